From an optimization exercise on the open Yosys and OpenROAD flow, aimed at small area and a short achievable clock period; shortcuts taken in it are not production practice.
Where RTL was checked, it was by simulation tests only, not by an equivalence proof against the original.
Order is by start time. A run may have started before the one above it ended, and the first run may already hold edits.
The series may have gaps, and a smaller design here may also do less where the tests do not look.
No functional check of the RTL was part of runs 2 to 4, 7 and 8.
No driver is modelled on the clock port, so clocking that relies on it looks cheaper here than on a real chip.

**flow/design.v**
```verilog
module fmultiplier (
  input  logic        clk,
  input  logic        reset_n,
  input  logic [31:0] A,
  input  logic [31:0] B,
  output logic [31:0] result,
  output logic        exception
);
  localparam int unsigned ExpW  = 8;
  localparam int unsigned FracW = 23;
  localparam int unsigned SigW  = FracW + 1;
  localparam int unsigned ProdW = 2 * SigW;
  localparam int unsigned EsumW = 10;
  typedef enum logic [1:0] {
    CLS_NORM = 2'd0,
    CLS_ZERO = 2'd1,
    CLS_INF  = 2'd2,
    CLS_NAN  = 2'd3
  } cls_e;
  logic                    sign_q, sign_d;
  logic signed [EsumW-1:0] exp_q, exp_d;
  logic [ProdW-1:0]        prod_q, prod_d;
  cls_e                    cls_q, cls_d;
  logic [31:0] result_d;
  logic        exception_d;
  logic [ExpW-1:0]  exp_a, exp_b;
  logic [FracW-1:0] frac_a, frac_b;
  logic             a_nan, a_inf, a_zero, b_nan, b_inf, b_zero;
  always_comb begin
    exp_a  = A[30:23];
    exp_b  = B[30:23];
    frac_a = A[22:0];
    frac_b = B[22:0];
    a_nan  = (&exp_a) & (|frac_a);
    a_inf  = (&exp_a) & ~(|frac_a);
    a_zero = ~(|exp_a);
    b_nan  = (&exp_b) & (|frac_b);
    b_inf  = (&exp_b) & ~(|frac_b);
    b_zero = ~(|exp_b);
    sign_d = A[31] ^ B[31];
    exp_d  = $signed({2'b00, exp_a}) + $signed({2'b00, exp_b}) - 10'sd127;
    prod_d = ProdW'({1'b1, frac_a}) * ProdW'({1'b1, frac_b});
    if (a_nan | b_nan | (a_zero & b_inf) | (a_inf & b_zero)) begin
      cls_d = CLS_NAN;
    end else if (a_inf | b_inf) begin
      cls_d = CLS_INF;
    end else if (a_zero | b_zero) begin
      cls_d = CLS_ZERO;
    end else begin
      cls_d = CLS_NORM;
    end
  end
  logic                    norm;
  logic [FracW-1:0]        mant;
  logic                    g_bit, r_bit, s_bit, rnd_up;
  logic [SigW-1:0]         mant_r;
  logic signed [EsumW-1:0] exp_n, exp_f;
  logic [FracW-1:0]        frac_f;
  always_comb begin
    norm   = prod_q[47];
    mant   = norm ? prod_q[46:24] : prod_q[45:23];
    g_bit  = norm ? prod_q[23] : prod_q[22];
    r_bit  = norm ? prod_q[22] : prod_q[21];
    s_bit  = norm ? (|prod_q[21:0]) : (|prod_q[20:0]);
    exp_n  = exp_q + (norm ? 10'sd1 : 10'sd0);
    rnd_up = g_bit & (r_bit | s_bit | mant[0]);
    mant_r = {1'b0, mant} + SigW'(rnd_up);
    exp_f  = exp_n + (mant_r[23] ? 10'sd1 : 10'sd0);
    frac_f = mant_r[23] ? '0 : mant_r[22:0];
    result_d    = 32'h0000_0000;
    exception_d = 1'b0;
    case (cls_q)
      CLS_NAN: begin
        result_d    = 32'h7FC0_0000;
        exception_d = 1'b1;
      end
      CLS_INF: begin
        result_d    = {sign_q, 8'hFF, 23'd0};
        exception_d = 1'b1;
      end
      CLS_ZERO: begin
        result_d = {sign_q, 31'd0};
      end
      default: begin
        if (exp_f <= 10'sd0) begin
          result_d = {sign_q, 31'd0};
        end else if (exp_f >= 10'sd255) begin
          result_d    = {sign_q, 8'hFF, 23'd0};
          exception_d = 1'b1;
        end else begin
          result_d = {sign_q, exp_f[7:0], frac_f};
        end
      end
    endcase
  end
  always_ff @(posedge clk or negedge reset_n) begin
    if (!reset_n) begin
      sign_q    <= 1'b0;
      exp_q     <= '0;
      prod_q    <= '0;
      cls_q     <= CLS_NORM;
      result    <= 32'h0000_0000;
      exception <= 1'b0;
    end else begin
      sign_q    <= sign_d;
      exp_q     <= exp_d;
      prod_q    <= prod_d;
      cls_q     <= cls_d;
      result    <= result_d;
      exception <= exception_d;
    end
  end
endmodule
```
**flow/constraint.sdc**
```tcl
create_clock -name core_clock -period 10.0 [get_ports {clk}]
set_input_delay 2.0000 -clock core_clock [delete_from_list [all_inputs] [get_ports {clk}]]
set_output_delay 2.0000 -clock core_clock [all_outputs]
set_load 0.01 [all_outputs]
```
**flow/run.sh**
```bash
#!/bin/bash
# synth_recipe.tcl (not shown) runs the flow's synth.tcl, then flattens the netlist and writes it again
# the make line also repeats each setting of config.mk as NAME=value (left out here)
make -C /OpenROAD-flow-scripts/flow DESIGN_CONFIG=/design/flow/config.mk WORK_HOME=/design/flow/orfs CLKGATE_MAP_FILE= SYNTH_SCRIPT=/design/flow/synth_recipe.tcl finish
```
**flow/config.mk**
```make
export PLATFORM = sky130hd
export DESIGN_NAME = fmultiplier
export DESIGN_NICKNAME = fmultiplier
export VERILOG_FILES = /design/flow/design.v
export SDC_FILE = /design/flow/constraint.sdc
export NUM_CORES = 4
export LEC_CHECK = 0
export CAP_MARGIN = 20
export CORE_MARGIN = 2
export CORE_UTILIZATION = 40
export PLACE_DENSITY = 0.6
export SLEW_MARGIN = 20
```
==> results of run 1 <==
## critical path: stages
cell and delay, ns:
clkdlybuf4s50_1 1.16, nand2_1 0.19, fa_1 0.59, inv_1 0.05
fa_1 0.48, inv_1 0.06, fa_1 0.53, inv_1 0.05
fa_1 0.49, inv_1 0.05, fa_1 0.53, inv_1 0.05
fa_1 0.48, inv_1 0.05, fa_1 0.47, inv_1 0.04
ha_1 0.40, and2_1 0.21, nand3_1 0.21, a31oi_2 0.42
a211oi_2 0.16, o221ai_2 0.24, nand4_1 0.17, a31oi_1 0.24
xor2_1 0.16
## per-layer routing
metal | vias to the layer above | global-route usage (%)
li1 | 7601 | -
met1 | 8778 | 30.9
met2 | 612 | 36.6
met3 | 119 | 4.75
met4 | 2 | 6.17
met5 | - | 0
## worst max path at each step
stage / end / start / cells past startpoint / slack (ns)
2_1_floorplan: prod_q[45] / A[22] / 26 / 1.58
3_3_place_gp: prod_q[45] / A[13] / 25 / 0.59
3_5_place_dp: prod_q[45] / B[9] / 23 / 0.52
4_1_cts: prod_q[45] / A[13] / 25 / 0.89
5_1_grt: prod_q[45] / A[13] / 25 / 0.50
6_report: prod_q[45] / A[13] / 25 / 0.80
## registers in the layout, indices dropped and copies added, names as in the netlist
register / flops
prod_q: 48
result: 32
exp_q: 10
cls_q: 2
exception: 1
sign_q: 1
## logic make-up (layout without fill, tap and decap cells)
kind of cell    count (synthesis)  after routing  share of synthesized area [%]
compound gates                194            194                           5.84
buf+inv                       684            748                           11.2
xor+xnor                       88             88                           3.34
mux                             9              9                          0.396
flops                          94             94                           10.2
other cells                     0              1                              0
fa+ha+maj                     675            675                           52.4
simple gates                  768            768                           16.6
## per-stage QoR
| stage | instance area, sq um | hold slack, ns | worst slack, ns | util (%) |
|---|---|---|---|---|
| after floorplan | 23000 | 0.428 | 1.58 | - |
| after global placement | 25000 | 0.440 | 0.589 | 44.1 |
| after detailed placement | 25000 | 0.458 | 0.521 | 44.1 |
| after CTS | 25300 | 0.488 | 0.893 | 44.6 |
| after global routing | 25300 | 0.518 | 0.498 | 44.6 |
| final | 25300 | 0.488 | 0.796 | 44.6 |
## layout by cell type, fill, tap and decap left out, types with 5 or more instances in the layout
master	Yosys	routed
xnor2_1	52	52
and3_1	6	6
nand2b_1	6	6
mux2i_1	8	8
fa_1	484	484
clkdlybuf4s50_1	0	97
a211oi_2	7	7
a21oi_1	63	63
o21ai_0	21	21
inv_1	569	569
nor2b_1	16	16
o21ai_1	8	8
buf_4	2	61
o31ai_1	6	6
nor3_1	10	10
nor2_1	95	95
dfrtp_1	94	93
nand2_1	312	312
o21a_1	5	5
o21bai_1	12	12
xor2_1	36	36
nor4_1	19	19
clkinv_1	5	5
clkbuf_16	0	9
and2_1	239	239
nand3_1	20	20
a211oi_1	8	8
a31oi_1	7	7
nand4_1	18	18
ha_1	191	191
a21o_1	27	27
## final cells by class
cell class                      instances  share of cell area [%]
Tap cell                              756                    3.74
Timing Repair Buffer                  158                    5.65
Antenna cell                            1                 0.00989
Clock inverter                          7                   0.346
Clock buffer                            9                   0.890
Inverter                              574                    8.51
Multi-Input combinational cell       1734                    71.6
Sequential cell                        94                    9.30
==> impl_metrics.json, run 1 <==
{
  "status": "finished clean",
  "worstPathRequired_ns": 10.28,
  "core_sq_um": 56700,
  "dp.cells": 3316,
  "netlist_top_cells_count": "569 x inv_1, 484 x fa_1, 312 x nand2_1",
  "ff2ff_setup_slack_ns": 3.94,
  "hold_class": "register to register",
  "min_period_ns": 9.20,
  "rsz0062_at_grt": "false",
  "ant_nets": 0,
  "cp-start-kind": "input port",
  "holdCritStartpoint": "sign_q",
  "synth_top_cell_area_share_pct": 42.0,
  "die-width_um": 244,
  "cts_tree": "done",
  "cts.sinks": 94,
  "grt_overflow": 0,
  "synth_warnings": 1,
  "seqCellArea_sq_um": 2350,
  "report.final.setup_viol": 0,
  "num_vias": 17112,
  "cts_resized": 0,
  "rows": 87,
  "skew_ns": 0.0104,
  "multi_input_area_sq_um": 18100,
  "netlist_top_cells_area": "fa_1 42%, ha_1 10%, dfrtp_1 10%, inv_1 9.3%, and2_1 6.5%",
  "slew_headroom_pct": 30.2,
  "synth_ff_type": "dfrtp_1",
  "worstMarginPinSlew_ns": 1.04,
  "pin_count": 99,
  "yosysMostFrequentCell": "inv_1",
  "grt_pass1_wl_um": 104000,
  "clk_pin_slew_ns": 0.07,
  "nets": 3312,
  "dieArea_sq_um": 59600,
  "synth_edf_count": 0,
  "postCtsHoldBufs": 0,
  "syn-cell-area_sq_um": 23000,
  "wl_met2_um": 30900,
  "ys_seq_area_share_pct": 10.2,
  "grt_usage_pct": 22.6,
  "first_pass_iters": 5,
  "fin_setup_tns_ns": 0,
  "path_max_fanout": 14,
  "r2r_start": "prod_q[47]",
  "synthArstFlopShare_pct": 100,
  "drive_gt1_share_pct": 4.19,
  "cap_violations": 0,
  "drt-total-wl_um": 65900,
  "port_buffers": 98,
  "met1_length_um": 28000,
  "hpwl_um": 54800,
  "drc": 0,
  "routabilityCongestion": 0.901,
  "start_util_pct": 40.6,
  "clk_latency_ns": 0.36,
  "synth-seq-cells": 94,
  "worstSetupEndpointType": "register",
  "reg2reg_depth": 22,
  "critPathArrivalTime_ns": 9.49,
  "ctsLongestPathBuffers": 2,
  "wire_per_inst_um": 19.8,
  "finalHoldViolations": 0,
  "hold_depth": 1,
  "numCtsBuffers": 9,
  "wl_met3_um": 5120,
  "postCtsSetupBuffers": 0,
  "grt_pass1_vias": 18880,
  "synthCells": 2512,
  "fmax_mhz": 109,
  "worst_hold_path.endpoint": "result[31]",
  "synth_cell_type_count": 76,
  "yosys.area.top_type": "fa_1",
  "htreeDepth": 3,
  "syn2layout_area_growth_pct": 9.79,
  "fill_cells": 5466,
  "cts-root-buf": "clkbuf_16",
  "layout.cells.non_filler": 3333,
  "r2r_end": "result[12]",
  "drt_iter0_drc": 1038,
  "vias_per_cell": 5.13,
  "slew_violations": 0,
  "dieHeight_um": 244,
  "min_period_over_period_pct": 92.0,
  "top_layer": "met5",
  "synth_area_per_cell_sq_um": 9.18,
  "critPathKind": "input port to register",
  "antenna_found_initial": 3,
  "grt_max_degree": 59
}
Power of run 1 is left out: the tool's default activity adds up to more than one toggle a clock period on the data nets, which glitch-free logic cannot reach.
--- run 2: outline of the changes from run 1 ---
flow/design.v: 113 -> 1415 lines; modules unchanged: 0
  fmultiplier: edited, 113 -> 1396 lines, shown in part
  fmul_fa: new, 10 lines
  fmul_ha: new, 9 lines
==> module fmultiplier as of run 2, first 8 of 1396 lines <==
module fmultiplier (
  input  logic        clk,
  input  logic        reset_n,
  input  logic [31:0] A,
  input  logic [31:0] B,
  output logic [31:0] result,
  output logic        exception
);
==> module fmul_fa as of run 2 <==
module fmul_fa (
  input  logic A,
  input  logic B,
  input  logic CIN,
  output logic SUM,
  output logic COUT
);
  assign SUM  = A ^ B ^ CIN;
  assign COUT = (A & B) | (CIN & (A ^ B));
endmodule
==> module fmul_ha as of run 2 <==
module fmul_ha (
  input  logic A,
  input  logic B,
  output logic SUM,
  output logic COUT
);
  assign SUM  = A ^ B;
  assign COUT = A & B;
endmodule
removed: flow/run.sh
==> flow/flow/run.sh (new file) <==
#!/bin/bash
# Own layout flow: the standard layout (standard.sh), with the synthesis
# script changed by flow/mksynth.sh (full-adder modules mapped to the library's
# full-adder cell; no early abc -fast). Registers, their names and all steps
# after synthesis are the standard flow's.
set -euo pipefail
W=$PWD
bash flow/mksynth.sh "$W/synth_recipe.tcl" "$W" > flow_mksynth.log 2>&1
sed -e "s#$W/synth_recipe.tcl#$W/flow_synth.tcl#" standard.sh > flow_standard.sh
grep -q flow_synth.tcl flow_standard.sh
bash flow_standard.sh finish > flow_make.log 2>&1
==> flow/flow/mksynth.sh (new file) <==
#!/bin/bash
# usage: mksynth.sh FLOW_SYNTH_TCL OUTDIR
# Writes OUTDIR/flow_synth.tcl and OUTDIR/flow_synth_core.tcl: the standard flow's synthesis
# script (ORFS synthesis without fsm/share, then flatten and rename) with two
# changes: each fmul_fa / fmul_ha instance of the design becomes the library's
# full / half adder cell (the modules have the cells' pin names and functions),
# and Yosys's synth runs without its early "abc -fast" pass.
set -euo pipefail
src=$1; out=$2
core=$out/flow_synth_core.tcl
awk -v fa="${FA_CELL:-sky130_fd_sc_hd__fa_1}" '
  { print }
  /^hierarchy -check -top \$::env\(DESIGN_NAME\)$/ && !done {
    print "# map the design'"'"'s full-adder modules onto the library cell"
    print "chtype -map fmul_fa " fa
    print "chtype -map fmul_ha sky130_fd_sc_hd__ha_1"
    print "read_liberty -overwrite -setattr liberty_cell -lib {*}$::env(LIB_FILES)"
    print "hierarchy -check -top $::env(DESIGN_NAME)"
    done = 1
  }' "$FLOW_HOME/scripts/synth.tcl" > "$core"
grep -q "chtype -map fmul_fa" "$core"
sed -e 's/yosys synth -nofsm -noshare /yosys synth -nofsm -noshare -noabc /' \
    -e "s#source \$::env(SCRIPTS_DIR)/synth.tcl#source $core#" "$src" > "$out/flow_synth.tcl"
grep -q -- "-noabc" "$out/flow_synth.tcl"
grep -q "$core" "$out/flow_synth.tcl"
==> flow/standard.sh (new file) <==
#!/bin/bash
# synth_recipe.tcl (not shown) runs the flow's synth.tcl, then flattens the netlist and writes it again
# the make line also repeats each setting of config.mk as NAME=value (left out here)
make -C /OpenROAD-flow-scripts/flow DESIGN_CONFIG=/design/flow/config.mk WORK_HOME=/design/flow/orfs CLKGATE_MAP_FILE= SYNTH_SCRIPT=/design/flow/synth_recipe.tcl "${@:-finish}"
--- a/flow/config.mk
+++ b/flow/config.mk
@@ -8,5 +8,6 @@
 export CAP_MARGIN = 20
 export CORE_MARGIN = 2
-export CORE_UTILIZATION = 40
-export PLACE_DENSITY = 0.6
+export CORE_UTILIZATION = 55
+export PLACE_DENSITY = 0.7
+export SETUP_SLACK_MARGIN = 4
 export SLEW_MARGIN = 20
==> run 2 against run 1 <==
Synthesized cell count down 16%. Clock skew up 0.0024 ns. Routed wire length down 4.2%. Count of clock-buffer cells in the layout up 13. First-iteration DRC count up 51%. Hold slack worse by 0.018 ns. Setup slack better by 3.5 ns. Register-to-register slack better by 0.40 ns. Critical path depth down 10.
==> impl_metrics.json, run 2 <==
{
  "htreeDepth": 4,
  "slew_headroom_pct": 39.0,
  "multi_input_area_sq_um": 17100,
  "cap_violations": 0,
  "final_common_cell": "nand2_1",
  "critPathSlowestCell": "fa_1",
  "final_cell_mix": "593 x nand2_1, 507 x fa_1, 127 x dfxtp_1",
  "ys_seq_area_share_pct": 16.2,
  "finalHoldViolations": 0,
  "fin_setup_tns_ns": 0,
  "drt-total-wl_um": 63100,
  "synth-seq-cells": 164,
  "status": "finished clean",
  "largest_reg_flops": 117,
  "worstPathRequired_ns": 10.34,
  "yosys.area.top_type": "fa_1",
  "synth_cell_type_count": 88,
  "syn-cell-area_sq_um": 21500,
  "rows": 72,
  "fin_ws_ns": 4.34,
  "cts_tree": "done",
  "reg_top3": "pq (117), result (32), exp_q (10)",
  "fin_area_sq_um": 23400,
  "grt_pass1_vias": 17939,
  "cts-root-buf": "clkbuf_16",
  "first_pass_iters": 5,
  "hold_class": "register to register",
  "worstMarginPinSlew_ns": 0.908,
  "crit_top_cell": "fa_1",
  "synth_edf_count": 0,
  "dieArea_sq_um": 40600,
  "routabilityCongestion": 0.897,
  "report.final.setup_viol": 0,
  "syn2layout_area_growth_pct": 8.92,
  "critPathArrivalTime_ns": 6.00,
  "clk_latency_ns": 0.46,
  "drc": 0,
  "worstPathCellList": "fa_1 -> fa_1 -> fa_1 -> ha_1 -> nor2_1 -> ha_1 -> o211ai_1 -> nor4_2 -> nand3_1 -> or3_4 -> a2111oi_4 -> nor3_2 -> nor3_4 -> o211ai_4 -> a2111oi_2",
  "cts.sinks": 164,
  "path_max_fanout": 11,
  "die-width_um": 202,
  "clk_pin_slew_ns": 0.07,
  "critPathBufInv": 0,
  "slew_violations": 0,
  "synth_ff_type": "dfxtp_1",
  "worstSetupEndpointType": "register",
  "min_period_ns": 5.66,
  "synth_top_cell_area_share_pct": 47.3,
  "utilization_pct": 60.6,
  "pin_count": 99,
  "drive_gt1_share_pct": 6.50,
  "core_sq_um": 38600,
  "grt_overflow": 0,
  "port_buffers": 98,
  "num_vias": 16151,
  "netlist_top_cells_area": "fa_1 47%, dfxtp_1 12%, nand2_1 10%, ha_1 4.5%, dfrtp_1 4.2%",
  "antenna_found_initial": 1,
  "synthArstFlopShare_pct": 22.6,
  "n_antenna_cell": 0,
  "top_register": "pq",
  "synthCells": 2101,
  "synth_warnings": 3,
  "seqCellArea_sq_um": 3470,
  "fmax_mhz": 177,
  "path_delay_family": "adder cells",
  "min_period_over_period_pct": 56.6,
  "yosysMostFrequentCell": "nand2_1",
  "hpwl_um": 43100,
  "netlist_top_cells_count": "593 x nand2_1, 507 x fa_1, 158 x clkbuf_1",
  "numCtsBuffers": 17,
  "ctsLongestPathBuffers": 2,
  "vias_per_cell": 6.11,
  "start_util_pct": 55.7,
  "critPathKind": "register to register",
  "nets": 2761,
  "postCtsHoldBufs": 0,
  "dieHeight_um": 202,
  "cp-start-kind": "register",
  "wire_per_inst_um": 23.9,
  "grt_pass1_wl_um": 99700,
  "dpl-instance-area_sq_um": 22800,
  "grt_usage_pct": 32.3,
  "pre_cts_ws_ns": 3.80,
  "drt_iter0_drc": 1568,
  "ant_nets": 0,
  "skew_ns": 0.0128,
  "rsz0062_at_grt": "false",
  "synth_area_per_cell_sq_um": 10.2,
  "fill_cells": 3220,
  "grt_max_degree": 38,
  "slowest_delay_ns": 0.50
}
==> run 2: cell types whose count changed after synthesis, moves of 33 or more <==
cell,before,now
inv_1,569,76
ha_1,191,77
dfxtp_1,0,127
nand2_1,312,593
nor2_1,95,62
dfrtp_1,94,36
and2_1,239,5
clkbuf_1,105,158
==> run 2: final cells by class <==
type,count,area share [%]
Multi-Input combinational cell,1709,73.3
Sequential cell,164,14.8
Timing Repair Buffer,143,5.53
Tap cell,518,2.77
Clock buffer,22,1.99
Inverter,76,1.22
Clock inverter,10,0.305
==> run 2: path summary, 6_finish.rpt <==
check / from / to / slack [ns] / cells past startpoint
hold reg to reg: nan_q / result[31] / 0.47 / 1
min in group asynchronous: reset_n / result[29] / 1.61 / 1
hold / removal: nan_q / result[31] / 0.47 / 1
setup / recovery: pq[54] / result[15] / 4.34 / 15
max in group asynchronous: reset_n / result[10] / 7.91 / 1
setup reg to reg: pq[54] / result[15] / 4.34 / 15
==> run 2: routing by layer <==
layer	vias to the layer above	share of wire, %	global-route usage, %
met5	-	0.025	0
met2	1127	47	51.8
met4	2	3.6	13.1
met3	212	12	9.60
li1	6667	-	-
met1	8143	37	41.4
==> run 2: cells by family after synthesis <==
kind of cell | after synthesis | share of synthesized area [%]
AO/OA/AOI/OAI | 158 | 5.88
XOR/XNOR | 96 | 4.05
adder cells (fa/ha/maj) | 584 | 51.8
buffers and inverters | 246 | 4.61
flip-flops | 164 | 16.2
multiplexers | 13 | 0.612
other | 2 | 0.0350
AND/OR/NAND/NOR | 838 | 16.9
==> run 2: what timing repair did <==
| action | in CTS | in global routing |
|---|---|---|
| endpoints found under the setup margin | 0 | 24 |
| setup buffers | 0 | 1 |
| gates resized for setup | 0 | 9 |
==> run 2: per-stage QoR <==
step | std cells | hold slack [ns]
after floorplan | 2118 | 0.425
after global placement | 2607 | 0.460
after detailed placement | 2608 | 0.463
after CTS | 2640 | 0.471
after global routing | 2642 | 0.486
final | 2642 | 0.470
Power of run 2 is left out for the same reason.
==> run 3: too many edits to list; what changed since run 2 <==
flow/design.v: 1415 -> 1394 lines; modules unchanged: 2
  fmultiplier: edited, 1396 -> 1375 lines, shown in part
==> module fmultiplier as of run 3, first 8 of 1375 lines <==
module fmultiplier (
  input  logic        clk,
  input  logic        reset_n,
  input  logic [31:0] A,
  input  logic [31:0] B,
  output logic [31:0] result,
  output logic        exception
);
==> flow/flow/run.sh (replaced) <==
#!/bin/bash
# Own layout flow: the standard layout (standard.sh), with the synthesis
# script changed by flow/mksynth.sh (the design's full/half-adder modules mapped
# onto the library's adder cells; no early abc -fast) and with Yosys's own
# full-adder extraction off (ADDER_MAP_FILE empty), since the design's adders
# are already cells. Extra make variables, if any, come from flow/make_args.
# Registers, their names and all steps after synthesis are the standard flow's.
set -euo pipefail
W=$PWD
bash flow/mksynth.sh "$W/synth_recipe.tcl" "$W" > flow_mksynth.log 2>&1
sed -e "s#$W/synth_recipe.tcl#$W/flow_synth.tcl#" standard.sh > flow_standard.sh
grep -q flow_synth.tcl flow_standard.sh
args=(ADDER_MAP_FILE=)
if [[ -f flow/make_args ]]; then
  while read -r a; do [[ -n "$a" ]] && args+=("$a"); done < flow/make_args
fi
echo "make args: ${args[*]}" > flow_make.log
bash flow_standard.sh "${args[@]}" finish >> flow_make.log 2>&1
==> run 3 against run 2 <==
Still clean. First-iteration DRC count is 9.1% lower. Fmax is 0.31% lower. Global-route usage is 0.61 points lower. Setup slack worse by 0.018 ns. Area after synthesis is 5.4% lower. Sequential share of layout area is 1.2 points lower. Count of clock-buffer cells in the layout is 5 lower. Sequential cell count is 22 lower.
==> impl_metrics.json, run 3 <==
{
  "grt_pass1_vias": 16815,
  "grt_usage_pct": 31.7,
  "synthXorXnorAreaFrac_pct": 3.97,
  "min_period_ns": 5.68,
  "numCtsBuffers": 17,
  "ctsLongestPathBuffers": 2,
  "clk_latency_ns": 0.44,
  "syn-cell-area_sq_um": 20300,
  "postCtsHoldBufs": 0,
  "largest_reg_flops": 95,
  "die-width_um": 196,
  "hold_class": "register to register",
  "reg_top3": "pq (95), result (32), exp_q (10)",
  "synth_ff_type": "dfxtp_1",
  "fill_cells": 2992,
  "top_register": "pq",
  "rows": 70,
  "slowest_delay_ns": 0.60,
  "cp-startpoint": "A[12]",
  "dieHeight_um": 196,
  "worstPathCellList": "clkdlybuf4s50_1 -> buf_4 -> nand2_1 -> fa_1 -> fa_1 -> fa_1 -> fa_1 -> fa_1 -> fa_1",
  "pin_count": 99,
  "synth_warnings": 3,
  "slew_violations": 0,
  "final_common_cell": "nand2_1",
  "ant_nets": 0,
  "skew_ns": 0.00901,
  "drt-total-wl_um": 58300,
  "yosys.area_share.simple_pct": 17.3,
  "grt_overflow": 0,
  "path_max_fanout": 25,
  "synthAdderAreaFrac_pct": 52.6,
  "r2r_start": "pq[44]",
  "synthArstFlopShare_pct": 26.1,
  "routabilityCongestion": 0.950,
  "cts.sinks": 142,
  "synth_mux_area_share_pct": 0.647,
  "netlist_top_cells_count": "587 x nand2_1, 506 x fa_1, 165 x clkbuf_1",
  "status": "finished clean",
  "critPathArrivalTime_ns": 5.99,
  "worstSetupEndpointType": "register",
  "netlist_top_cells_area": "fa_1 50%, nand2_1 11%, dfxtp_1 10%, dfrtp_1 4.4%, clkbuf_1 3.1%",
  "cp-start-kind": "input port",
  "synth_area_per_cell_sq_um": 10.0,
  "first_pass_iters": 6,
  "rsz0062_at_grt": "false",
  "synth_top_cell_area_share_pct": 49.9,
  "yosys.area.top_type": "fa_1",
  "path_delay_family": "adder cells",
  "hpwl_um": 41400,
  "cts-root-buf": "clkbuf_16",
  "grt_pass1_wl_um": 92200,
  "cap_violations": 0,
  "slew_headroom_pct": 33.3,
  "worstPathRequired_ns": 10.31,
  "postCtsSetupBuffers": 0,
  "core_sq_um": 36500,
  "vias_per_cell": 6.13,
  "final_cell_mix": "587 x nand2_1, 506 x fa_1, 105 x dfxtp_1",
  "critPathBufInv": 2,
  "start_util_pct": 55.6,
  "synth-seq-cells": 142,
  "min_period_over_period_pct": 56.8,
  "finalHoldViolations": 0,
  "critPathKind": "input port to register",
  "wire_per_inst_um": 23.2,
  "drt_iter0_drc": 1425,
  "crit_top_cell": "fa_1",
  "fmax_mhz": 176,
  "num_vias": 15420,
  "nets": 2644,
  "drc": 0,
  "dieArea_sq_um": 38500,
  "critPathSlowestCell": "fa_1",
  "report.final.setup_viol": 0,
  "fin_setup_tns_ns": 0,
  "synth_comb_area_leader": "adder cells",
  "port_buffers": 98,
  "htreeDepth": 4,
  "cts_tree": "done",
  "yosysMostFrequentCell": "nand2_1",
  "synth_compound_area_share_pct": 5.96,
  "clk_pin_slew_ns": 0.07,
  "grt_max_degree": 38,
  "ys_seq_area_share_pct": 14.9,
  "synth_cell_type_count": 78,
  "synthCells": 2028,
  "worstMarginPinSlew_ns": 1.00,
  "drive_gt1_share_pct": 5.38,
  "synth_edf_count": 0,
  "holdCritStartpoint": "sign_q",
  "antenna_found_initial": 3,
  "syn2layout_area_growth_pct": 9.29
}
[run 3: cell families after synthesis]
logic type | after synthesis
buffers and inverters | 238
xor gates and xnor gates | 92
and+or+nand+nor | 820
DFF | 142
AOI/OAI and AO/OA | 170
other | 2
adders and majority gates | 551
muxes | 13
[run 3: area by class of cell]
type | count | area [sq um] | share of cell area [%]
repair buffers | 144 | 1300 | 5.86
diodes | 2 | 5.00 | 0.0226
well taps | 468 | 586 | 2.64
clock inverters | 15 | 173 | 0.778
flip-flops and latches | 142 | 3030 | 13.7
inverters | 63 | 236 | 1.07
clock buffers | 17 | 425 | 1.92
multi-input cells | 1664 | 16400 | 74.1
[run 3: repair_timing]
action	in CTS	in global routing
endpoints found under the hold margin	0	0
gates resized for setup	2	1
endpoints found under the setup margin	17	21
cloned	0	0
[run 3: stage by stage]
step / cells / area [sq um] / hold slack, ns / util [%] / setup slack [ns]
3_3_place_gp: 2481 / 21600 / 0.451 / 59.2 / 3.39
2_1_floorplan: 2044 / 20400 / 0.439 / - / 4.43
6_report: 2515 / 22200 / 0.479 / 60.8 / 4.32
5_1_grt: 2514 / 22200 / 0.512 / 60.8 / 4.02
3_5_place_dp: 2481 / 21600 / 0.467 / 59.1 / 3.38
4_1_cts: 2513 / 22200 / 0.490 / 60.8 / 4.13
[run 3: routing by layer]
layer	track usage [%]	wire length [um]
met1	42.2	22500
met3	11.2	7550
met4	10.6	1570
met5	0	13
met2	48.8	26600
[run 3: worst paths after layout]
check / to / slack [ns] / depth (start not counted)
setup / recovery: pq[39] / 4.32 / 9
hold / removal: result[31] / 0.48 / 1
setup reg to reg: result[0] / 4.45 / 13
hold reg to reg: result[31] / 0.48 / 1
max in group asynchronous: result[5] / 7.85 / 1
min in group asynchronous: result[19] / 1.65 / 1
Power of run 3 is not shown: the default activity estimate is doubtful for this run.
==> run 4, diff against run 3 <==
==> flow/design.v: back to that of run 2 <==
==> run 4 against run 3 <==
Cell area is 4.8% higher. Largest cell class unchanged. Sequential cell count increased by 22. Setup slack got worse by 0.089 ns. Utilization shrank 0.14 points. Highest routed layer is now met4. Still clean.
==> impl_metrics.json, run 4 <==
{
  "drt_iter0_drc": 1553,
  "first_pass_iters": 6,
  "cap_violations": 0,
  "reg_top3": "pq (117), result (32), exp_q (10)",
  "min_period_over_period_pct": 57.7,
  "ant_nets": 0,
  "ys_seq_area_share_pct": 16.3,
  "netlist_top_cells_area": "fa_1 48%, dfxtp_1 12%, nand2_1 10%, dfrtp_1 4.2%, clkbuf_1 2.9%",
  "cts_resized": 0,
  "synth_area_per_cell_sq_um": 10.0,
  "largest_reg_flops": 117,
  "cts-root-buf": "clkbuf_16",
  "crit_top_cell": "fa_1",
  "status": "finished clean",
  "grtUsageMet3_pct": 8.78,
  "min_period_ns": 5.77,
  "report.final.setup_viol": 0,
  "postCtsHoldBufs": 0,
  "synth_ff_type": "dfxtp_1",
  "synth-seq-cells": 164,
  "nets": 2741,
  "dp.cells": 2626,
  "dieArea_sq_um": 40300,
  "dieHeight_um": 201,
  "rows": 72,
  "hpwl_um": 43300,
  "synthArstFlopShare_pct": 22.6,
  "critPathBufInv": 0,
  "vias_per_cell": 6.25,
  "path_max_fanout": 17,
  "worstMarginPinSlew_ns": 0.983,
  "drive_gt1_share_pct": 5.93,
  "num_vias": 16619,
  "gr-max-usage-layer": "met2",
  "synth_top_cell_area_share_pct": 47.6,
  "synthCells": 2118,
  "fin_area_sq_um": 23300,
  "wire_per_inst_um": 23.8,
  "hold_class": "register to register",
  "n_antenna_cell": 0,
  "path_delay_family": "compound AO/OA/AOI/OAI gates",
  "yosys.area.top_type": "fa_1",
  "core_sq_um": 38400,
  "netlist_top_cells_count": "582 x nand2_1, 506 x fa_1, 165 x clkbuf_1",
  "grt_use_met1_pct": 41.3,
  "use_met2_pct": 51.2,
  "final_cell_mix": "582 x nand2_1, 506 x fa_1, 127 x dfxtp_1",
  "clk_latency_ns": 0.44,
  "dpl-instance-area_sq_um": 22700,
  "synth_warnings": 3,
  "grt_usage_pct": 32.0,
  "final_common_cell": "nand2_1",
  "start_util_pct": 55.5,
  "grt_pass1_vias": 18002,
  "worstPathRequired_ns": 10.32,
  "grt_overflow": 0,
  "slew_violations": 0,
  "cts.sinks": 164,
  "htreeDepth": 4,
  "numCtsBuffers": 17,
  "critPathSlowestCell": "a2111oi_4",
  "drt-total-wl_um": 63300,
  "finalHoldViolations": 0,
  "critPathKind": "register to register",
  "routabilityCongestion": 0.918,
  "worstPathCellList": "fa_1 -> fa_1 -> fa_1 -> ha_1 -> or4b_1 -> a21oi_1 -> o22ai_1 -> or4_4 -> o21bai_4 -> nor2b_4 -> a32oi_2 -> a2111oi_4 -> o211ai_4 -> a2111oi_2",
  "critPathArrivalTime_ns": 6.09,
  "slowest_delay_ns": 0.74,
  "port_buffers": 98,
  "synth_edf_count": 0,
  "fill_cells": 3222,
  "cts_tree": "done",
  "ctsLongestPathBuffers": 2,
  "antenna_found_initial": 0,
  "grt_max_degree": 41,
  "syn2layout_area_growth_pct": 9.31,
  "grt_pass1_wl_um": 98700,
  "clk_pin_slew_ns": 0.07,
  "drc": 0,
  "syn-cell-area_sq_um": 21300,
  "pin_count": 99,
  "cp-start-kind": "register",
  "fmax_mhz": 173,
  "layout.cells.non_filler": 2658,
  "top_register": "pq",
  "die-width_um": 201,
  "worstSetupEndpointType": "register",
  "slew_headroom_pct": 33.9,
  "yosysMostFrequentCell": "nand2_1",
  "rsz0062_at_grt": "false",
  "postCtsSetupBuffers": 0,
  "fin_setup_tns_ns": 0,
  "synth_cell_type_count": 90,
  "skew_ns": 0.0102
}
## run 4: changes by cell type in the layout (fill, tap and decap cells not counted), sizes merged, moves of 6 or more
| cell | change |
|---|---|
| nor2 | +11 |
| a21oi | +11 |
| nor4 | +8 |
| a31oi | +11 |
| nand3 | -13 |
| nor2b | +6 |
| a21boi | +6 |
| o21ai | -6 |
| dfxtp | +22 |
| or3 | +8 |
| xnor2 | -12 |
## run 4: final timing paths
path,start,end,slack [ns],cells after the start
min in group asynchronous,reset_n,result[26],1.66,1
setup / recovery,pq[54],result[9],4.23,14
max in group asynchronous,reset_n,result[9],7.80,1
setup reg to reg,pq[54],result[9],4.23,14
hold reg to reg,sign_q,result[31],0.48,1
hold / removal,sign_q,result[31],0.48,1
## run 4: cells by family (layout without fill, tap and decap cells)
logic type,count (synthesis),in the layout,synth area share (%)
buffers and inverters,237,241,4.37
XOR/XNOR,77,77,3.17
flip-flops,164,164,16.3
AO/OA/AOI/OAI,219,220,7.62
AND/OR/NAND/NOR,856,856,17.7
other,2,19,0.0353
adder cells (fa/ha/maj),552,552,50.2
multiplexers,11,11,0.523
## run 4: layer usage
metal | wire (um) | vias to the layer above
met1 | 23800 | 8410
met4 | 2740 | 0
li1 | - | 6800
met3 | 7410 | 256
met2 | 29400 | 1153
met5 | 0 | -
## run 4: area by class of cell
class,count,area [sq um],area share (%)
multi-input cells,1735,17000,73.0
flip-flops and latches,164,3470,14.9
repair buffers,147,1340,5.78
well taps,518,648,2.79
clock buffers,20,478,2.05
inverters,63,236,1.02
clock inverters,11,114,0.489
## run 4: stage by stage
step | util (%) | setup slack, ns | hold WS [ns]
3_3_place_gp | 59.0 | 4.39 | 0.475
2_1_floorplan | - | 4.90 | 0.439
5_1_grt | 60.6 | 4.01 | 0.516
6_report | 60.6 | 4.23 | 0.484
4_1_cts | 60.6 | 4.25 | 0.496
3_5_place_dp | 59.0 | 4.29 | 0.489
Power of run 4 is not shown: default switching activity piles up to over one toggle a cycle in this logic, so the estimate is an artifact.
==> run 5: too many edits to list; what changed since run 4 <==
flow/design.v: 1415 -> 1410 lines; modules unchanged: 2
  fmultiplier: edited, 1396 -> 1391 lines, shown in part
==> module fmultiplier as of run 5, first 8 of 1391 lines <==
module fmultiplier (
  input  logic        clk,
  input  logic        reset_n,
  input  logic [31:0] A,
  input  logic [31:0] B,
  output logic [31:0] result,
  output logic        exception
);
==> flow/flow/make_args (new file) <==
BUFFER_PORTS_ARGS=-buffer_cell sky130_fd_sc_hd__buf_4
--- a/flow/config.mk
+++ b/flow/config.mk
@@ -10,4 +10,4 @@
 export CORE_UTILIZATION = 55
 export PLACE_DENSITY = 0.7
-export SETUP_SLACK_MARGIN = 4
+export SETUP_SLACK_MARGIN = 4.5
 export SLEW_MARGIN = 20
==> run 5 against run 4 <==
Still clean. Die area shrank 4.6%. Sequential cell count shrank 22. Hold slack lost 0.018 ns. Via count shrank 8.0%. Count of clock-buffer cells in the layout shrank 1. Setup slack gained 0.55 ns. Register-to-register slack gained 0.70 ns. Cell area shrank 7.6%. Fmax grew 11%. Sequential share of layout area shrank 0.82 points. Critical path type is now input port to register.
==> impl_metrics.json, run 5 <==
{
  "ant_nets": 0,
  "grt_pass1_vias": 16191,
  "fin_ws_ns": 4.79,
  "routabilityCongestion": 0.947,
  "synth_warnings": 3,
  "synth-seq-cells": 142,
  "dpl-instance-area_sq_um": 20900,
  "final_common_cell": "nand2_1",
  "cp-startpoint": "B[17]",
  "worstPathCellList": "buf_4 -> nand2_1 -> fa_1 -> fa_1 -> fa_1 -> fa_1 -> fa_1 -> fa_1",
  "rsz0062_at_grt": "false",
  "grt_pass1_wl_um": 90600,
  "path_depth": 8,
  "synthCells": 2054,
  "grt_usage_pct": 31.1,
  "postCtsHoldBufs": 0,
  "hpwl_um": 41300,
  "worstSetupEndpointType": "register",
  "wire_per_inst_um": 23.1,
  "fin_setup_tns_ns": 0,
  "pin_count": 99,
  "cts_tree": "done",
  "min_period_over_period_pct": 52.1,
  "cts.sinks": 142,
  "dieArea_sq_um": 38400,
  "path_delay_family": "adder cells",
  "rows": 70,
  "worstPathRequired_ns": 10.30,
  "crit_top_cell": "fa_1",
  "slowest_delay_ns": 0.64,
  "status": "finished clean",
  "first_pass_iters": 5,
  "clk_latency_ns": 0.44,
  "hold_depth": 1,
  "synthArstFlopShare_pct": 26.1,
  "reg_top3": "pq (95), result (32), exp_q (10)",
  "dieHeight_um": 196,
  "synth_edf_count": 0,
  "reg2reg_depth": 12,
  "path_max_fanout": 25,
  "clk_pin_slew_ns": 0.07,
  "min_period_ns": 5.21,
  "nets": 2590,
  "drive_gt1_share_pct": 9.16,
  "drt-total-wl_um": 57100,
  "utilization_pct": 59.0,
  "cp-start-kind": "input port",
  "htreeDepth": 4,
  "synth_area_per_cell_sq_um": 9.87,
  "synth_top_cell_area_share_pct": 48.3,
  "die-width_um": 196,
  "start_util_pct": 55.7,
  "critPathSlowestCell": "fa_1",
  "pre_cts_ws_ns": 4.41,
  "fmax_mhz": 192,
  "cts-root-buf": "clkbuf_16",
  "critPathKind": "input port to register",
  "drt_iter0_drc": 1530,
  "top_register": "pq",
  "synth_ff_type": "dfxtp_1",
  "core_sq_um": 36400,
  "critPathBufInv": 1,
  "syn2layout_area_growth_pct": 6.02,
  "seqCellArea_sq_um": 3030,
  "multi_input_area_sq_um": 16300,
  "num_vias": 15297,
  "critPathArrivalTime_ns": 5.52,
  "slew_headroom_pct": 38.9,
  "ctsLongestPathBuffers": 2,
  "worstMarginPinSlew_ns": 0.912,
  "fill_cells": 3118,
  "hold_class": "register to register",
  "numCtsBuffers": 17,
  "r2r_start": "pq[24]",
  "drc": 0,
  "postCtsSetupBuffers": 0,
  "synth_cell_type_count": 80,
  "cts_resized": 0,
  "skew_ns": 0.0120,
  "finalHoldViolations": 0,
  "largest_reg_flops": 95,
  "report.final.setup_viol": 0,
  "yosys.area.top_type": "fa_1",
  "vias_per_cell": 6.17,
  "critPathCapture": "pq[48]",
  "ys_seq_area_share_pct": 14.9,
  "antenna_found_initial": 2,
  "final_cell_mix": "583 x nand2_1, 489 x fa_1, 105 x dfxtp_1",
  "slew_violations": 0,
  "syn-cell-area_sq_um": 20300,
  "grt_max_degree": 38,
  "grt_overflow": 0,
  "ff2ff_setup_slack_ns": 4.93,
  "netlist_top_cells_area": "fa_1 48%, nand2_1 11%, dfxtp_1 10%, dfrtp_1 4.4%, clkbuf_1 3.1%",
  "cap_violations": 0,
  "r2r_end": "result[25]",
  "fin_area_sq_um": 21500,
  "yosysMostFrequentCell": "nand2_1",
  "port_buffers": 98,
  "netlist_top_cells_count": "583 x nand2_1, 489 x fa_1, 170 x clkbuf_1"
}
## run 5: cell count changes in the layout (fill, tap and decap cells not counted), moves of 15 or more
cell	delta
fa_1	-17
xnor2_1	+15
dfxtp_1	-22
or2_2	+15
conb_1	-19
clkdlybuf4s50_1	-97
buf_4	+51
## run 5: worst register-to-register path, delay by kind of cell, from the launching register on
| family | cells | cell delay [ns] |
|---|---|---|
| compound gates | 7 | 2.68 |
| simple gates | 4 | 1.48 |
| flops | 1 | 0.36 |
| fa+ha+maj | 1 | 0.36 |
## run 5: logic make-up (layout without fill, tap and decap cells)
| logic type | count (synthesis) | count (layout) | share of synthesized area [%] |
|---|---|---|---|
| AND/OR/NAND/NOR | 839 | 839 | 18.0 |
| flip-flops | 142 | 142 | 14.9 |
| adder cells (fa/ha/maj) | 533 | 533 | 50.9 |
| XOR/XNOR | 94 | 94 | 4.06 |
| multiplexers | 17 | 17 | 0.852 |
| buffers and inverters | 236 | 191 | 4.49 |
| AO/OA/AOI/OAI | 193 | 193 | 6.78 |
| other | 0 | 1 | 0 |
## run 5: worst min-delay path by stage
stage | start | to
floorplan | sign_q | result[31]
global placement | sign_q | result[31]
detailed placement | sign_q | result[31]
global route | sign_q | result[31]
finish | sign_q | result[31]
CTS | sign_q | result[31]
## run 5: layout make-up
class	instances	area share [%]
multi-input combinational	1676	76.0
clock buffer	19	2.11
sequential	142	14.1
antenna	1	0.0116
timing repair buffer	100	3.49
clock inverter	13	0.541
inverter	59	1.03
tap	468	2.72
## run 5: layer usage
metal / share of wire [%] / global-route usage (%)
met1: 39 / 42.5
met2: 45 / 47.3
met3: 12 / 9.68
met4: 3.3 / 11.2
met5: 0 / 0
## run 5: through the flow
| step | hold WS (ns) | std cells |
|---|---|---|
| after global placement | 0.453 | 2445 |
| after floorplan | 0.439 | 2054 |
| after CTS | 0.472 | 2477 |
| after global routing | 0.477 | 2478 |
| after detailed placement | 0.473 | 2445 |
| final | 0.466 | 2478 |
Power of run 5 is not shown: the default activity estimate is doubtful for this run.
==> run 6, diff against run 5 <==
--- a/flow/config.mk
+++ b/flow/config.mk
@@ -8,6 +8,7 @@
 export CAP_MARGIN = 20
 export CORE_MARGIN = 2
-export CORE_UTILIZATION = 55
-export PLACE_DENSITY = 0.7
+export CORE_UTILIZATION = 65
+export CTS_BUF_LIST = sky130_fd_sc_hd__clkbuf_4 sky130_fd_sc_hd__clkbuf_8
+export PLACE_DENSITY = 0.75
 export SETUP_SLACK_MARGIN = 4.5
 export SLEW_MARGIN = 20
==> run 6 against run 5 <==
Routed wire length is 2.0% lower. Sequential cell count stayed put. Area after synthesis is the same. Non-clock buffer count rose by 1. First-iteration DRC count increased by 20%. Die area shrank 15%. Global-route usage up 4.6 points. Count of clock-buffer cells in the layout is 1 higher. Register-to-register slack about the same. Largest cell class unchanged. Highest routed layer is now met5.
==> impl_metrics.json, run 6 <==
{
  "rsz0062_at_grt": "false",
  "synth_cell_type_count": 80,
  "netlist_top_cells_area": "fa_1 48%, nand2_1 11%, dfxtp_1 10%, dfrtp_1 4.4%, clkbuf_1 3.1%",
  "die-width_um": 181,
  "reg2reg_depth": 14,
  "fmax_mhz": 191,
  "nets": 2591,
  "synth-seq-cells": 142,
  "cts-root-buf": "clkbuf_8",
  "synth_top_cell_area_share_pct": 48.3,
  "synth_warnings": 3,
  "cap_violations": 0,
  "worstMarginPinSlew_ns": 0.876,
  "critPathArrivalTime_ns": 5.56,
  "ctsLongestPathBuffers": 2,
  "fin_area_sq_um": 21200,
  "status": "finished clean",
  "grt_max_degree": 38,
  "clk_pin_slew_ns": 0.08,
  "num_vias": 15269,
  "htreeDepth": 4,
  "final_cell_mix": "583 x nand2_1, 489 x fa_1, 105 x dfxtp_1",
  "cp-start-kind": "input port",
  "core_sq_um": 30700,
  "synthCells": 2054,
  "syn-cell-area_sq_um": 20300,
  "synth_area_per_cell_sq_um": 9.87,
  "first_pass_iters": 6,
  "yosysMostFrequentCell": "nand2_1",
  "wl_met2_um": 25100,
  "pin_count": 99,
  "finalHoldViolations": 0,
  "r2r_start": "pq[44]",
  "slew_violations": 0,
  "min_period_over_period_pct": 52.3,
  "ys_seq_area_share_pct": 14.9,
  "slew_headroom_pct": 41.3,
  "synth_ff_type": "dfxtp_1",
  "met1_length_um": 22200,
  "fin_ws_ns": 4.77,
  "cts_tree": "done",
  "hpwl_um": 40800,
  "fin_setup_tns_ns": 0,
  "synth_edf_count": 0,
  "grt_pass1_vias": 16371,
  "critPathCapture": "pq[39]",
  "cp-startpoint": "B[18]",
  "vias_per_cell": 6.35,
  "skew_ns": 0.0195,
  "rows": 64,
  "ff2ff_setup_slack_ns": 4.93,
  "ant_nets": 0,
  "min_period_ns": 5.23,
  "worstSetupEndpointType": "register",
  "numCtsBuffers": 17,
  "port_buffers": 98,
  "dpl-instance-area_sq_um": 20800,
  "largest_reg_flops": 95,
  "top_register": "pq",
  "hold_depth": 1,
  "reg_top3": "pq (95), result (32), exp_q (10)",
  "wl_met3_um": 7060,
  "top_layer": "met5",
  "clk_latency_ns": 0.49,
  "report.final.setup_viol": 0,
  "synthArstFlopShare_pct": 26.1,
  "yosys.area.top_type": "fa_1",
  "start_util_pct": 66.1,
  "drt_iter0_drc": 1835,
  "dieHeight_um": 181,
  "n_antenna_cell": 0,
  "r2r_end": "result[30]",
  "antenna_found_initial": 2,
  "critPathKind": "input port to register",
  "drive_gt1_share_pct": 9.25,
  "fill_cells": 2296,
  "cts.sinks": 142,
  "pre_cts_ws_ns": 4.34,
  "wire_per_inst_um": 23.3,
  "grt_overflow": 0,
  "final_common_cell": "nand2_1",
  "netlist_top_cells_count": "583 x nand2_1, 489 x fa_1, 170 x clkbuf_1",
  "drt-total-wl_um": 56000,
  "routabilityCongestion": 0.948,
  "syn2layout_area_growth_pct": 4.68,
  "dieArea_sq_um": 32600,
  "hold_class": "register to register",
  "grt_usage_pct": 35.6,
  "grt_pass1_wl_um": 88900,
  "path_max_fanout": 25,
  "utilization_pct": 69.2,
  "worstPathRequired_ns": 10.33,
  "drc": 0
}
run 6: final cells by class:
type | count | area [sq um] | share of cell area (%)
repair buffers | 101 | 758 | 3.57
inverters | 59 | 221 | 1.04
clock inverters | 12 | 113 | 0.531
clock buffers | 20 | 263 | 1.24
well taps | 396 | 495 | 2.33
flip-flops and latches | 142 | 3030 | 14.3
multi-input cells | 1676 | 16300 | 77.0
run 6: worst min path at each step:
stage          startpoint          to  slack (ns)
5_1_grt            sign_q  result[31]        0.53
3_5_place_dp       sign_q  result[31]        0.47
3_3_place_gp       sign_q  result[31]        0.45
4_1_cts            sign_q  result[31]        0.50
6_report           sign_q  result[31]        0.50
2_1_floorplan      sign_q  result[31]        0.44
run 6: worst max-delay path: stages:
cell     delay, ns
buf_4         0.32
nand2_1       0.14
fa_1          0.53
fa_1          0.61
fa_1          0.45
fa_1          0.43
fa_1          0.58
fa_1          0.48
run 6: timing repair:
item,in CTS,in global routing
endpoints found under the hold margin,0,0
endpoints found under the setup margin,0,1
hold buffers,0,0
gates resized for setup,0,1
setup buffers,0,0
run 6: cells by family (layout without fill, tap and decap cells):
group,Yosys count,count (layout),synth area share (%)
AOI/OAI and AO/OA,193,193,6.78
xor gates and xnor gates,94,94,4.06
adders and majority gates,533,533,50.9
buffers and inverters,236,192,4.49
DFF,142,142,14.9
muxes,17,17,0.852
and+or+nand+nor,839,839,18.0
run 6: metal layers:
| metal | track usage, % | vias up |
|---|---|---|
| li1 | - | 6409 |
| met1 | 50.0 | 7647 |
| met2 | 53.9 | 1043 |
| met3 | 11.1 | 168 |
| met4 | 11.0 | 2 |
| met5 | 0 | - |
run 6: metrics by stage:
step                      cells  hold slack [ns]
final                      2406            0.496
after floorplan            2054            0.439
after global routing       2406            0.526
after CTS                  2406            0.501
after detailed placement   2374            0.475
after global placement     2374            0.450
Power of run 6 is not shown: the default activity estimate is doubtful for this run.
==> run 7, diff against run 6 <==
--- a/flow/design.v
+++ b/flow/design.v
@@ -1323,21 +1323,8 @@
   end
   assign a1 = {hp[23] & h[23], a0 ^ hp};
-  logic        norm, rnd1, rnd0;
-  logic [22:0] frac;
-  logic [1:0]  inc;    
+  logic norm, rnd1, rnd0;
   assign norm = p[47];
   assign rnd1 = p[23] & (p[22] | p[21] | sticky | p[24]);
   assign rnd0 = p[22] & (p[21] | sticky | p[23]);
-  always_comb begin
-    if (norm) begin
-      frac = rnd1 ? a1[22:0] : a0[22:0];
-      inc  = (rnd1 & a1[24]) ? 2'd2 : 2'd1;
-    end else begin
-      if (!rnd0)       frac = {a0[21:0], p[23]};
-      else if (!p[23]) frac = {a0[21:0], 1'b1};
-      else             frac = {a1[21:0], 1'b0};
-      inc  = (rnd0 & p[23] & a1[23]) ? 2'd1 : 2'd0;
-    end
-  end
   logic signed [9:0] e0, e1, e2;
   logic uf0, uf1, uf2, of0, of1, of2;
@@ -1351,18 +1338,27 @@
   assign of1 = e1 >= 10'sd255;
   assign of2 = e2 >= 10'sd255;
-  logic       uf, of;
-  logic [7:0] ef;
+  logic [22:0] frac_n1, frac_n0;
+  logic        up_n1, up_n0, uf_n1, uf_n0, of_n1, of_n0;
+  logic [7:0]  ef_n1, ef_n0;
+  assign frac_n1 = rnd1 ? a1[22:0] : a0[22:0];
+  assign up_n1   = rnd1 & a1[24];
+  assign uf_n1   = up_n1 ? uf2 : uf1;
+  assign of_n1   = up_n1 ? of2 : of1;
+  assign ef_n1   = up_n1 ? e2[7:0] : e1[7:0];
   always_comb begin
-    case (inc)
-      2'd0:    begin uf = uf0; of = of0; ef = e0[7:0]; end
-      2'd1:    begin uf = uf1; of = of1; ef = e1[7:0]; end
-      default: begin uf = uf2; of = of2; ef = e2[7:0]; end
-    endcase
+    if (!rnd0)       frac_n0 = {a0[21:0], p[23]};
+    else if (!p[23]) frac_n0 = {a0[21:0], 1'b1};
+    else             frac_n0 = {a1[21:0], 1'b0};
   end
+  assign up_n0 = rnd0 & p[23] & a1[23];
+  assign uf_n0 = up_n0 ? uf1 : uf0;
+  assign of_n0 = up_n0 ? of1 : of0;
+  assign ef_n0 = up_n0 ? e1[7:0] : e0[7:0];
+  logic [30:0] mag_n1, mag_n0;
+  assign mag_n1 = (zero_q | uf_n1) ? 31'd0 : of_n1 ? {8'hFF, 23'd0} : {ef_n1, frac_n1};
+  assign mag_n0 = (zero_q | uf_n0) ? 31'd0 : of_n0 ? {8'hFF, 23'd0} : {ef_n0, frac_n0};
   logic [31:0] result_d;
   logic        exception_d;
   always_comb begin
-    result_d    = 32'h0000_0000;
-    exception_d = 1'b0;
     if (nan_q) begin
       result_d    = 32'h7FC0_0000;
@@ -1371,11 +1367,7 @@
       result_d    = {sign_q, 8'hFF, 23'd0};
       exception_d = 1'b1;
-    end else if (zero_q | uf) begin
-      result_d = {sign_q, 31'd0};
-    end else if (of) begin
-      result_d    = {sign_q, 8'hFF, 23'd0};
-      exception_d = 1'b1;
     end else begin
-      result_d = {sign_q, ef, frac};
+      result_d    = {sign_q, norm ? mag_n1 : mag_n0};
+      exception_d = ~zero_q & (norm ? of_n1 : of_n0);
     end
   end
--- a/flow/flow/mksynth.sh
+++ b/flow/flow/mksynth.sh
@@ -3,6 +3,7 @@
 # Writes OUTDIR/flow_synth.tcl and OUTDIR/flow_synth_core.tcl: the standard flow's synthesis
 # script (ORFS synthesis without fsm/share, then flatten and rename) with two
-# changes: each fmul_fa / fmul_ha instance of the design becomes the library's
-# full / half adder cell (the modules have the cells' pin names and functions),
+# changes: each fmul_fa / fmul_ha / fmul_aoi22 / fmul_xor2 instance of the
+# design becomes the library's fa / ha / a22oi / xor2 cell (the modules have the
+# cells' pin names and functions),
 # and Yosys's synth runs without its early "abc -fast" pass.
 set -euo pipefail
@@ -15,4 +16,6 @@
     print "chtype -map fmul_fa " fa
     print "chtype -map fmul_ha sky130_fd_sc_hd__ha_1"
+    print "chtype -map fmul_aoi22 sky130_fd_sc_hd__a22oi_1"
+    print "chtype -map fmul_xor2 sky130_fd_sc_hd__xor2_1"
     print "read_liberty -overwrite -setattr liberty_cell -lib {*}$::env(LIB_FILES)"
     print "hierarchy -check -top $::env(DESIGN_NAME)"
--- a/flow/config.mk
+++ b/flow/config.mk
@@ -11,4 +11,4 @@
 export CTS_BUF_LIST = sky130_fd_sc_hd__clkbuf_4 sky130_fd_sc_hd__clkbuf_8
 export PLACE_DENSITY = 0.75
-export SETUP_SLACK_MARGIN = 4.5
+export SETUP_SLACK_MARGIN = 5
 export SLEW_MARGIN = 20
==> run 7 against run 6 <==
Critical path type unchanged. Global-route usage grew 1.3 points. Clock skew grew 0.011 ns. Still clean on timing, DRC and antenna. Critical endpoint is now pq[37]. Critical path depth is the same. Routed wire length grew 2.8%. Count of clock-buffer cells in the layout shrank 3.
==> impl_metrics.json, run 7 <==
{
  "slew_violations": 0,
  "first_pass_iters": 6,
  "synth_mux_area_share_pct": 0.746,
  "numCtsBuffers": 17,
  "worstSetupEndpointType": "register",
  "synthCells": 2050,
  "ff2ff_setup_slack_ns": 5.21,
  "core_sq_um": 30700,
  "largest_reg_flops": 95,
  "hpwl_um": 41800,
  "final_common_cell": "nand2_1",
  "drt-total-wl_um": 57600,
  "synth_area_per_cell_sq_um": 9.90,
  "grt_pass1_vias": 16990,
  "seqCellArea_sq_um": 3030,
  "synth_top_cell_area_share_pct": 48.2,
  "cp-start-kind": "input port",
  "slowest_delay_ns": 0.60,
  "fmax_mhz": 200,
  "path_delay_family": "adder cells",
  "fill_cells": 2288,
  "synthAdderAreaFrac_pct": 50.9,
  "path_max_fanout": 25,
  "synth-seq-cells": 142,
  "clk_pin_slew_ns": 0.09,
  "synth_compound_area_share_pct": 6.39,
  "fin_setup_tns_ns": 0,
  "min_period_ns": 5.01,
  "synth_comb_area_leader": "adder cells",
  "grt_max_degree": 38,
  "top_register": "pq",
  "status": "finished clean",
  "cap_violations": 0,
  "nets": 2594,
  "grt_pass1_wl_um": 91900,
  "worst_hold_path.endpoint": "result[31]",
  "worstMarginPinSlew_ns": 0.924,
  "port_buffers": 98,
  "synth_edf_count": 0,
  "report.final.setup_viol": 0,
  "drive_gt1_share_pct": 15.6,
  "n_antenna_cell": 0,
  "wire_per_inst_um": 23.9,
  "drc": 0,
  "routabilityCongestion": 0.965,
  "ys_seq_area_share_pct": 14.9,
  "slew_headroom_pct": 38.2,
  "dieArea_sq_um": 32700,
  "synth_ff_type": "dfxtp_1",
  "reg_top3": "pq (95), result (32), exp_q (10)",
  "grt_usage_pct": 36.9,
  "r2r_end": "result[3]",
  "worstPathCellList": "buf_6 -> nand2_1 -> fa_1 -> fa_1 -> fa_2 -> fa_2 -> fa_1 -> fa_2",
  "ant_nets": 0,
  "drt_iter0_drc": 1665,
  "vias_per_cell": 6.46,
  "final_cell_mix": "561 x nand2_1, 385 x fa_1, 105 x dfxtp_1",
  "multi_input_area_sq_um": 16700,
  "finalHoldViolations": 0,
  "critPathBufInv": 1,
  "htreeDepth": 4,
  "cts-root-buf": "clkbuf_8",
  "skew_ns": 0.0303,
  "critPathArrivalTime_ns": 5.37,
  "syn-cell-area_sq_um": 20300,
  "dieHeight_um": 181,
  "postCtsHoldBufs": 0,
  "pin_count": 99,
  "netlist_top_cells_count": "586 x nand2_1, 489 x fa_1, 160 x clkbuf_1",
  "hold_depth": 1,
  "worstPathRequired_ns": 10.36,
  "yosys.area_share.simple_pct": 17.4,
  "die-width_um": 181,
  "netlist_top_cells_area": "fa_1 48%, nand2_1 11%, dfxtp_1 10%, dfrtp_1 4.4%, xnor2_1 3.5%",
  "synthArstFlopShare_pct": 26.1,
  "cts_tree": "done",
  "num_vias": 15554,
  "synth_warnings": 3,
  "holdCritStartpoint": "sign_q",
  "synthXorXnorAreaFrac_pct": 5.18,
  "start_util_pct": 66.2,
  "synth_cell_type_count": 79,
  "rsz0062_at_grt": "true",
  "hold_class": "register to register",
  "min_period_over_period_pct": 50.1,
  "critPathKind": "input port to register",
  "path_depth": 8,
  "cts.sinks": 142,
  "yosysMostFrequentCell": "nand2_1",
  "yosys.area.top_type": "fa_1",
  "r2r_start": "pq[44]",
  "antenna_found_initial": 1,
  "grt_overflow": 0,
  "syn2layout_area_growth_pct": 7.37,
  "clk_latency_ns": 0.50,
  "critPathSlowestCell": "fa_1",
  "ctsLongestPathBuffers": 2,
  "rows": 64,
  "reg2reg_depth": 14
}
==> run 7: kinds of logic (layout without fill, tap and decap cells) <==
family	Yosys count	in the layout
buffers and inverters	231	194
AOI/OAI and AO/OA	185	185
adders and majority gates	533	533
DFF	142	142
xor gates and xnor gates	120	120
muxes	14	14
and+or+nand+nor	825	825
==> run 7: what timing repair did <==
| action | 4_1_cts | 5_1_grt |
|---|---|---|
| pin swaps | 1 | 0 |
| endpoints found under the setup margin | 21 | 20 |
| setup buffers | 1 | 0 |
| resized for setup | 11 | 38 |
==> run 7: worst max-delay path by stage <==
stage                     startpoint      to  slack [ns]
after floorplan                A[20]  pq[39]        4.77
after global placement          A[1]  pq[37]        4.48
after detailed placement       B[10]  pq[37]        4.40
after CTS                       A[9]  pq[37]        5.00
after global routing            B[9]  pq[37]        4.98
final                          B[17]  pq[37]        4.99
==> run 7: area by class of cell <==
class | count | share of cell area (%)
inverter | 61 | 1.05
clock buffer | 17 | 1.07
multi-input combinational | 1677 | 76.8
tap | 396 | 2.27
timing repair buffer | 101 | 4.24
clock inverter | 15 | 0.655
sequential | 142 | 13.9
==> run 7: per-stage QoR <==
step	cells	hold slack (ns)	setup WS, ns	instance area [sq um]	util, %
floorplan	2050	0.439	4.77	22000	-
global placement	2376	0.455	4.48	21200	69.2
detailed placement	2376	0.462	4.40	21200	69.2
CTS	2409	0.484	5.00	21600	70.6
global route	2409	0.505	4.98	21800	71.1
finish	2409	0.470	4.99	21800	71.1
==> run 7: layer usage <==
metal  vias to the layer above  track usage [%]  routed length [um]
met5                         -                0                   0
met4                         0             12.6                1800
met3                       179             11.6                7640
met2                      1107             56.7               26100
met1                      7887             50.3               22100
li1                       6381                -                   -
Power of run 7 is not shown: the default activity estimate is doubtful for this run.
==> run 8, diff against run 7 <==
==> flow/flow/make_args (replaced) <==
BUFFER_PORTS_ARGS=-buffer_cell sky130_fd_sc_hd__buf_2
--- a/flow/config.mk
+++ b/flow/config.mk
@@ -8,7 +8,7 @@
 export CAP_MARGIN = 20
 export CORE_MARGIN = 2
-export CORE_UTILIZATION = 65
+export CORE_UTILIZATION = 70
 export CTS_BUF_LIST = sky130_fd_sc_hd__clkbuf_4 sky130_fd_sc_hd__clkbuf_8
-export PLACE_DENSITY = 0.75
-export SETUP_SLACK_MARGIN = 5
+export PLACE_DENSITY = 0.8
+export SETUP_SLACK_MARGIN = 4.5
 export SLEW_MARGIN = 20
==> run 8 against run 7 <==
First-iteration DRC count is 9.4% lower. Utilization grew 2.5 points. Cell area down 3.3%. Sequential cell count unchanged. Via count grew 0.69%. Hold slack better by 0.014 ns. Sequential share of layout area up 0.48 points. Clock skew shrank 0.012 ns. Synthesized cell count is the same. Count of clock-buffer cells in the layout is 4 higher. Routed wire length fell by 3.1%. Non-clock buffer count fell by 2. Highest routed layer is now met5.
==> impl_metrics.json, run 8 <==
{
  "status": "finished clean",
  "fill_cells": 2041,
  "critPathSlowestCell": "fa_1",
  "finalHoldViolations": 0,
  "synth_mux_area_share_pct": 0.746,
  "critPathArrivalTime_ns": 5.72,
  "syn2layout_area_growth_pct": 3.79,
  "rsz0062_at_grt": "false",
  "top_register": "pq",
  "fin_setup_tns_ns": 0,
  "synth_ff_type": "dfxtp_1",
  "path_depth": 8,
  "grt_pass1_vias": 16749,
  "yosys.area_share.simple_pct": 17.4,
  "grt_overflow": 0,
  "synthAdderAreaFrac_pct": 50.9,
  "reg2reg_depth": 12,
  "slew_violations": 0,
  "htreeDepth": 4,
  "synth_edf_count": 0,
  "nets": 2592,
  "netlist_top_cells_count": "586 x nand2_1, 489 x fa_1, 160 x clkbuf_1",
  "syn-cell-area_sq_um": 20300,
  "ant_nets": 0,
  "cts_resized": 0,
  "die-width_um": 174,
  "synth_top_cell_area_share_pct": 48.2,
  "start_util_pct": 70.9,
  "final_cell_mix": "585 x nand2_1, 489 x fa_1, 105 x dfxtp_1",
  "cts_tree": "done",
  "hpwl_um": 40200,
  "worstSetupEndpointType": "register",
  "synth_cell_type_count": 79,
  "path_delay_family": "adder cells",
  "synthArstFlopShare_pct": 26.1,
  "hold_class": "register to register",
  "reg_top3": "pq (95), result (32), exp_q (10)",
  "min_period_ns": 5.36,
  "vias_per_cell": 6.54,
  "dieHeight_um": 174,
  "drt-total-wl_um": 55800,
  "n_antenna_cell": 0,
  "cap_violations": 0,
  "ctsLongestPathBuffers": 2,
  "r2r_start": "pq[44]",
  "critPathCapture": "pq[39]",
  "synthXorXnorAreaFrac_pct": 5.18,
  "synth_warnings": 3,
  "cp-startpoint": "A[3]",
  "fmax_mhz": 186,
  "dieArea_sq_um": 30400,
  "cts-root-buf": "clkbuf_8",
  "netlist_top_cells_area": "fa_1 48%, nand2_1 11%, dfxtp_1 10%, dfrtp_1 4.4%, xnor2_1 3.5%",
  "clk_latency_ns": 0.49,
  "critPathBufInv": 1,
  "antenna_found_initial": 1,
  "clk_pin_slew_ns": 0.07,
  "yosysMostFrequentCell": "nand2_1",
  "cp-start-kind": "input port",
  "pin_count": 99,
  "final_common_cell": "nand2_1",
  "slowest_delay_ns": 0.61,
  "critPathKind": "input port to register",
  "postCtsSetupBuffers": 0,
  "crit_top_cell": "fa_1",
  "slew_headroom_pct": 38.8,
  "worstPathCellList": "buf_2 -> nand2_1 -> fa_1 -> fa_1 -> fa_1 -> fa_1 -> fa_1 -> fa_1",
  "utilization_pct": 73.6,
  "drt_iter0_drc": 1508,
  "postCtsHoldBufs": 0,
  "path_max_fanout": 25,
  "num_vias": 15662,
  "ff2ff_setup_slack_ns": 4.85,
  "min_period_over_period_pct": 53.6,
  "synth_comb_area_leader": "adder cells",
  "worstPathRequired_ns": 10.36,
  "port_buffers": 98,
  "core_sq_um": 28600,
  "grt_usage_pct": 38.8,
  "synthCells": 2050,
  "ys_seq_area_share_pct": 14.9,
  "first_pass_iters": 8,
  "synth_compound_area_share_pct": 6.39,
  "rows": 62,
  "numCtsBuffers": 17,
  "wire_per_inst_um": 23.3,
  "synth-seq-cells": 142,
  "synth_area_per_cell_sq_um": 9.90,
  "r2r_end": "result[2]",
  "cts.sinks": 142,
  "report.final.setup_viol": 0,
  "yosys.area.top_type": "fa_1",
  "drc": 0,
  "grt_max_degree": 38,
  "skew_ns": 0.0179,
  "routabilityCongestion": 0.978,
  "grt_pass1_wl_um": 89000,
  "drive_gt1_share_pct": 8.96,
  "largest_reg_flops": 95,
  "worstMarginPinSlew_ns": 0.916
}
-- run 8: cell counts after synthesis --
Identical to the previous run, type by type.
-- run 8: cell families after synthesis --
kind of cell               after synthesis
xor gates and xnor gates               120
DFF                                    142
AOI/OAI and AO/OA                      185
and+or+nand+nor                        825
muxes                                   14
adders and majority gates              533
buffers and inverters                  231
-- run 8: how the worst min path moves through the flow --
stage / start / to / slack (ns) / depth (start not counted)
3_5_place_dp: sign_q / result[31] / 0.48 / 1
2_1_floorplan: sign_q / result[31] / 0.44 / 1
5_1_grt: sign_q / result[31] / 0.51 / 1
3_3_place_gp: sign_q / result[31] / 0.47 / 1
6_report: sign_q / result[31] / 0.48 / 1
4_1_cts: sign_q / result[31] / 0.50 / 1
-- run 8: routing by layer --
layer  global-route usage [%]  up-vias  part of all wire [%]
li1                         -     6385                     -
met5                        0        -                 0.023
met1                     50.2     7850                    36
met2                     61.7     1194                    47
met3                     12.5      231                    13
met4                     15.2        2                   3.7
-- run 8: final cells by class --
class | count | area [sq um] | share of cell area, %
timing repair buffer | 99 | 498 | 2.36
sequential | 142 | 3030 | 14.4
clock buffer | 21 | 277 | 1.31
inverter | 61 | 229 | 1.09
multi-input combinational | 1677 | 16400 | 77.7
clock inverter | 10 | 186 | 0.885
tap | 384 | 480 | 2.28
-- run 8: stage by stage --
stage	cells	setup WS, ns	area [sq um]	hold WS, ns
2_1_floorplan	2050	4.48	20300	0.439
3_3_place_gp	2363	4.24	20600	0.468
3_5_place_dp	2363	4.20	20600	0.481
4_1_cts	2394	4.72	21100	0.499
5_1_grt	2394	4.50	21100	0.511
6_report	2394	4.64	21100	0.483
Power of run 8 is not shown: the default activity estimate is doubtful for this run.
## Run 9: large edit since run 8, in outline
flow/design.v: 1402 -> 1424 lines; modules unchanged: 2
  fmultiplier: edited, 1383 -> 1405 lines, shown in part
==> module fmultiplier as of run 9, first 8 of 1405 lines <==
module fmultiplier (
  input  logic        clk,
  input  logic        reset_n,
  input  logic [31:0] A,
  input  logic [31:0] B,
  output logic [31:0] result,
  output logic        exception
);
--- a/flow/flow/run.sh
+++ b/flow/flow/run.sh
@@ -4,5 +4,6 @@
 # onto the library's adder cells; no early abc -fast) and with Yosys's own
 # full-adder extraction off (ADDER_MAP_FILE empty), since the design's adders
-# are already cells. Extra make variables, if any, come from flow/make_args.
+# are already cells. Extra make variables, if any, come from flow/make_args
+# (@W@ there stands for this work folder).
 # Registers, their names and all steps after synthesis are the standard flow's.
 set -euo pipefail
@@ -13,5 +14,5 @@
 args=(ADDER_MAP_FILE=)
 if [[ -f flow/make_args ]]; then
-  while read -r a; do [[ -n "$a" ]] && args+=("$a"); done < flow/make_args
+  while read -r a; do [[ -n "$a" ]] && args+=("${a//@W@/$W}"); done < flow/make_args
 fi
 echo "make args: ${args[*]}" > flow_make.log
==> flow/flow/make_args (replaced) <==
BUFFER_PORTS_ARGS=-buffer_cell sky130_fd_sc_hd__buf_4
POST_CTS_TCL=@W@/flow/skew.tcl
SKIP_CTS_REPAIR_TIMING=1
SKEW_CELLS=sky130_fd_sc_hd__clkdlybuf4s50_1 sky130_fd_sc_hd__clkbuf_8
SKEW_LEAF=sky130_fd_sc_hd__clkbuf_8
==> flow/flow/skew.tcl (new file) <==
# Clock the output registers (result, exception) from a delayed branch of the
# clock tree: it gives the paths from the pipeline registers into them more
# time; their paths to the outputs, which have ample slack, get less.
# Used as POST_CTS_TCL: runs on the design right after clock tree synthesis.
set block [ord::get_db_block]
# the delay chain, first cell to last; the last one drives the registers
if {![info exists ::env(SKEW_CELLS)] || $::env(SKEW_CELLS) eq ""} {
  set ::env(SKEW_CELLS) "sky130_fd_sc_hd__clkdlybuf4s50_1 sky130_fd_sc_hd__clkbuf_8"
}
set masters {}
foreach c $::env(SKEW_CELLS) {
  set m [[ord::get_db] findMaster $c]
  if {$m eq "NULL" || $m eq ""} { error "skew: no cell $c" }
  lappend masters $m
}

# the output registers
set flops {}
foreach inst [$block getInsts] {
  set n [$inst getName]
  if {[regexp {^(result\\?\[[0-9]+\\?\]|exception)\$_DFF} $n]} { lappend flops $inst }
}
puts "skew: [llength $flops] output registers"
if {[llength $flops] != 33} { error "skew: expected 33 output registers" }

# the clock root buffer's output net: the net driven by the cell the clk port feeds
set clknet [$block findNet clk]
set root ""
foreach it [$clknet getITerms] {
  if {[$it isInputSignal]} { set root [$it getInst] }
}
if {$root eq ""} { error "skew: no clock root buffer" }
set rootnet ""
foreach it [$root getITerms] { if {[$it isOutputSignal]} { set rootnet [$it getNet] } }
puts "skew: tapping [$rootnet getName] after [$root getName]"

# centroid of the output registers
set sx 0; set sy 0
foreach f $flops { set loc [$f getLocation]; set sx [expr {$sx + [lindex $loc 0]}]; set sy [expr {$sy + [lindex $loc 1]}] }
set cx [expr {int($sx / [llength $flops])}]
set cy [expr {int($sy / [llength $flops])}]

proc mk {block master name x y} {
  set i [odb::dbInst_create $block $master $name]
  $i setLocation $x $y
  $i setPlacementStatus PLACED
  return $i
}
set net $rootnet
set k 0
foreach m $masters {
  incr k
  set i [mk $block $m skew_c$k $cx $cy]
  set out [odb::dbNet_create $block skew_n$k]
  $out setSigType CLOCK
  set ins {}
  foreach it [$i getITerms] {
    if {[$it isInputSignal]} { lappend ins $it }
    if {[$it isOutputSignal]} { $it connect $out }
  }
  if {[llength $ins] != 1} { error "skew: $m is not a buffer" }
  [lindex $ins 0] connect $net
  set net $out
}
set n3 $net

# split the registers into groups by place (halves by x, then by y), each
# clocked by its own leaf buffer at the group's centre
proc centre {insts} {
  set sx 0; set sy 0
  foreach f $insts { set loc [$f getLocation]; set sx [expr {$sx + [lindex $loc 0]}]; set sy [expr {$sy + [lindex $loc 1]}] }
  return [list [expr {int($sx / [llength $insts])}] [expr {int($sy / [llength $insts])}]]
}
proc split_by {insts axis} {
  set keyed {}
  foreach f $insts { lappend keyed [list [lindex [$f getLocation] $axis] $f] }
  set sorted {}
  foreach p [lsort -integer -index 0 $keyed] { lappend sorted [lindex $p 1] }
  set h [expr {[llength $sorted] / 2}]
  return [list [lrange $sorted 0 [expr {$h - 1}]] [lrange $sorted $h end]]
}
if {![info exists ::env(SKEW_LEAF)] || $::env(SKEW_LEAF) eq ""} { set ::env(SKEW_LEAF) sky130_fd_sc_hd__clkbuf_4 }
set leafm [[ord::get_db] findMaster $::env(SKEW_LEAF)]
set groups {}
foreach half [split_by $flops 0] { foreach q [split_by $half 1] { lappend groups $q } }
set old {}
set g 0
foreach grp $groups {
  incr g
  set c [centre $grp]
  set lb [mk $block $leafm skew_leaf$g [lindex $c 0] [lindex $c 1]]
  set ln [odb::dbNet_create $block skew_leaf_n$g]
  $ln setSigType CLOCK
  foreach it [$lb getITerms] {
    if {[$it isInputSignal]} { $it connect $n3 }
    if {[$it isOutputSignal]} { $it connect $ln }
  }
  foreach f $grp {
    set it [$f findITerm CLK]
    set on [$it getNet]
    if {[lsearch -exact $old $on] < 0} { lappend old $on }
    $it disconnect
    $it connect $ln
  }
}
puts "skew: [llength $groups] leaf buffers"
# remove the clock buffers that drove only output registers
set changed 1
while {$changed} {
  set changed 0
  foreach on $old {
    if {[llength [$on getITerms]] != 1 || [llength [$on getBTerms]] > 0} continue
    set drv [[lindex [$on getITerms] 0] getInst]
    if {![string match *clkbuf* [[$drv getMaster] getName]]} continue
    set in ""
    foreach it [$drv getITerms] { if {[$it isInputSignal]} { set in [$it getNet] } }
    puts "skew: removing clock buffer [$drv getName], now without loads"
    set old [lsearch -all -inline -not -exact $old $on]
    odb::dbInst_destroy $drv
    odb::dbNet_destroy $on
    if {$in ne "" && [lsearch -exact $old $in] < 0} { lappend old $in }
    set changed 1
    break
  }
}
detailed_placement
check_placement -verbose
estimate_parasitics -placement
report_clock_skew
puts "skew: done"
--- a/flow/config.mk
+++ b/flow/config.mk
@@ -8,7 +8,7 @@
 export CAP_MARGIN = 20
 export CORE_MARGIN = 2
-export CORE_UTILIZATION = 70
+export CORE_UTILIZATION = 65
 export CTS_BUF_LIST = sky130_fd_sc_hd__clkbuf_4 sky130_fd_sc_hd__clkbuf_8
-export PLACE_DENSITY = 0.8
-export SETUP_SLACK_MARGIN = 4.5
+export PLACE_DENSITY = 0.75
+export SETUP_SLACK_MARGIN = 5
 export SLEW_MARGIN = 20
==> run 9 against run 8 <==
Now fails the layout checks on hold timing. Critical path depth decreased by 1. Setup slack improved by 0.68 ns. Fmax increased by 15%. Register-to-register slack improved by 0.53 ns. Sequential share of layout area increased by 1.3 points. Cell area increased by 4.6%.
==> impl_metrics.json, run 9 <==
{
  "fmax_mhz": 214,
  "clk_pin_slew_ns": 0.09,
  "core_sq_um": 31600,
  "wire_per_inst_um": 23.7,
  "dieArea_sq_um": 33700,
  "synth_edf_count": 0,
  "hpwl_um": 41400,
  "netlist_top_cells_count": "586 x nand2_1, 488 x fa_1, 163 x clkbuf_1",
  "syn-cell-area_sq_um": 21000,
  "path_max_fanout": 25,
  "cts.sinks": 163,
  "rows": 65,
  "synth_ff_type": "dfxtp_1",
  "routabilityCongestion": 0.921,
  "fin_setup_tns_ns": 0,
  "netlist_top_cells_area": "fa_1 47%, dfxtp_1 12%, nand2_1 10%, dfrtp_1 4.3%, xnor2_1 3.4%",
  "synth_cell_type_count": 86,
  "reg_top3": "pq (117), result (32), exp_q (9)",
  "worstMarginPinSlew_ns": 0.813,
  "grt_usage_pct": 36.4,
  "synthXorXnorAreaFrac_pct": 4.94,
  "port_buffers": 98,
  "status": "finished with violations",
  "die-width_um": 184,
  "cp-start-kind": "input port",
  "pin_count": 99,
  "report.final.setup_viol": 0,
  "grt_max_degree": 38,
  "hold_class": "register to register",
  "synth_area_per_cell_sq_um": 9.95,
  "grt_pass1_wl_um": 91900,
  "critPathKind": "input port to register",
  "r2r_start": "pq[54]",
  "skew_ns": 0.673,
  "synthAdderAreaFrac_pct": 49.3,
  "final_cell_mix": "586 x nand2_1, 488 x fa_1, 126 x dfxtp_1",
  "slew_headroom_pct": 45.4,
  "drt-total-wl_um": 58800,
  "worstPathRequired_ns": 10.37,
  "vias_per_cell": 6.49,
  "rsz0062_at_grt": "false",
  "dieHeight_um": 184,
  "ant_nets": 0,
  "top_register": "pq",
  "failed_checks": "hold timing",
  "grt_overflow": 0,
  "drc": 0,
  "final_common_cell": "nand2_1",
  "cts_tree": "done",
  "whs_ns": -0.0549,
  "fill_cells": 2430,
  "syn2layout_area_growth_pct": 5.06,
  "synth-seq-cells": 163,
  "finalHoldViolations": 3,
  "clk_latency_ns": 1.13,
  "drive_gt1_share_pct": 9.16,
  "largest_reg_flops": 117,
  "critPathSlowestCell": "fa_1",
  "holdCritStartpoint": "inf_q",
  "start_util_pct": 66.3,
  "first_pass_iters": 7,
  "synth_mux_area_share_pct": 0.436,
  "synthCells": 2107,
  "synth_compound_area_share_pct": 7.10,
  "yosys.area.top_type": "fa_1",
  "synthArstFlopShare_pct": 22.7,
  "slew_violations": 0,
  "crit_top_cell": "fa_1",
  "critPathArrivalTime_ns": 5.05,
  "synth_warnings": 3,
  "synth_comb_area_leader": "adder cells",
  "slowest_delay_ns": 0.59,
  "worstSetupEndpointType": "register",
  "yosysMostFrequentCell": "nand2_1",
  "worstPathCellList": "buf_4 -> nand2_1 -> fa_1 -> fa_1 -> fa_1 -> fa_1 -> fa_1",
  "synth_top_cell_area_share_pct": 46.6,
  "num_vias": 16069,
  "cp-startpoint": "A[13]",
  "drt_iter0_drc": 1837,
  "min_period_over_period_pct": 46.8,
  "min_period_ns": 4.68,
  "cap_violations": 0,
  "nets": 2655,
  "yosys.area_share.simple_pct": 17.6,
  "antenna_found_initial": 1,
  "ys_seq_area_share_pct": 16.5,
  "grt_pass1_vias": 17039
}
==> run 9: changes by cell type in the layout (fill, tap and decap cells not counted), sizes merged, moves of 9 or more <==
cell	change
dfxtp	+21
o21ai	+9
o22ai	-10
a21oi	-9
nand2b	+12
==> run 9: per-stage QoR <==
stage                     cells  worst slack (ns)  hold WS [ns]  util, %  area (sq um)
final                      2477              5.32       -0.0549     69.6         22000
after global routing       2477              5.11       0.00365     69.6         22000
after detailed placement   2436              4.81         0.453     68.1         21600
after global placement     2436              4.87         0.471     68.1         21600
after floorplan            2107              4.99         0.439        -         21100
==> run 9: final cells by class, without the clock buffers <==
class                      count  area [sq um]  area share, %
clock inverter                13           111          0.506
inverter                      58           218          0.988
timing repair buffer         102           771           3.50
sequential                   163          3450           15.7
antenna                        1          2.50         0.0114
buffer                         6          78.8          0.358
tap                          402           503           2.28
multi-input combinational   1713         16600           75.5
==> run 9: cell families after synthesis <==
family,count (synthesis)
AO/OA/AOI/OAI,206
XOR/XNOR,116
buffers and inverters,231
flip-flops,163
AND/OR/NAND/NOR,848
adder cells (fa/ha/maj),534
multiplexers,9
==> run 9: final timing paths <==
check	end	slack, ns	cells after the start
max in group asynchronous	inf_q	8.21	1
worst min register to register	result[22]	-0.05	2
worst min-delay path	result[22]	-0.05	2
min in group asynchronous	result[27]	0.80	1
worst max-delay path	pq[48]	5.32	7
worst max register to register	result[18]	5.38	15
==> run 9: worst max-delay path, delay by kind of cell <==
kind | cells | cell delay [ns]
simple gates | 1 | 0.16
fa+ha+maj | 5 | 2.50
buf+inv | 1 | 0.37
==> run 9: per-layer routing <==
layer  track usage, %  up-vias  wire length (um)
met5                0        -                 0
met4             14.8        0              2520
met1             47.5     7997             21800
met3             10.9      231              7330
met2             57.6     1194             27100
li1                 -     6647                 -
Power of run 9 is not shown: default switching activity piles up to over one toggle a cycle in this logic, so the estimate is an artifact.
==> run 10, diff against run 9 <==
==> flow/flow/make_args (replaced) <==
BUFFER_PORTS_ARGS=-buffer_cell sky130_fd_sc_hd__buf_4
POST_CTS_TCL=@W@/flow/skew.tcl
SKIP_CTS_REPAIR_TIMING=1
SKEW_CELLS=sky130_fd_sc_hd__clkdlybuf4s50_1 sky130_fd_sc_hd__dlygate4sd1_1 sky130_fd_sc_hd__clkbuf_8
SKEW_LEAF=sky130_fd_sc_hd__clkbuf_8
==> run 10 against run 9 <==
The layout still fails its checks (hold timing). Clock skew rose by 0.19 ns. Synthesized cell count did not move. Cell area rose by 0.57%. Critical path depth rose by 8. Die area did not move. Area after synthesis did not move.
==> impl_metrics.json, run 10 <==
{
  "whs_ns": -0.0341,
  "min_period_over_period_pct": 47.7,
  "fmax_mhz": 209,
  "synth_area_per_cell_sq_um": 9.95,
  "syn-cell-area_sq_um": 21000,
  "drt-total-wl_um": 59100,
  "yosysMostFrequentCell": "nand2_1",
  "report.final.setup_viol": 0,
  "synthArstFlopShare_pct": 22.7,
  "final_common_cell": "nand2_1",
  "yosys.area.top_type": "fa_1",
  "grt_pass1_wl_um": 92000,
  "vias_per_cell": 6.47,
  "synth-seq-cells": 163,
  "grt_overflow": 0,
  "dieHeight_um": 184,
  "synth_ff_type": "dfxtp_1",
  "n_antenna_cell": 0,
  "syn2layout_area_growth_pct": 5.66,
  "slew_headroom_pct": 46.1,
  "routabilityCongestion": 0.921,
  "final_cell_mix": "586 x nand2_1, 488 x fa_1, 126 x dfxtp_1",
  "synth_top_cell_area_share_pct": 46.6,
  "critPathBufInv": 1,
  "wire_per_inst_um": 23.8,
  "critPathSlowestCell": "dlygate4sd3_1",
  "slowest_delay_ns": 0.60,
  "status": "finished with violations",
  "synth_cell_type_count": 86,
  "critPathKind": "register to register",
  "clk_latency_ns": 1.33,
  "fin_setup_tns_ns": 0,
  "fill_cells": 2422,
  "ant_nets": 0,
  "pre_cts_ws_ns": 4.81,
  "cts_tree": "done",
  "hpwl_um": 41400,
  "synthCells": 2107,
  "worstMarginPinSlew_ns": 0.804,
  "path_max_fanout": 7,
  "clk_pin_slew_ns": 0.10,
  "grt_usage_pct": 36.5,
  "hold_class": "register to register",
  "drc": 0,
  "die-width_um": 184,
  "port_buffers": 98,
  "netlist_top_cells_count": "586 x nand2_1, 488 x fa_1, 163 x clkbuf_1",
  "drt_iter0_drc": 1772,
  "path_delay_family": "simple AND/OR/NAND/NOR gates",
  "cp-start-kind": "register",
  "num_vias": 16105,
  "first_pass_iters": 8,
  "cts.sinks": 163,
  "worstPathRequired_ns": 11.21,
  "netlist_top_cells_area": "fa_1 47%, dfxtp_1 12%, nand2_1 10%, dfrtp_1 4.3%, xnor2_1 3.4%",
  "fin_ws_ns": 5.23,
  "cap_violations": 0,
  "core_sq_um": 31600,
  "top_register": "pq",
  "worstPathCellList": "or2_2 -> fa_1 -> fa_1 -> ha_1 -> or3_1 -> or3_1 -> a221oi_2 -> nand2_1 -> and2b_4 -> o211a_4 -> mux2_2 -> nor2_1 -> o221a_1 -> o2111ai_1 -> dlygate4sd3_1",
  "start_util_pct": 66.3,
  "min_period_ns": 4.77,
  "rsz0062_at_grt": "false",
  "dieArea_sq_um": 33700,
  "hold_depth": 2,
  "worstSetupEndpointType": "register",
  "finalHoldViolations": 10,
  "nets": 2668,
  "antenna_found_initial": 0,
  "failed_checks": "hold timing",
  "pin_count": 99,
  "grt_max_degree": 38,
  "reg2reg_depth": 15,
  "path_depth": 15,
  "slew_violations": 0,
  "ff2ff_setup_slack_ns": 5.23,
  "critPathArrivalTime_ns": 5.99,
  "rows": 65,
  "grt_pass1_vias": 17042,
  "synth_warnings": 3,
  "largest_reg_flops": 117,
  "skew_ns": 0.867,
  "reg_top3": "pq (117), result (32), exp_q (9)",
  "synth_edf_count": 0,
  "drive_gt1_share_pct": 9.10,
  "ys_seq_area_share_pct": 16.5
}
run 10: changes by cell type in the layout (fill, tap and decap cells not counted):
cell,delta
dlygate4sd1_1,+1
diode_2,-1
dlygate4sd3_1,+12
run 10: worst reg2reg max path: stages, from the launching register on:
cell and delay (ns):
dfxtp_1 0.33, or2_2 0.31, fa_1 0.46, fa_1 0.49, ha_1 0.39, or3_1 0.39, or3_1 0.35, a221oi_2 0.42
nand2_1 0.23, and2b_4 0.36, o211a_4 0.25, mux2_2 0.40, nor2_1 0.19, o221a_1 0.22, o2111ai_1 0.11, dlygate4sd3_1 0.60
run 10: kinds of logic after synthesis:
family | Yosys count | synth area share [%]
buffers and inverters | 231 | 4.22
adders and majority gates | 534 | 49.3
muxes | 9 | 0.436
xor gates and xnor gates | 116 | 4.94
DFF | 163 | 16.5
and+or+nand+nor | 848 | 17.6
AOI/OAI and AO/OA | 206 | 7.10
run 10: worst paths after layout:
| check | from | end |
|---|---|---|
| setup / recovery | pq[54] | result[25] |
| hold / removal | nan_q | result[1] |
| setup reg to reg | pq[54] | result[25] |
| hold reg to reg | nan_q | result[1] |
| max in group asynchronous | reset_n | inf_q |
| min in group asynchronous | reset_n | result[27] |
run 10: layer usage:
metal / vias to the layer above / GRT usage (%) / part of all wire (%)
met2: 1152 / 57.9 / 46
met1: 8052 / 47.4 / 37
li1: 6671 / - / -
met3: 230 / 11.6 / 12
met5: - / 0 / 0
met4: 0 / 13.4 / 4.0
run 10: area by class of cell, without the clock buffers:
cell class	instances	area [sq um]	area share, %
inverters	58	218	0.983
well taps	402	503	2.27
repair buffers	114	891	4.02
clock inverters	13	111	0.503
multi-input cells	1713	16600	75.1
flip-flops and latches	163	3450	15.6
plain buffers	7	87.6	0.395
run 10: per-stage QoR:
step	area (sq um)	utilization [%]	instances	hold WS [ns]
3_5_place_dp	21600	68.1	2436	0.453
6_report	22200	70.0	2489	-0.0341
3_3_place_gp	21600	68.1	2436	0.471
2_1_floorplan	21100	-	2107	0.439
5_1_grt	22200	70.0	2489	0.00643
Power of run 10 is left out for the same reason.
==> run 11, diff against run 10 <==
==> flow/flow/run.sh (replaced) <==
#!/bin/bash
# Own layout flow: the standard layout (standard.sh) with these changes:
#  - synthesis (flow/mksynth.sh): the design's fmul_fa / fmul_ha modules become
#    the library's full / half adder cells, Yosys's synth skips its early
#    "abc -fast", and Yosys's own adder extraction is off (ADDER_MAP_FILE
#    empty), since the design's adders are already cells;
#  - extra make variables from flow/make_args (@W@ there stands for this work
#    folder): the port buffer cell, and flow/skew.tcl as the step after clock
#    tree synthesis, which clocks the output registers from a delayed branch of
#    the clock tree (useful skew for the paths between the two register
#    stages; the outputs' own paths keep ample slack).
# Registers and their names are the standard synthesis's; every other step is
# the standard flow's. Each tool's log stays under orfs/logs/, the make output
# in flow_make.log.
set -euo pipefail
W=$PWD
bash flow/mksynth.sh "$W/synth_recipe.tcl" "$W" > flow_mksynth.log 2>&1
sed -e "s#$W/synth_recipe.tcl#$W/flow_synth.tcl#" standard.sh > flow_standard.sh
grep -q flow_synth.tcl flow_standard.sh
args=(ADDER_MAP_FILE=)
if [[ -f flow/make_args ]]; then
  while read -r a; do [[ -n "$a" ]] && args+=("${a//@W@/$W}"); done < flow/make_args
fi
echo "make args: ${args[*]}" > flow_make.log
bash flow_standard.sh "${args[@]}" finish >> flow_make.log 2>&1
==> flow/flow/make_args (replaced) <==
BUFFER_PORTS_ARGS=-buffer_cell sky130_fd_sc_hd__buf_4
POST_CTS_TCL=@W@/flow/skew.tcl
SKIP_CTS_REPAIR_TIMING=1
REMOVE_ABC_BUFFERS=1
SKEW_CELLS=sky130_fd_sc_hd__clkdlybuf4s50_1 sky130_fd_sc_hd__clkbuf_8
SKEW_LEAF=sky130_fd_sc_hd__clkbuf_8
SETUP_SLACK_MARGIN=5.3
--- a/flow/config.mk
+++ b/flow/config.mk
@@ -10,4 +10,5 @@
 export CORE_UTILIZATION = 65
 export CTS_BUF_LIST = sky130_fd_sc_hd__clkbuf_4 sky130_fd_sc_hd__clkbuf_8
+export HOLD_SLACK_MARGIN = 0.15
 export PLACE_DENSITY = 0.75
 export SETUP_SLACK_MARGIN = 5
==> run 11 against run 10 <==
Now clean on timing, DRC and antenna. Register-to-register slack improved by 0.29 ns. Critical endpoint is now pq[64]. First-iteration DRC count decreased by 10%. Largest cell class unchanged. Fmax is 1.3% higher. Cell area about the same. Synthesized cell count stayed put. Sequential share of layout area hardly changed. Area after synthesis unchanged. Critical path depth shrank 8.
==> impl_metrics.json, run 11 <==
{
  "grt_overflow": 0,
  "report.final.setup_viol": 0,
  "die-width_um": 184,
  "drt_iter0_drc": 1594,
  "slew_headroom_pct": 49.1,
  "dpl-instance-area_sq_um": 21600,
  "pin_count": 99,
  "nets": 2662,
  "cap_violations": 0,
  "port_buffers": 98,
  "r2r_start": "pq[54]",
  "final_common_cell": "nand2_1",
  "num_vias": 16221,
  "hpwl_um": 41400,
  "routabilityCongestion": 0.930,
  "synthXorXnorAreaFrac_pct": 4.94,
  "fin_setup_tns_ns": 0,
  "critPathArrivalTime_ns": 5.05,
  "dp.cells": 2436,
  "skew_ns": 0.638,
  "ant_nets": 0,
  "reg2reg_depth": 14,
  "synth_area_per_cell_sq_um": 9.95,
  "antenna_found_initial": 1,
  "drive_gt1_share_pct": 9.47,
  "rsz0062_at_grt": "true",
  "path_max_fanout": 25,
  "yosys.area_share.simple_pct": 17.6,
  "start_util_pct": 66.3,
  "layout.cells.non_filler": 2483,
  "synth_comb_area_leader": "adder cells",
  "netlist_top_cells_area": "fa_1 47%, dfxtp_1 12%, nand2_1 10%, dfrtp_1 4.3%, xnor2_1 3.4%",
  "syn2layout_area_growth_pct": 5.65,
  "multi_input_area_sq_um": 16700,
  "dieHeight_um": 184,
  "synth_top_cell_area_share_pct": 46.6,
  "grt_pass1_wl_um": 93700,
  "path_delay_family": "adder cells",
  "dieArea_sq_um": 33700,
  "reg_top3": "pq (117), result (32), exp_q (9)",
  "synth_warnings": 3,
  "worstPathCellList": "buf_4 -> nand2_1 -> fa_1 -> fa_1 -> fa_1 -> fa_1 -> fa_1",
  "cts.sinks": 163,
  "critPathKind": "input port to register",
  "r2r_end": "result[27]",
  "n_antenna_cell": 0,
  "holdCritStartpoint": "exp_q[3]",
  "synth_cell_type_count": 86,
  "fmax_mhz": 212,
  "synthCells": 2107,
  "synthArstFlopShare_pct": 22.7,
  "min_period_ns": 4.71,
  "critPathSlowestCell": "fa_1",
  "fill_cells": 2346,
  "netlist_top_cells_count": "586 x nand2_1, 488 x fa_1, 163 x clkbuf_1",
  "yosys.area.top_type": "fa_1",
  "synthAdderAreaFrac_pct": 49.3,
  "synth-seq-cells": 163,
  "grt_usage_pct": 36.9,
  "worstMarginPinSlew_ns": 0.762,
  "first_pass_iters": 5,
  "syn-cell-area_sq_um": 21000,
  "synth_edf_count": 0,
  "drc": 0,
  "crit_top_cell": "fa_1",
  "largest_reg_flops": 117,
  "grt_pass1_vias": 17522,
  "slowest_delay_ns": 0.56,
  "clk_latency_ns": 1.09,
  "grt_max_degree": 38,
  "worstPathRequired_ns": 10.33,
  "synth_mux_area_share_pct": 0.436,
  "critPathBufInv": 1,
  "vias_per_cell": 6.53,
  "drt-total-wl_um": 59700,
  "wire_per_inst_um": 24.0,
  "final_cell_mix": "584 x nand2_1, 488 x fa_1, 126 x dfxtp_1",
  "top_register": "pq",
  "hold_class": "register to register",
  "ff2ff_setup_slack_ns": 5.52,
  "min_period_over_period_pct": 47.1,
  "status": "finished clean",
  "yosysMostFrequentCell": "nand2_1",
  "seqCellArea_sq_um": 3450,
  "clk_pin_slew_ns": 0.09,
  "rows": 65,
  "slew_violations": 0,
  "fin_area_sq_um": 22100,
  "hold_depth": 3,
  "synth_ff_type": "dfxtp_1",
  "cts_tree": "done",
  "synth_compound_area_share_pct": 7.10,
  "finalHoldViolations": 0,
  "ys_seq_area_share_pct": 16.5,
  "worst_hold_path.endpoint": "result[26]",
  "core_sq_um": 31600,
  "cp-start-kind": "input port",
  "worstSetupEndpointType": "register"
}
-- run 11: worst reg2reg max path, stage by stage (launching register included) --
cell      delay (ns)
dfxtp_1         0.32
or2_2           0.31
fa_1            0.45
fa_1            0.48
ha_1            0.39
or3_1           0.40
or3_1           0.35
a221oi_2        0.41
nand2_1         0.22
and2b_4         0.33
o211a_4         0.23
mux2_2          0.41
o31a_1          0.29
o21ai_0         0.20
nand4_1         0.13
-- run 11: logic make-up (layout without fill, tap and decap cells) --
family / count (synthesis) / after routing
multiplexers: 9 / 9
XOR/XNOR: 116 / 116
buffers and inverters: 231 / 205
adder cells (fa/ha/maj): 534 / 534
AO/OA/AOI/OAI: 206 / 206
flip-flops: 163 / 163
AND/OR/NAND/NOR: 848 / 848
-- run 11: worst max path at each step --
stage / start / endpoint / cells past startpoint
2_1_floorplan: pq[54] / result[18] / 14
3_3_place_gp: pq[54] / result[15] / 14
3_5_place_dp: pq[54] / result[15] / 14
5_1_grt: pq[54] / result[27] / 14
6_report: A[7] / pq[64] / 7
-- run 11: per-stage QoR --
stage / utilization [%] / hold slack [ns] / setup WS [ns]
2_1_floorplan: - / 0.439 / 5.00
3_3_place_gp: 68.1 / 0.469 / 4.60
3_5_place_dp: 68.1 / 0.487 / 4.42
5_1_grt: 70.0 / 0.192 / 5.27
6_report: 70.0 / 0.159 / 5.29
-- run 11: cell type report, without the clock buffers --
class	count	share of cell area (%)
buffer	6	0.356
clock inverter	15	0.717
inverter	58	0.983
multi-input combinational	1713	75.2
sequential	163	15.6
tap	402	2.27
timing repair buffer	109	3.85
-- run 11: routing by layer --
metal / wire length, um / track usage (%) / up-vias
li1: - / - / 6653
met1: 22100 / 47.9 / 8117
met2: 27200 / 57.8 / 1223
met3: 7960 / 12.3 / 226
met4: 2440 / 15.1 / 2
met5: 13 / 0 / -
Power of run 11 is left out for the same reason.
--- run 12: outline of the changes from run 11 ---
flow/design.v: 1424 -> 1458 lines; modules unchanged: 2
  fmultiplier: edited, 1405 -> 1439 lines, shown in part
==> module fmultiplier as of run 12, first 8 of 1439 lines <==
module fmultiplier (
  input  logic        clk,
  input  logic        reset_n,
  input  logic [31:0] A,
  input  logic [31:0] B,
  output logic [31:0] result,
  output logic        exception
);
==> flow/flow/make_args (replaced) <==
BUFFER_PORTS_ARGS=-buffer_cell sky130_fd_sc_hd__buf_4
POST_CTS_TCL=@W@/flow/skew.tcl
SKIP_CTS_REPAIR_TIMING=1
REMOVE_ABC_BUFFERS=1
SKEW_CELLS=sky130_fd_sc_hd__dlygate4sd3_1 sky130_fd_sc_hd__clkdlybuf4s50_1 sky130_fd_sc_hd__clkbuf_8
SKEW_LEAF=sky130_fd_sc_hd__clkbuf_8
SETUP_SLACK_MARGIN=5.5
--- a/flow/config.mk
+++ b/flow/config.mk
@@ -9,5 +9,5 @@
 export CORE_MARGIN = 2
 export CORE_UTILIZATION = 65
-export CTS_BUF_LIST = sky130_fd_sc_hd__clkbuf_4 sky130_fd_sc_hd__clkbuf_8
+export CTS_BUF_LIST = sky130_fd_sc_hd__clkbuf_8 sky130_fd_sc_hd__clkbuf_16
 export HOLD_SLACK_MARGIN = 0.15
 export PLACE_DENSITY = 0.75
==> run 12 against run 11 <==
Still clean on timing, DRC and antenna. Routed wire length is 6.7% higher. Via count up 3.2%. Global-route usage rose by 0.80 points. Fmax is 6.7% higher. Setup slack improved by 0.29 ns. Sequential cell count grew 34. Clock skew is 0.56 ns higher. Cell area increased by 6.0%. Sequential share of layout area rose by 2.0 points. Hold slack got worse by 0.081 ns. Critical endpoint is now exp_q[8].
==> impl_metrics.json, run 12 <==
{
  "clk_pin_slew_ns": 0.08,
  "netlist_top_cells_count": "579 x nand2_1, 487 x fa_1, 160 x dfxtp_1",
  "final_common_cell": "nand2_1",
  "antenna_found_initial": 2,
  "vias_per_cell": 6.47,
  "synth_area_per_cell_sq_um": 10.2,
  "seqCellArea_sq_um": 4130,
  "clk_latency_ns": 1.62,
  "dieHeight_um": 187,
  "grt_pass1_wl_um": 99900,
  "rsz0062_at_grt": "false",
  "drc": 0,
  "hold_class": "register to register",
  "worstPathRequired_ns": 10.33,
  "synth_warnings": 3,
  "synthArstFlopShare_pct": 18.8,
  "worstPathCellList": "buf_4 -> nor2_1 -> a21oi_1 -> maj3_1 -> maj3_1 -> maj3_1 -> maj3_1 -> maj3_1 -> maj3_1",
  "utilization_pct": 71.8,
  "fill_cells": 2422,
  "grt_max_degree": 38,
  "multi_input_area_sq_um": 16600,
  "port_buffers": 98,
  "worst_hold_path.endpoint": "result[8]",
  "synth_top_cell_area_share_pct": 45.0,
  "dieArea_sq_um": 34800,
  "drive_gt1_share_pct": 9.43,
  "ant_nets": 0,
  "critPathSlowestCell": "maj3_1",
  "cts_tree": "done",
  "path_max_fanout": 5,
  "reg2reg_depth": 15,
  "r2r_end": "result[28]",
  "cp-start-kind": "input port",
  "grt_pass1_vias": 17937,
  "yosys.area.top_type": "fa_1",
  "worstMarginPinSlew_ns": 0.729,
  "hold_depth": 6,
  "wire_per_inst_um": 24.6,
  "fmax_mhz": 226,
  "min_period_over_period_pct": 44.2,
  "hpwl_um": 43800,
  "critPathKind": "input port to register",
  "core_sq_um": 32700,
  "cts.sinks": 197,
  "synthCells": 2128,
  "final_cell_mix": "579 x nand2_1, 487 x fa_1, 160 x dfxtp_1",
  "rows": 66,
  "drt_iter0_drc": 1982,
  "worstSetupEndpointType": "register",
  "ff2ff_setup_slack_ns": 5.71,
  "min_period_ns": 4.42,
  "pin_count": 99,
  "first_pass_iters": 9,
  "die-width_um": 187,
  "slowest_delay_ns": 0.41,
  "skew_ns": 1.20,
  "status": "finished clean",
  "start_util_pct": 66.2,
  "r2r_start": "pq[101]",
  "largest_reg_flops": 151,
  "synth_edf_count": 0,
  "grt_usage_pct": 37.7,
  "reg_top3": "pq (151), result (32), exp_q (9)",
  "report.final.setup_viol": 0,
  "grt_overflow": 0,
  "finalHoldViolations": 0,
  "nets": 2724,
  "cap_violations": 0,
  "ys_seq_area_share_pct": 19.1,
  "fin_setup_tns_ns": 0,
  "slew_violations": 0,
  "drt-total-wl_um": 63700,
  "syn2layout_area_growth_pct": 8.37,
  "netlist_top_cells_area": "fa_1 45%, dfxtp_1 15%, nand2_1 10%, dfrtp_1 4.2%, xnor2_1 3.4%",
  "holdCritStartpoint": "pq[112]",
  "yosysMostFrequentCell": "nand2_1",
  "routabilityCongestion": 0.924,
  "synth_ff_type": "dfxtp_1",
  "syn-cell-area_sq_um": 21700,
  "top_register": "pq",
  "num_vias": 16743,
  "synth-seq-cells": 197,
  "synth_cell_type_count": 95,
  "slew_headroom_pct": 51.4,
  "crit_top_cell": "maj3_1",
  "critPathArrivalTime_ns": 4.75
}
## run 12: cell types whose count changed after synthesis, sizes merged, moves of 7 or more
cell	change
a21oi	+13
dfxtp	+34
nand2	-7
o21ai	-10
nor4	+11
nor3	+8
nand4	-8
nand2b	-7
## run 12: how the worst max path moves through the flow
stage,start,endpoint,cells past startpoint
floorplan,pq[81],result[12],14
global placement,pq[101],result[0],15
detailed placement,pq[101],result[4],15
global route,pq[101],result[28],15
finish,A[24],exp_q[8],9
## run 12: through the flow
stage / std cells / instance area, sq um / hold slack [ns] / setup slack, ns
floorplan: 1956 / 21000 / 0.439 / 4.67
global route: 2586 / 23500 / 0.176 / 5.52
finish: 2586 / 23500 / 0.0772 / 5.58
detailed placement: 2497 / 22300 / 0.466 / 4.55
global placement: 2497 / 22300 / 0.452 / 4.70
## run 12: final cells by class, without the clock buffers
class	instances	share of cell area, %
flip-flops and latches	197	17.6
well taps	442	2.36
inverters	61	0.976
multi-input cells	1698	70.8
repair buffers	148	5.26
clock inverters	15	0.762
plain buffers	7	0.379
diodes	1	0.0107
## run 12: per-layer routing
metal	routed length (um)	share of wire [%]	track usage (%)	up-vias
met4	2490	3.9	15.0	0
met1	23400	37	49.6	8387
li1	-	-	-	6767
met3	9270	15	14.7	268
met2	28500	45	57.0	1321
met5	0	0	0	-
## run 12: critical path, delay by kind of cell
| kind | cells | cell delay (ns) |
|---|---|---|
| fa+ha+maj | 6 | 2.42 |
| buf+inv | 1 | 0.13 |
| simple gates | 1 | 0.12 |
| compound gates | 1 | 0.08 |
## run 12: cells by family (layout without fill, tap and decap cells)
logic type | Yosys count | after routing | share of synthesized area [%]
buf+inv | 233 | 248 | 4.23
xor+xnor | 119 | 119 | 4.81
mux | 11 | 11 | 0.520
fa+ha+maj | 535 | 535 | 47.7
compound gates | 188 | 188 | 6.28
other cells | 0 | 1 | 0
flops | 197 | 197 | 19.1
simple gates | 845 | 845 | 17.4
Power of run 12 is left out for the same reason.
==> run 13, diff against run 12 <==
==> flow/flow/make_args (replaced) <==
BUFFER_PORTS_ARGS=-buffer_cell sky130_fd_sc_hd__buf_4
POST_CTS_TCL=@W@/flow/skew.tcl
SKIP_CTS_REPAIR_TIMING=1
REMOVE_ABC_BUFFERS=1
SKEW_CELLS=sky130_fd_sc_hd__clkdlybuf4s50_1 sky130_fd_sc_hd__dlygate4sd1_1 sky130_fd_sc_hd__clkbuf_8
SKEW_LEAF=sky130_fd_sc_hd__clkbuf_8
SETUP_SLACK_MARGIN=5.5
--- a/flow/config.mk
+++ b/flow/config.mk
@@ -10,5 +10,5 @@
 export CORE_UTILIZATION = 65
 export CTS_BUF_LIST = sky130_fd_sc_hd__clkbuf_8 sky130_fd_sc_hd__clkbuf_16
-export HOLD_SLACK_MARGIN = 0.15
+export HOLD_SLACK_MARGIN = 0.1
 export PLACE_DENSITY = 0.75
 export SETUP_SLACK_MARGIN = 5
==> run 13 against run 12 <==
Critical path depth did not move. Critical endpoint unchanged. Largest cell class unchanged. Area after synthesis did not move. Synthesized cell count did not move. Sequential cell count did not move. Still clean on timing, DRC and antenna. Hold slack got worse by 0.033 ns.
==> impl_metrics.json, run 13 <==
{
  "hpwl_um": 43800,
  "hold_class": "register to register",
  "synth_warnings": 3,
  "die-width_um": 187,
  "worst_hold_path.endpoint": "result[26]",
  "synth_ff_type": "dfxtp_1",
  "nets": 2702,
  "drt_iter0_drc": 1868,
  "wire_per_inst_um": 24.9,
  "synth_top_cell_area_share_pct": 45.0,
  "reg2reg_depth": 15,
  "pin_count": 99,
  "first_pass_iters": 6,
  "report.final.setup_viol": 0,
  "worstSetupEndpointType": "register",
  "dieArea_sq_um": 34800,
  "num_vias": 16534,
  "synthCells": 2128,
  "status": "finished clean",
  "slew_headroom_pct": 51.6,
  "drt-total-wl_um": 63700,
  "ys_seq_area_share_pct": 19.1,
  "worstMarginPinSlew_ns": 0.720,
  "vias_per_cell": 6.45,
  "synth_edf_count": 0,
  "hold_depth": 4,
  "core_sq_um": 32700,
  "yosys.area.top_type": "fa_1",
  "synth-seq-cells": 197,
  "fin_setup_tns_ns": 0,
  "critPathArrivalTime_ns": 4.76,
  "netlist_top_cells_area": "fa_1 45%, dfxtp_1 15%, nand2_1 10%, dfrtp_1 4.2%, xnor2_1 3.4%",
  "cts.sinks": 197,
  "r2r_start": "pq[34]",
  "skew_ns": 0.855,
  "final_common_cell": "nand2_1",
  "fmax_mhz": 226,
  "cp-startpoint": "A[24]",
  "rows": 66,
  "min_period_ns": 4.43,
  "holdCritStartpoint": "exp_q[2]",
  "final_cell_mix": "577 x nand2_1, 487 x fa_1, 160 x dfxtp_1",
  "drc": 0,
  "finalHoldViolations": 0,
  "drive_gt1_share_pct": 10.8,
  "antenna_found_initial": 1,
  "top_register": "pq",
  "clk_pin_slew_ns": 0.07,
  "rsz0062_at_grt": "true",
  "reg_top3": "pq (151), result (32), exp_q (9)",
  "cap_violations": 0,
  "critPathKind": "input port to register",
  "synthArstFlopShare_pct": 18.8,
  "grt_pass1_vias": 17914,
  "syn2layout_area_growth_pct": 7.77,
  "ant_nets": 0,
  "path_max_fanout": 5,
  "netlist_top_cells_count": "579 x nand2_1, 487 x fa_1, 160 x dfxtp_1",
  "dieHeight_um": 187,
  "grt_pass1_wl_um": 99900,
  "cp-start-kind": "input port",
  "fill_cells": 2420,
  "r2r_end": "result[19]",
  "worstPathRequired_ns": 10.33,
  "syn-cell-area_sq_um": 21700,
  "synth_area_per_cell_sq_um": 10.2,
  "cts_tree": "done",
  "min_period_over_period_pct": 44.3,
  "ff2ff_setup_slack_ns": 5.63,
  "start_util_pct": 66.2,
  "synth_cell_type_count": 95,
  "grt_usage_pct": 37.7,
  "slew_violations": 0,
  "grt_overflow": 0,
  "port_buffers": 98,
  "routabilityCongestion": 0.924,
  "largest_reg_flops": 151,
  "yosysMostFrequentCell": "nand2_1",
  "grt_max_degree": 38,
  "clk_latency_ns": 1.28
}
-- run 13: critical path, stage by stage --
cell and delay, ns:
buf_4 0.13, nor2_1 0.13, a21oi_1 0.08, maj3_1 0.41, maj3_1 0.41, maj3_1 0.41
maj3_1 0.41, maj3_1 0.41, maj3_1 0.37
-- run 13: area by class of cell, without the clock buffers --
cell class	count	area, sq um	area share (%)
diodes	1	2.50	0.0107
plain buffers	7	87.6	0.375
clock inverters	15	179	0.767
inverters	61	229	0.981
multi-input cells	1698	16700	71.7
flip-flops and latches	197	4130	17.7
well taps	442	553	2.37
repair buffers	126	988	4.24
-- run 13: through the flow --
step / setup slack [ns] / util, % / instance area (sq um) / cells / hold slack [ns]
after floorplan: 4.67 / - / 21000 / 1956 / 0.439
after global placement: 4.70 / 68.1 / 22300 / 2497 / 0.452
after detailed placement: 4.55 / 68.1 / 22300 / 2497 / 0.466
after global routing: 5.44 / 71.4 / 23300 / 2563 / 0.103
final: 5.57 / 71.4 / 23300 / 2564 / 0.0446
-- run 13: per-layer routing --
layer | routed length [um] | global-route usage (%)
met3 | 8830 | 14.7
met2 | 28600 | 57.0
met4 | 2440 | 14.9
met1 | 23900 | 49.6
met5 | 0 | 0
-- run 13: kinds of logic (layout without fill, tap and decap cells) --
logic type / Yosys count / in the layout / synth area share (%)
other cells: 0 / 1 / 0
flops: 197 / 197 / 19.1
buf+inv: 233 / 226 / 4.23
compound gates: 188 / 188 / 6.28
fa+ha+maj: 535 / 535 / 47.7
mux: 11 / 11 / 0.520
simple gates: 845 / 845 / 17.4
xor+xnor: 119 / 119 / 4.81
-- run 13: worst max path at each step --
stage | to | slack [ns]
after floorplan | result[12] | 4.67
after global placement | result[0] | 4.70
after detailed placement | result[4] | 4.55
after global routing | result[19] | 5.44
final | exp_q[8] | 5.57
Power of run 13 is left out for the same reason.
==> run 14, diff against run 13 <==
--- a/flow/flow/make_args
+++ b/flow/flow/make_args
@@ -5,3 +5,3 @@
 SKEW_CELLS=sky130_fd_sc_hd__clkdlybuf4s50_1 sky130_fd_sc_hd__dlygate4sd1_1 sky130_fd_sc_hd__clkbuf_8
 SKEW_LEAF=sky130_fd_sc_hd__clkbuf_8
-SETUP_SLACK_MARGIN=5.5
+SETUP_SLACK_MARGIN=5.8
==> run 14 against run 13 <==
Still clean on timing, DRC and antenna. Die area did not move. Cell area rose by 3.6%. Sequential cell count did not move. Cell count rose by 0.86%. Synthesized cell count did not move. First-iteration DRC count rose by 1.4%. Critical endpoint is now pq[90].
==> impl_metrics.json, run 14 <==
{
  "status": "finished clean",
  "port_buffers": 98,
  "cts_tree": "done",
  "min_period_ns": 4.22,
  "grt_usage_pct": 37.7,
  "clk_pin_slew_ns": 0.07,
  "skew_ns": 0.858,
  "yosysMostFrequentCell": "nand2_1",
  "critPathArrivalTime_ns": 4.52,
  "synth_ff_type": "dfxtp_1",
  "fin_setup_tns_ns": 0,
  "slew_violations": 0,
  "die-width_um": 187,
  "rsz0062_at_grt": "true",
  "critPathKind": "input port to register",
  "dieHeight_um": 187,
  "hpwl_um": 43800,
  "core_sq_um": 32700,
  "drc": 0,
  "finalHoldViolations": 0,
  "first_pass_iters": 6,
  "drt_iter0_drc": 1895,
  "grt_max_degree": 38,
  "synth_cell_type_count": 95,
  "fill_cells": 2303,
  "routabilityCongestion": 0.924,
  "largest_reg_flops": 151,
  "syn-cell-area_sq_um": 21700,
  "synthCells": 2128,
  "synth_edf_count": 0,
  "nets": 2724,
  "grt_pass1_wl_um": 99900,
  "slew_headroom_pct": 19.8,
  "netlist_top_cells_area": "fa_1 45%, dfxtp_1 15%, nand2_1 10%, dfrtp_1 4.2%, xnor2_1 3.4%",
  "worstMarginPinSlew_ns": 1.19,
  "rows": 66,
  "drive_gt1_share_pct": 14.1,
  "wire_per_inst_um": 25.4,
  "synth_warnings": 3,
  "clk_latency_ns": 1.28,
  "synth-seq-cells": 197,
  "antenna_found_initial": 1,
  "hold_class": "register to register",
  "ys_seq_area_share_pct": 19.1,
  "worstSetupEndpointType": "register",
  "syn2layout_area_growth_pct": 11.6,
  "cp-start-kind": "input port",
  "yosys.area.top_type": "fa_1",
  "fmax_mhz": 237,
  "grt_overflow": 0,
  "drt-total-wl_um": 65700,
  "final_cell_mix": "577 x nand2_1, 483 x fa_1, 159 x dfxtp_1",
  "path_max_fanout": 25,
  "ant_nets": 0,
  "dieArea_sq_um": 34800,
  "worstPathRequired_ns": 10.30,
  "reg_top3": "pq (151), result (32), exp_q (9)",
  "grt_pass1_vias": 17914,
  "final_common_cell": "nand2_1",
  "num_vias": 16830,
  "report.final.setup_viol": 0,
  "synth_top_cell_area_share_pct": 45.0,
  "pin_count": 99,
  "cts.sinks": 197,
  "synth_area_per_cell_sq_um": 10.2,
  "cap_violations": 0,
  "synthArstFlopShare_pct": 18.8,
  "netlist_top_cells_count": "579 x nand2_1, 487 x fa_1, 160 x dfxtp_1",
  "top_register": "pq",
  "min_period_over_period_pct": 42.2,
  "start_util_pct": 66.2,
  "vias_per_cell": 6.51
}
## run 14: layout make-up, without the clock buffers
type	instances	area, sq um	area share [%]
inverters	61	229	0.947
flip-flops and latches	197	4130	17.1
repair buffers	146	1370	5.68
clock inverters	15	179	0.740
multi-input cells	1700	17200	71.1
plain buffers	7	87.6	0.362
diodes	1	2.50	0.0104
well taps	442	553	2.29
## run 14: worst paths after layout
path,from,end,slack (ns),cells after the start
min in group asynchronous,reset_n,result[27],0.68,1
worst min register to register,exp_q[5],result[28],0.04,3
worst max-delay path,B[8],pq[90],5.78,6
worst max register to register,pq[47],result[29],5.84,16
max in group asynchronous,reset_n,sign_q,8.11,1
worst min-delay path,exp_q[5],result[28],0.04,3
## run 14: per-stage QoR
stage	util (%)	hold WS (ns)	instances	area (sq um)	setup WS [ns]
floorplan	-	0.439	1956	21000	4.67
global placement	68.1	0.452	2497	22300	4.70
detailed placement	68.1	0.466	2497	22300	4.55
global route	73.9	0.101	2585	24200	5.69
finish	73.9	0.0376	2586	24200	5.78
## run 14: kinds of logic after synthesis
kind of cell | after synthesis | synth area share (%)
adder cells (fa/ha/maj) | 535 | 47.7
buffers and inverters | 233 | 4.23
AND/OR/NAND/NOR | 845 | 17.4
flip-flops | 197 | 19.1
AO/OA/AOI/OAI | 188 | 6.28
multiplexers | 11 | 0.520
XOR/XNOR | 119 | 4.81
## run 14: critical path: stages
cell and delay (ns):
buf_6 0.27, nand2_1 0.16, fa_1 0.60, fa_1 0.44, fa_1 0.54, fa_1 0.49
## run 14: metal layers
layer  part of all wire [%]  vias up  global-route usage (%)
li1                       -     6788                       -
met1                     37     8410                    49.6
met2                     45     1346                    57.0
met3                     14      286                    14.7
met4                    3.9        0                    14.9
met5                      0        -                       0
Power of run 14 is left out for the same reason.
==> run 15, diff against run 14 <==
--- a/flow/flow/run.sh
+++ b/flow/flow/run.sh
@@ -6,9 +6,11 @@
 #    empty), since the design's adders are already cells;
 #  - extra make variables from flow/make_args (@W@ there stands for this work
-#    folder): the port buffer cell, and flow/skew.tcl as the step after clock
-#    tree synthesis, which clocks the output registers from a delayed branch of
-#    the clock tree (useful skew for the paths between the two register
-#    stages; the outputs' own paths keep ample slack).
-# Registers and their names are the standard synthesis's; every other step is
+#    folder): the port buffer cell; flow/skew.tcl as the step after clock tree
+#    synthesis, which clocks the output registers from a delayed branch of the
+#    clock tree (useful skew for the paths between the two register stages;
+#    the outputs' own paths keep ample slack); the setup repair left to the
+#    global-route step, after the skew is in place (no repair at floorplan or
+#    after CTS), with a tighter setup target.
+# Registers and their names are the standard synthesis's; the other steps are
 # the standard flow's. Each tool's log stays under orfs/logs/, the make output
 # in flow_make.log.
==> run 15 against run 14 <==
Fmax unchanged. Critical path depth unchanged. Area after synthesis unchanged. Highest routed layer unchanged.
==> impl_metrics.json, run 15 <==
{
  "synthXorXnorAreaFrac_pct": 4.81,
  "worstPathRequired_ns": 10.30,
  "final_cell_mix": "577 x nand2_1, 483 x fa_1, 159 x dfxtp_1",
  "ys_seq_area_share_pct": 19.1,
  "synth_top_cell_area_share_pct": 45.0,
  "synth_comb_area_leader": "adder cells",
  "rsz0062_at_grt": "true",
  "dieArea_sq_um": 34800,
  "crit_top_cell": "fa_1",
  "syn-cell-area_sq_um": 21700,
  "grt_pass1_vias": 17914,
  "synthAdderAreaFrac_pct": 47.7,
  "synthCells": 2128,
  "hpwl_um": 43800,
  "r2r_start": "pq[47]",
  "path_delay_family": "adder cells",
  "slowest_delay_ns": 0.60,
  "status": "finished clean",
  "cap_violations": 0,
  "fin_setup_tns_ns": 0,
  "synth-seq-cells": 197,
  "report.final.setup_viol": 0,
  "reg_top3": "pq (151), result (32), exp_q (9)",
  "ff2ff_setup_slack_ns": 5.84,
  "fill_cells": 2303,
  "critPathSlowestCell": "fa_1",
  "critPathArrivalTime_ns": 4.52,
  "clk_latency_ns": 1.28,
  "worst_hold_path.endpoint": "result[28]",
  "synth_warnings": 3,
  "die-width_um": 187,
  "port_buffers": 98,
  "yosys.area_share.simple_pct": 17.4,
  "slew_violations": 0,
  "nets": 2724,
  "synth_compound_area_share_pct": 6.28,
  "yosys.area.top_type": "fa_1",
  "holdCritStartpoint": "exp_q[5]",
  "slew_headroom_pct": 19.8,
  "pin_count": 99,
  "netlist_top_cells_count": "579 x nand2_1, 487 x fa_1, 160 x dfxtp_1",
  "clk_pin_slew_ns": 0.07,
  "worstMarginPinSlew_ns": 1.19,
  "wire_per_inst_um": 25.4,
  "drive_gt1_share_pct": 14.1,
  "critPathKind": "input port to register",
  "fmax_mhz": 237,
  "num_vias": 16830,
  "synth_cell_type_count": 95,
  "hold_class": "register to register",
  "finalHoldViolations": 0,
  "synth_mux_area_share_pct": 0.520,
  "synth_ff_type": "dfxtp_1",
  "drc": 0,
  "grt_overflow": 0,
  "ant_nets": 0,
  "critPathBufInv": 1,
  "largest_reg_flops": 151,
  "vias_per_cell": 6.51,
  "min_period_ns": 4.22,
  "cts.sinks": 197,
  "grt_usage_pct": 37.7,
  "hold_depth": 3,
  "top_register": "pq",
  "antenna_found_initial": 1,
  "synth_area_per_cell_sq_um": 10.2,
  "drt-total-wl_um": 65700,
  "first_pass_iters": 6,
  "drt_iter0_drc": 1895,
  "final_common_cell": "nand2_1",
  "cts_tree": "done",
  "dieHeight_um": 187,
  "netlist_top_cells_area": "fa_1 45%, dfxtp_1 15%, nand2_1 10%, dfrtp_1 4.2%, xnor2_1 3.4%",
  "path_max_fanout": 25,
  "synthArstFlopShare_pct": 18.8,
  "skew_ns": 0.858,
  "grt_pass1_wl_um": 99900,
  "grt_max_degree": 38,
  "reg2reg_depth": 16,
  "worstPathCellList": "buf_6 -> nand2_1 -> fa_1 -> fa_1 -> fa_1 -> fa_1",
  "cp-start-kind": "input port",
  "routabilityCongestion": 0.924,
  "syn2layout_area_growth_pct": 11.6,
  "yosysMostFrequentCell": "nand2_1",
  "synth_edf_count": 0,
  "start_util_pct": 66.2,
  "r2r_end": "result[29]",
  "core_sq_um": 32700,
  "rows": 66,
  "min_period_over_period_pct": 42.2,
  "worstSetupEndpointType": "register"
}
## run 15: cell counts after synthesis
Identical to the previous run, type by type.
## run 15: layout make-up, without the clock buffers
class | count | area (sq um) | share of cell area (%)
Tap cell | 442 | 553 | 2.29
Sequential cell | 197 | 4130 | 17.1
Multi-Input combinational cell | 1700 | 17200 | 71.1
Clock inverter | 15 | 179 | 0.740
Inverter | 61 | 229 | 0.947
Antenna cell | 1 | 2.50 | 0.0104
Timing Repair Buffer | 146 | 1370 | 5.68
Buffer | 7 | 87.6 | 0.362
## run 15: cell families after synthesis
kind of cell	Yosys count
and+or+nand+nor	845
adders and majority gates	535
buffers and inverters	233
DFF	197
AOI/OAI and AO/OA	188
xor gates and xnor gates	119
muxes	11
## run 15: how the worst max path moves through the flow
stage          startpoint    endpoint  cells past startpoint
2_1_floorplan      pq[81]  result[12]                     14
3_3_place_gp      pq[101]   result[0]                     15
3_5_place_dp      pq[101]   result[4]                     15
5_1_grt            pq[39]  result[30]                     17
6_report             B[8]      pq[90]                      6
## run 15: tightest hold or removal path: cells and delay by family (launching register included)
kind               cells  cell delay [ns]
AOI/OAI and AO/OA      2             0.32
DFF                    1             0.39
and+or+nand+nor        1             0.13
## run 15: layer usage
metal	GRT usage, %	up-vias	wire length, um
met1	49.6	8410	24300
met2	57.0	1346	29700
met4	14.9	0	2580
met3	14.7	286	9160
li1	-	6788	-
met5	0	-	0
## run 15: per-stage QoR
| stage | cell area [sq um] | hold slack, ns | util (%) | std cells | worst slack (ns) |
|---|---|---|---|---|---|
| floorplan | 21000 | 0.439 | - | 1956 | 4.67 |
| global placement | 22300 | 0.452 | 68.1 | 2497 | 4.70 |
| detailed placement | 22300 | 0.466 | 68.1 | 2497 | 4.55 |
| global route | 24200 | 0.101 | 73.9 | 2585 | 5.69 |
| finish | 24200 | 0.0376 | 73.9 | 2586 | 5.78 |
Power of run 15 is left out for the same reason.

==> static timing again, ports no longer ideal <==
No port has a modelled driver above. Below, the same layouts with a new extraction and two added sets of constraints. Step 1 sets driving cells, clkbuf_16 on the clock port and buf_2 on the other inputs (assumed; they add their load-dependent delay and slew). Step 2, shift: input delay + t, output delay - t, t = (earliest + latest rising clock arrival at the registers) / 2. This alone moves slack from input paths to output paths. Three values: no drivers, after step 1, after step 2; two values: the first two.
| run | t (ns) | setup WS [ns] | hold WS [ns] | clock arrival spread, ns |
|---|---|---|---|---|
| run 1 | 0.397 | 0.796 / 0.817 / 0.421 | 0.488 / 0.488 / 0.488 | 0.011 / 0.011 |
| run 2 | 0.509 | 4.338 / 4.338 / 4.335 | 0.470 / 0.470 / 0.470 | 0.013 / 0.014 |
| run 3 | 0.484 | 4.321 / 4.310 / 3.826 | 0.479 / 0.479 / 0.479 | 0.012 / 0.012 |
| run 4 | 0.490 | 4.232 / 4.232 / 4.232 | 0.484 / 0.484 / 0.484 | 0.014 / 0.014 |
| run 5 | 0.483 | 4.786 / 4.803 / 4.320 | 0.466 / 0.466 / 0.466 | 0.016 / 0.016 |
| run 6 | 0.515 | 4.768 / 4.773 / 4.258 | 0.496 / 0.496 / 0.496 | 0.026 / 0.026 |
| run 7 | 0.534 | 4.991 / 4.997 / 4.463 | 0.470 / 0.470 / 0.470 | 0.035 / 0.035 |
| run 8 | 0.526 | 4.636 / 4.654 / 4.129 | 0.483 / 0.483 / 0.483 | 0.023 / 0.023 |
| run 9 | 0.853 | 5.320 / 5.338 / 4.486 | -0.055 / -0.055 / -0.055 | 0.673 / 0.673 |
| run 10 | 0.946 | 5.225 / 5.225 / 4.412 | -0.034 / -0.034 / -0.034 | 0.867 / 0.867 |
| run 11 | 0.817 | 5.288 / 5.303 / 4.486 | 0.159 / 0.159 / 0.159 | 0.642 / 0.642 |
| run 12 | 1.075 | 5.583 / 5.610 / 4.535 | 0.077 / 0.077 / 0.077 | 1.199 / 1.199 |
| run 13 | 0.905 | 5.566 / 5.593 / 4.689 | 0.045 / 0.045 / 0.045 | 0.855 / 0.855 |
| run 14 | 0.907 | 5.780 / 5.793 / 4.886 | 0.038 / 0.038 / 0.038 | 0.859 / 0.858 |
| run 15 | 0.907 | 5.780 / 5.793 / 4.886 | 0.038 / 0.038 / 0.038 | 0.859 / 0.858 |
Clock arrivals are far apart in 7 of these runs, so t is only a midpoint there and step 2 fits no single register. The setup slack of run 12, which loses most, moves by +0.027 ns with the drivers and by -1.048 ns with both steps.
